What follows belongs to an exercise in optimizing a design on an open flow for small area; a production flow would make more cautious choices.
The RTL was checked by simulation tests, not by an equivalence proof against the original design.
The runs stand in the order in which they began. Some may have run side by side, so a run need not build on the results above it, and the first need not be the original design.
The series may have gaps, and a smaller design here may also do less where the tests do not look.
Power is estimated from default activity; no workload was simulated.

**design/flow/design.v**
```verilog
package csr_pkg;
  localparam int CSR_XLEN = 64;
  localparam logic [11:0] CSR_MSTATUS  = 12'h300;
  localparam logic [11:0] CSR_MISA     = 12'h301;
  localparam logic [11:0] CSR_MIE      = 12'h304;
  localparam logic [11:0] CSR_MTVEC    = 12'h305;
  localparam logic [11:0] CSR_MSCRATCH = 12'h340;
  localparam logic [11:0] CSR_MEPC     = 12'h341;
  localparam logic [11:0] CSR_MCAUSE   = 12'h342;
  localparam logic [11:0] CSR_MTVAL    = 12'h343;
  localparam logic [11:0] CSR_MIP      = 12'h344;
  localparam logic [11:0] CSR_MCYCLE   = 12'hB00;
  localparam logic [11:0] CSR_MINSTRET = 12'hB02;
  localparam logic [CSR_XLEN-1:0] MISA_VALUE =
    64'h8000_0000_0000_0100;
  localparam int MSTATUS_MIE    = 3;
  localparam int MSTATUS_MPIE   = 7;
  localparam int MSTATUS_MPP_HI = 12;
  localparam int MSTATUS_MPP_LO = 11;
  typedef enum logic [1:0] {
    PRIV_U = 2'b00,
    PRIV_M = 2'b11
  } priv_e;
  typedef enum logic {
    ST_IDLE,
    ST_REDIRECT
  } redir_e;
  typedef struct packed {
    logic [11:0]         addr;
    logic [CSR_XLEN-1:0] data;
    logic                we;
  } csr_op_t;
endpackage
module csr_counter #(
  parameter int W = 64
) (
  input  logic         clk,
  input  logic         reset,
  input  logic         inc_i,
  input  logic         we_i,
  input  logic [W-1:0] wdata_i,
  output logic [W-1:0] count_o
);
  logic [W-1:0] cnt_q, cnt_d;
  always_comb begin
    cnt_d = cnt_q;
    if (we_i)
      cnt_d = wdata_i;
    else if (inc_i)
      cnt_d = cnt_q + W'(1);
  end
  always_ff @(posedge clk or posedge reset) begin
    if (reset)
      cnt_q <= '0;
    else
      cnt_q <= cnt_d;
  end
  assign count_o = cnt_q;
endmodule
module csr_regfile #(
  parameter int NUM_OPS = 3,
  parameter int XLEN    = 64
) (
  input  logic                    clk,
  input  logic                    reset,
  input  logic                    commit_valid,
  input  logic [NUM_OPS*(12+XLEN+1)-1:0] csr_ops,
  input  logic                    is_ecall,
  input  logic                    is_mret,
  input  logic [11:0]             raddr,
  output logic [XLEN-1:0]         rdata,
  output logic                    redirect_valid,
  output logic [XLEN-1:0]         redirect_pc,
  output logic [1:0]              priv_mode
);
  logic [XLEN-1:0] mstatus_q, mstatus_d;
  logic [XLEN-1:0] mie_q, mie_d;
  logic [XLEN-1:0] mtvec_q, mtvec_d;
  logic [XLEN-1:0] mscratch_q, mscratch_d;
  logic [XLEN-1:0] mepc_q, mepc_d;
  logic [XLEN-1:0] mcause_q, mcause_d;
  logic [XLEN-1:0] mtval_q, mtval_d;
  logic            cyc_we, ret_we;
  logic [XLEN-1:0] cyc_wd, ret_wd;
  logic [XLEN-1:0] mcycle, minstret;
  csr_pkg::redir_e          state_q;
  localparam int OPW = 12 + XLEN + 1;
  logic [11:0]     op_addr [NUM_OPS];
  logic [XLEN-1:0] op_data [NUM_OPS];
  logic            op_we   [NUM_OPS];
  for (genvar g = 0; g < NUM_OPS; g++) begin : g_ops
    assign op_we[g]   = csr_ops[g*OPW];
    assign op_data[g] = csr_ops[g*OPW+1 +: XLEN];
    assign op_addr[g] = csr_ops[g*OPW+1+XLEN +: 12];
  end
  logic            rv_q;
  logic [XLEN-1:0] rpc_q;
  logic [1:0]      priv_q;
  logic take_trap, take_ret;
  assign take_trap = commit_valid && is_ecall;
  assign take_ret  = commit_valid && is_mret && !is_ecall;
  always_comb begin
    mstatus_d  = mstatus_q;
    mie_d      = mie_q;
    mtvec_d    = mtvec_q;
    mscratch_d = mscratch_q;
    mepc_d     = mepc_q;
    mcause_d   = mcause_q;
    mtval_d    = mtval_q;
    cyc_we     = 1'b0;
    cyc_wd     = '0;
    ret_we     = 1'b0;
    ret_wd     = '0;
    if (commit_valid) begin
      for (int i = 0; i < NUM_OPS; i++) begin
        if (op_we[i]) begin
          case (op_addr[i])
            csr_pkg::CSR_MSTATUS:  mstatus_d  = op_data[i];
            csr_pkg::CSR_MIE:      mie_d      = op_data[i];
            csr_pkg::CSR_MTVEC:    mtvec_d    =
              {op_data[i][XLEN-1:2], 2'b00};
            csr_pkg::CSR_MSCRATCH: mscratch_d = op_data[i];
            csr_pkg::CSR_MEPC:     mepc_d     =
              {op_data[i][XLEN-1:2], 2'b00};
            csr_pkg::CSR_MCAUSE:   mcause_d   = op_data[i];
            csr_pkg::CSR_MTVAL:    mtval_d    = op_data[i];
            csr_pkg::CSR_MCYCLE: begin
              cyc_we = 1'b1;
              cyc_wd = op_data[i];
            end
            csr_pkg::CSR_MINSTRET: begin
              ret_we = 1'b1;
              ret_wd = op_data[i];
            end
            default: ;
          endcase
        end
      end
    end
  end
  always_ff @(posedge clk or posedge reset) begin
    if (reset) begin
      mstatus_q  <= '0;
      mie_q      <= '0;
      mtvec_q    <= '0;
      mscratch_q <= '0;
      mepc_q     <= '0;
      mcause_q   <= '0;
      mtval_q    <= '0;
    end else begin
      mstatus_q  <= mstatus_d;
      mie_q      <= mie_d;
      mtvec_q    <= mtvec_d;
      mscratch_q <= mscratch_d;
      mepc_q     <= mepc_d;
      mcause_q   <= mcause_d;
      mtval_q    <= mtval_d;
    end
  end
  csr_counter #(.W(XLEN)) u_mcycle (
    .clk     (clk),
    .reset   (reset),
    .inc_i   (1'b1),
    .we_i    (cyc_we),
    .wdata_i (cyc_wd),
    .count_o (mcycle)
  );
  csr_counter #(.W(XLEN)) u_minstret (
    .clk     (clk),
    .reset   (reset),
    .inc_i   (commit_valid),
    .we_i    (ret_we),
    .wdata_i (ret_wd),
    .count_o (minstret)
  );
  always_ff @(posedge clk or posedge reset) begin
    if (reset) begin
      state_q <= csr_pkg::ST_IDLE;
      rv_q    <= 1'b0;
      rpc_q   <= '0;
      priv_q  <= csr_pkg::PRIV_M;
    end else begin
      unique case (state_q)
        csr_pkg::ST_IDLE, csr_pkg::ST_REDIRECT: begin
          if (take_trap || take_ret) begin
            state_q <= csr_pkg::ST_REDIRECT;
            rv_q    <= 1'b1;
            rpc_q   <= take_trap ? mtvec_d : mepc_d;
          end else begin
            state_q <= csr_pkg::ST_IDLE;
            rv_q    <= 1'b0;
          end
        end
        default: begin
          state_q <= csr_pkg::ST_IDLE;
          rv_q    <= 1'b0;
        end
      endcase
      if (take_trap)
        priv_q <= csr_pkg::PRIV_M;
      else if (take_ret)
        priv_q <= mstatus_q[csr_pkg::MSTATUS_MPP_HI:csr_pkg::MSTATUS_MPP_LO];
    end
  end
  always_comb begin
    rdata = '0;
    case (raddr)
      csr_pkg::CSR_MSTATUS:  rdata = mstatus_q;
      csr_pkg::CSR_MISA:     rdata = csr_pkg::MISA_VALUE;
      csr_pkg::CSR_MIE:      rdata = mie_q;
      csr_pkg::CSR_MTVEC:    rdata = mtvec_q;
      csr_pkg::CSR_MSCRATCH: rdata = mscratch_q;
      csr_pkg::CSR_MEPC:     rdata = mepc_q;
      csr_pkg::CSR_MCAUSE:   rdata = mcause_q;
      csr_pkg::CSR_MTVAL:    rdata = mtval_q;
      csr_pkg::CSR_MCYCLE:   rdata = mcycle;
      csr_pkg::CSR_MINSTRET: rdata = minstret;
      default:      rdata = '0;
    endcase
  end
  assign redirect_valid = rv_q;
  assign redirect_pc    = rpc_q;
  assign priv_mode      = priv_q;
endmodule
```
**design/flow/run.sh**
```bash
#!/bin/bash
# synth_recipe.tcl (not shown) runs the flow's synth.tcl, then flattens the netlist and writes it again
# the make line also repeats each setting of config.mk as NAME=value (left out here)
make -C /OpenROAD-flow-scripts/flow DESIGN_CONFIG=/design/flow/config.mk WORK_HOME=/design/flow/orfs CLKGATE_MAP_FILE= SYNTH_SCRIPT=/design/flow/synth_recipe.tcl finish
```
**design/flow/config.mk**
```make
export PLATFORM = sky130hd
export DESIGN_NAME = csr_regfile
export DESIGN_NICKNAME = csr_regfile
export VERILOG_FILES = /design/flow/design.v
export SDC_FILE = /design/flow/constraint.sdc
export NUM_CORES = 4
export LEC_CHECK = 0
export CAP_MARGIN = 20
export CORE_MARGIN = 2
export CORE_UTILIZATION = 40
export SLEW_MARGIN = 20
```
**design/flow/constraint.sdc**
```tcl
create_clock -name core_clock -period 7.0 [get_ports {clk}]
set_input_delay 1.4000 -clock core_clock [delete_from_list [all_inputs] [get_ports {clk}]]
set_output_delay 1.4000 -clock core_clock [all_outputs]
set_load 0.01 [all_outputs]
```
==> results.cfg, run 1 <==
[run_status]
status = finished clean

[synth]
synth_warnings = 5
synth_cell_types = 83
ys_seq_area_frac = 0.342
ys_ff_latch = 643
syn_inst = 6157
synth_area_leader_cell = dfrtp_1
synth-edff-count = 0
synthArstFlopShare = 1.00
ys.flop_type = dfrtp_1
synth_area_sq_um = 47000
avgSynthCellArea_sq_um = 7.64
yosysTopAreaCellShare = 0.341
synth_area_leaders = dfrtp_1 (34%), nand2_1 (7.9%), o21ai_0 (6.1%)

[timing]
setup_slack_ns = 0.483
report.final.slew_viol_count = 0
slew_headroom = 0.109
setup_tns_ns = 0
fin_crit_sh = 0.931
tightest_slew_ns = 1.34
finalCriticalPeriod_ns = 6.52
clock.fmax_ghz = 0.153
hold_viol_final = 0
skew_ns = 0.0304
rsz0062_at_grt = no
finalSetupViolCount = 0

[drt]
wl_mm = 237
final_antenna_net_count = 0
first_pass_iters = 9
wl_per_cell_microns = 30.8
drtIter0Drc = 8201
vias_per_cell = 6.95
drc = 0
vias = 53400

[placed_design]
gp_congestion = 1.01
dp_hpwl_mm = 150
pre_cts_ws_ns = 0.709
portBuffers = 378

[floorplanning]
die_area_sq_um = 120000
coreArea_sq_um = 116000
rows = 125
ios = 379
die_x_microns = 347
die_h_microns = 347
start_util = 0.404

[clocking]
ctsHoldBuffers = 0
cts.sinks = 643
root_buffer = clkbuf_16
clock_latency_ns = 0.69
clkTransAtPathRegs_ns = 0.05
cts_resized = 0
cts_inserted_buffers = 85
cts_max_level = 3
post_cts_buffers = 0
clockBufferDepth = 3
cts_tree = done

[worst_setup_path]
required_ns = 5.60
rr_worst_depth = 6
crit_path_end_kind = primary output
r2r_start = u_minstret.cnt_q[12]
r2r-end = u_minstret.cnt_q[59]
r2r_setup_slack_ns = 3.11
path_max_fanout = 35
worst-setup-path-type = primary input to primary output
start_kind = primary input
crit_arrival_ns = 5.12

[cells_and_area]
final_nets = 6324
area_delta_synth_final_pct = 16.3
drive_above_1_share = 0.0690
fin_util = 0.470

[global_route]
grt_pass1_wl_mm = 346
overflow = 0
antenna_found_initial = 18
grt_pass1_vias = 50000
grt_max_degree = 179
groute.usage.overall = 0.379

[power_and_ir_drop]
p_per_area_nw_per_um2 = 198
leakagePower_nw = 22.0
peakVddDrop_v = 0.000180

[min_path]
hold_class = register to register
worstHoldStart = rpc_q[63]
whs_path_depth = 2
hold_end = rpc_q[63]

[run]
cap_violations = 0
## where the power goes
part           internal, mW  total (mW)  switching [mW]
Combinational         0.729        1.76            1.03
Sequential             4.03        4.37           0.338
Clock                  2.81        4.71            1.90
## cell type report
| type | count | area, sq um |
|---|---|---|
| diodes | 13 | 32.5 |
| fillers | 11500 | 61700 |
| clock buffers | 132 | 2610 |
| well taps | 1524 | 1910 |
| repair buffers | 521 | 5090 |
| inverters | 81 | 317 |
| multi-input cells | 4742 | 28300 |
| flip-flops and latches | 643 | 16100 |
| clock inverters | 23 | 319 |
## worst max-delay path, cell delays in order
cell and delay (ns):
clkdlybuf4s50_1 0.40, nor4b_1 0.30, nand3b_1 0.31, buf_4 0.49, nor2_1 0.24, and3_2 0.62, buf_12 0.27, a221oi_1 0.12
o211ai_1 0.28, clkdlybuf4s50_1 0.66
## through the flow
stage	cell area (sq um)	instances	power (mW)	hold slack, ns
2_1_floorplan	47000	6157	5.37	0.461
5_1_grt	54700	7674	11.2	0.536
3_3_place_gp	51700	7509	6.11	0.489
4_1_cts	54600	7665	10.8	0.516
6_report	54700	7679	10.8	0.515
3_5_place_dp	51700	7510	6.14	0.503
## Yosys cell counts, types with 52 or more instances
master / n
a211oi_1: 70
a21oi_1: 419
a221oi_1: 87
a222oi_1: 77
a22oi_1: 52
a31oi_1: 184
and3_1: 129
buf_1: 56
buf_2: 66
clkbuf_1: 569
dfrtp_1: 641
inv_1: 79
mux2_2: 56
mux2i_1: 282
nand2_1: 992
nand3_1: 152
nand4_1: 53
nor2_1: 544
nor2b_1: 77
nor3_1: 117
o211ai_1: 215
o21ai_0: 570
o221ai_1: 126
o32a_1: 60
## flip-flops by register name, summed over array words and instances (netlist names), 2 cells and up
signal	flops
mtval_q	64
priv_q	2
mscratch_q	64
mstatus_q	64
u_minstret.cnt_q	64
rpc_q	64
mcause_q	64
u_mcycle.cnt_q	64
mie_q	64
mtvec_q	64
mepc_q	64
## cell families after synthesis
kind of cell	Yosys count	synth area share
AO/OA/AOI/OAI	2110	0.295
AND/OR/NAND/NOR	2238	0.215
multiplexers	338	0.0734
adder cells (fa/ha/maj)	2	0.000532
buffers and inverters	772	0.0634
XOR/XNOR	54	0.0101
flip-flops	643	0.342
## layout by cell type (no fill, tap or decap), types with 108 or more instances in the layout
cell | netlist | layout
a21oi_1 | 419 | 419
a31oi_1 | 184 | 183
and3_1 | 129 | 128
buf_4 | 0 | 125
clkdlybuf4s50_1 | 0 | 375
dfrtp_1 | 641 | 641
mux2i_1 | 282 | 282
nand2_1 | 992 | 986
nand3_1 | 152 | 148
nor2_1 | 544 | 539
nor3_1 | 117 | 108
o211ai_1 | 215 | 215
o21ai_0 | 570 | 570
o221ai_1 | 126 | 126
## worst max-delay path by stage
| stage | slack (ns) | end | start | cells after the start |
|---|---|---|---|---|
| 2_1_floorplan | -3.18 | mcause_q[0] | reset | 1 |
| 3_3_place_gp | 0.76 | rdata[63] | raddr[5] | 10 |
| 3_5_place_dp | 0.71 | rdata[63] | raddr[5] | 10 |
| 4_1_cts | 0.70 | rdata[63] | raddr[5] | 10 |
| 5_1_grt | 0.43 | rdata[63] | raddr[4] | 10 |
| 6_report | 0.48 | rdata[63] | raddr[5] | 10 |
## per-layer routing
layer	GRT usage	part of all wire
met4	0.215	0.065
met2	0.569	0.43
met1	0.488	0.38
met3	0.108	0.13
met5	0	0.00022
==> run 2: changes to the inputs <==
==> design/flow/design.v (replaced) <==
package csr_pkg;
  localparam int CSR_XLEN = 64;
  localparam logic [11:0] CSR_MSTATUS  = 12'h300;
  localparam logic [11:0] CSR_MISA     = 12'h301;
  localparam logic [11:0] CSR_MIE      = 12'h304;
  localparam logic [11:0] CSR_MTVEC    = 12'h305;
  localparam logic [11:0] CSR_MSCRATCH = 12'h340;
  localparam logic [11:0] CSR_MEPC     = 12'h341;
  localparam logic [11:0] CSR_MCAUSE   = 12'h342;
  localparam logic [11:0] CSR_MTVAL    = 12'h343;
  localparam logic [11:0] CSR_MIP      = 12'h344;
  localparam logic [11:0] CSR_MCYCLE   = 12'hB00;
  localparam logic [11:0] CSR_MINSTRET = 12'hB02;
  localparam logic [CSR_XLEN-1:0] MISA_VALUE =
    64'h8000_0000_0000_0100;
  localparam int MSTATUS_MIE    = 3;
  localparam int MSTATUS_MPIE   = 7;
  localparam int MSTATUS_MPP_HI = 12;
  localparam int MSTATUS_MPP_LO = 11;
  typedef enum logic [1:0] {
    PRIV_U = 2'b00,
    PRIV_M = 2'b11
  } priv_e;
  typedef enum logic {
    ST_IDLE,
    ST_REDIRECT
  } redir_e;
  typedef struct packed {
    logic [11:0]         addr;
    logic [CSR_XLEN-1:0] data;
    logic                we;
  } csr_op_t;
endpackage
module csr_counter #(
  parameter int W = 64
) (
  input  logic         clk,
  input  logic         live_i,
  input  logic         inc_i,
  input  logic [2:0]   sel_i,      
  input  logic [W-1:0] wdata0_i,
  input  logic [W-1:0] wdata1_i,
  input  logic [W-1:0] wdata2_i,
  output logic [W-1:0] count_o
);
  logic [W-1:0] cnt_q, cnt_d, cnt_inc;
  logic         keep;
  assign keep    = live_i & ~(|sel_i);
  assign cnt_inc = cnt_q + W'(inc_i);
  logic start;
  assign start = ~live_i & ~(|sel_i) & inc_i;
  assign cnt_d = ({W{keep}}     & cnt_inc)
               | ({W{sel_i[0]}} & wdata0_i)
               | ({W{sel_i[1]}} & wdata1_i)
               | ({W{sel_i[2]}} & wdata2_i)
               | W'(start);
  always_ff @(posedge clk)
    cnt_q <= cnt_d;
  assign count_o = cnt_q;
endmodule
module csr_regfile #(
  parameter int NUM_OPS = 3,
  parameter int XLEN    = 64
) (
  input  logic                    clk,
  input  logic                    reset,
  input  logic                    commit_valid,
  input  logic [NUM_OPS*(12+XLEN+1)-1:0] csr_ops,
  input  logic                    is_ecall,
  input  logic                    is_mret,
  input  logic [11:0]             raddr,
  output logic [XLEN-1:0]         rdata,
  output logic                    redirect_valid,
  output logic [XLEN-1:0]         redirect_pc,
  output logic [1:0]              priv_mode
);
  localparam int OPW = 12 + XLEN + 1;
  logic [11:0]     op_addr [NUM_OPS];
  logic [XLEN-1:0] op_data [NUM_OPS];
  logic            op_we   [NUM_OPS];
  for (genvar g = 0; g < NUM_OPS; g++) begin : g_ops
    assign op_we[g]   = csr_ops[g*OPW];
    assign op_data[g] = csr_ops[g*OPW+1 +: XLEN];
    assign op_addr[g] = csr_ops[g*OPW+1+XLEN +: 12];
  end
  localparam int R_MSTATUS  = 0;
  localparam int R_MIE      = 1;
  localparam int R_MTVEC    = 2;
  localparam int R_MSCRATCH = 3;
  localparam int R_MEPC     = 4;
  localparam int R_MCAUSE   = 5;
  localparam int R_MTVAL    = 6;
  localparam int R_MCYCLE   = 7;
  localparam int R_MINSTRET = 8;
  localparam int NREG       = 9;
  function automatic logic [NREG-1:0] decode(input logic [11:0] a);
    decode = '0;
    decode[R_MSTATUS]  = (a == csr_pkg::CSR_MSTATUS);
    decode[R_MIE]      = (a == csr_pkg::CSR_MIE);
    decode[R_MTVEC]    = (a == csr_pkg::CSR_MTVEC);
    decode[R_MSCRATCH] = (a == csr_pkg::CSR_MSCRATCH);
    decode[R_MEPC]     = (a == csr_pkg::CSR_MEPC);
    decode[R_MCAUSE]   = (a == csr_pkg::CSR_MCAUSE);
    decode[R_MTVAL]    = (a == csr_pkg::CSR_MTVAL);
    decode[R_MCYCLE]   = (a == csr_pkg::CSR_MCYCLE);
    decode[R_MINSTRET] = (a == csr_pkg::CSR_MINSTRET);
  endfunction
  logic live_q;
  always_ff @(posedge clk or posedge reset) begin
    if (reset) live_q <= 1'b0;
    else       live_q <= 1'b1;
  end
  logic [NREG-1:0] hit [NUM_OPS];
  for (genvar k = 0; k < NUM_OPS; k++) begin : g_hit
    assign hit[k] = (commit_valid & op_we[k]) ? decode(op_addr[k]) : '0;
  end
  logic [2:0] sel [NREG];
  logic       keep [NREG];
  for (genvar r = 0; r < NREG; r++) begin : g_sel
    assign sel[r][2] = hit[2][r];
    assign sel[r][1] = hit[1][r] & ~hit[2][r];
    assign sel[r][0] = hit[0][r] & ~hit[1][r] & ~hit[2][r];
    assign keep[r]   = live_q & ~(hit[0][r] | hit[1][r] | hit[2][r]);
  end
  logic [XLEN-1:0] mstatus_q, mie_q, mscratch_q, mcause_q, mtval_q;
  logic [XLEN-1:2] mtvec_q, mepc_q;
  function automatic logic [XLEN-1:0] nxt(input logic k, input logic [2:0] s,
                                          input logic [XLEN-1:0] q,
                                          input logic [XLEN-1:0] d0,
                                          input logic [XLEN-1:0] d1,
                                          input logic [XLEN-1:0] d2);
    nxt = ({XLEN{k}} & q) | ({XLEN{s[0]}} & d0) | ({XLEN{s[1]}} & d1)
        | ({XLEN{s[2]}} & d2);
  endfunction
  logic [XLEN-1:0] mtvec_n, mepc_n;
  assign mtvec_n = nxt(keep[R_MTVEC], sel[R_MTVEC], {mtvec_q, 2'b00},
                       op_data[0], op_data[1], op_data[2]);
  assign mepc_n  = nxt(keep[R_MEPC], sel[R_MEPC], {mepc_q, 2'b00},
                       op_data[0], op_data[1], op_data[2]);
  always_ff @(posedge clk) begin
    mstatus_q  <= nxt(keep[R_MSTATUS], sel[R_MSTATUS], mstatus_q,
                      op_data[0], op_data[1], op_data[2]);
    mie_q      <= nxt(keep[R_MIE], sel[R_MIE], mie_q,
                      op_data[0], op_data[1], op_data[2]);
    mscratch_q <= nxt(keep[R_MSCRATCH], sel[R_MSCRATCH], mscratch_q,
                      op_data[0], op_data[1], op_data[2]);
    mcause_q   <= nxt(keep[R_MCAUSE], sel[R_MCAUSE], mcause_q,
                      op_data[0], op_data[1], op_data[2]);
    mtval_q    <= nxt(keep[R_MTVAL], sel[R_MTVAL], mtval_q,
                      op_data[0], op_data[1], op_data[2]);
    mtvec_q    <= mtvec_n[XLEN-1:2];
    mepc_q     <= mepc_n[XLEN-1:2];
  end
  logic [XLEN-1:0] mcycle, minstret;
  csr_counter #(.W(XLEN)) u_mcycle (
    .clk      (clk),
    .live_i   (live_q),
    .inc_i    (1'b1),
    .sel_i    (sel[R_MCYCLE]),
    .wdata0_i (op_data[0]),
    .wdata1_i (op_data[1]),
    .wdata2_i (op_data[2]),
    .count_o  (mcycle)
  );
  csr_counter #(.W(XLEN)) u_minstret (
    .clk      (clk),
    .live_i   (live_q),
    .inc_i    (commit_valid),
    .sel_i    (sel[R_MINSTRET]),
    .wdata0_i (op_data[0]),
    .wdata1_i (op_data[1]),
    .wdata2_i (op_data[2]),
    .count_o  (minstret)
  );
  logic take_trap, take_ret;
  assign take_trap = commit_valid && is_ecall;
  assign take_ret  = commit_valid && is_mret && !is_ecall;
  logic rv_q, trap_q;
  logic [1:0] priv_q;
  logic [1:0] mpp;
  assign mpp = live_q ? mstatus_q[csr_pkg::MSTATUS_MPP_HI:csr_pkg::MSTATUS_MPP_LO]
                      : 2'b00;
  always_ff @(posedge clk or posedge reset) begin
    if (reset) begin
      rv_q   <= 1'b0;
      priv_q <= csr_pkg::PRIV_M;
    end else begin
      rv_q <= take_trap | take_ret;
      if (take_trap)
        priv_q <= csr_pkg::PRIV_M;
      else if (take_ret)
        priv_q <= mpp;
    end
  end
  always_ff @(posedge clk)
    trap_q <= take_trap;
  assign redirect_pc    = trap_q ? {mtvec_q, 2'b00} : {mepc_q, 2'b00};
  assign redirect_valid = rv_q;
  assign priv_mode      = priv_q;
  logic [NREG-1:0] rsel;
  logic            rmisa;
  assign rsel  = live_q ? decode(raddr) : '0;
  assign rmisa = (raddr == csr_pkg::CSR_MISA);
  assign rdata = ({XLEN{rsel[R_MSTATUS]}}  & mstatus_q)
               | ({XLEN{rsel[R_MIE]}}      & mie_q)
               | ({XLEN{rsel[R_MTVEC]}}    & {mtvec_q, 2'b00})
               | ({XLEN{rsel[R_MSCRATCH]}} & mscratch_q)
               | ({XLEN{rsel[R_MEPC]}}     & {mepc_q, 2'b00})
               | ({XLEN{rsel[R_MCAUSE]}}   & mcause_q)
               | ({XLEN{rsel[R_MTVAL]}}    & mtval_q)
               | ({XLEN{rsel[R_MCYCLE]}}   & mcycle)
               | ({XLEN{rsel[R_MINSTRET]}} & minstret)
               | ({XLEN{rmisa}}            & csr_pkg::MISA_VALUE);
endmodule
==> results.cfg, run 2 <==
[drt]
wl_mm = 177
vias = 40000
vias_per_cell = 7.00
final_antenna_net_count = 0
first_pass_iters = 9
wl_per_cell_microns = 30.9
drtIter0Drc = 5749
drc = 0

[worst_setup_path]
start_kind = primary input
r2r-end = mscratch_q[36]
crit_end = rdata[50]
r2r_start = live_q
r2r_setup_slack_ns = 2.94
crit_path_end_kind = primary output
cp-startpoint = raddr[5]
rr_worst_depth = 6
crit_arrival_ns = 5.09
worst-setup-path-type = primary input to primary output
required_ns = 5.60
path_max_fanout = 47

[clocking]
root_buffer = clkbuf_16
ctsHoldBuffers = 0
cts_resized = 0
cts_max_level = 3
post_cts_buffers = 0
cts_inserted_buffers = 71
clockBufferDepth = 3
cts_tree = done
clkTransAtPathRegs_ns = 0.06
clock_latency_ns = 0.64
cts.sinks = 577

[timing]
hold_viol_final = 0
slew_headroom = 0.168
clock.fmax_ghz = 0.154
skew_ns = 0.0248
rsz0062_at_grt = no
fin_crit_sh = 0.927
tightest_slew_ns = 1.25
finalCriticalPeriod_ns = 6.49
report.final.slew_viol_count = 0
finalSetupViolCount = 0
setup_tns_ns = 0

[global_route]
grt_pass1_vias = 38300
grt_pass1_wl_mm = 257
grt_max_degree = 84
antenna_found_initial = 16
groute.usage.overall = 0.372
overflow = 0

[synth]
synth_warnings = 14
avgSynthCellArea_sq_um = 7.77
synthArstFlopShare = 0.00693
yosysMostFrequentCell = dfxtp_1
synth_area_leader_cell = dfxtp_1
yosysTopAreaCellShare = 0.323
ys.flop_type = dfxtp_1
synth_area_sq_um = 35500
synth_cell_types = 68
synth-edff-count = 0
ys_seq_area_frac = 0.326
ys_ff_latch = 577
syn_inst = 4569
synth_area_leaders = dfxtp_1 (32%), a221oi_1 (6.5%), nor2_1 (6.0%)
synthTopCellsByCount = dfxtp_1 (573), nor2_1 (568), clkbuf_1 (472), nand2_1 (300), o21ai_0 (272)

[placed_design]
portBuffers = 376
dp_hpwl_mm = 104
gp_congestion = 0.927
place_area_sq_um = 39200

[floorplanning]
die_x_microns = 302
die_area_sq_um = 91100
die_h_microns = 302
rows = 109
start_util = 0.403
coreArea_sq_um = 88100
ios = 379

[min_path]
hold_class = register to register

[cells_and_area]
multiInputGateArea_sq_um = 21500
fillers = 8732
drive_above_1_share = 0.0933
final_cell_mix = dfxtp_1 (572), nor2_1 (557), clkdlybuf4s50_1 (374)
finalInstanceArea_sq_um = 41600
fin_util = 0.472
final_common_cell = dfxtp_1
final_nets = 4738
seqCellArea_sq_um = 11600
area_delta_synth_final_pct = 17.2

[power_and_ir_drop]
peakVddDrop_v = 0.000179
p_per_area_nw_per_um2 = 184
leakagePower_nw = 14.9
power_mw = 7.65

[run]
cap_violations = 0

[run_status]
status = finished clean
run 2: cell types whose count changed in the layout (fill, tap and decap cells not counted), sizes merged, moves of 214 or more:
cell,previous run,this run
nand2,992,301
dfrtp,641,2
dfxtp,0,573
o21ai,610,332
o22ai,7,257
a21oi,419,180
a221oi,87,325
o211ai,215,0
mux2i,282,68
run 2: power breakdown:
part / switching [mW] / internal (mW)
logic: 0.359 / 0.174
clock network: 1.56 / 2.24
registers: 0.0179 / 3.29
run 2: cells by family after synthesis:
kind of cell / synth area share
other: 0.000212
and+or+nand+nor: 0.199
xor gates and xnor gates: 0.0304
buffers and inverters: 0.0753
adders and majority gates: 0.00106
DFF: 0.326
AOI/OAI and AO/OA: 0.323
muxes: 0.0443
run 2: per-layer routing:
metal	track usage	part of all wire	routed length, microns	vias to the layer above
met1	0.457	0.36	64400	18900
met2	0.591	0.45	78900	3121
met4	0.225	0.067	11800	24
met3	0.0900	0.12	21600	836
li1	-	-	-	17100
met5	0.00155	0.00092	163	-
run 2: worst max-delay path: stages:
cell	delay, ns
clkdlybuf4s50_1	0.41
nor4b_2	0.57
nand3_1	0.35
or2_2	0.43
nor2_4	0.10
buf_4	0.66
a222oi_1	0.25
nand2_1	0.30
clkdlybuf4s50_1	0.61
run 2: per-stage QoR:
stage               setup WS [ns]  hold WS (ns)  instances
finish                      0.512         0.449       5717
global route                0.414         0.464       5711
CTS                         0.626         0.450       5708
detailed placement          0.623         0.442       5578
global placement            0.663         0.432       5578
floorplan                    2.42         0.417       4570
run 2: worst min-delay path by stage:
| stage | cells past startpoint | to | from |
|---|---|---|---|
| 2_1_floorplan | 2 | priv_q[0] | mstatus_q[11] |
| 3_3_place_gp | 2 | mstatus_q[50] | mstatus_q[50] |
| 3_5_place_dp | 2 | mstatus_q[25] | mstatus_q[25] |
| 4_1_cts | 2 | mscratch_q[50] | mscratch_q[50] |
| 5_1_grt | 2 | mscratch_q[46] | mscratch_q[46] |
| 6_report | 2 | mscratch_q[50] | mscratch_q[50] |
run 2: area by class of cell:
type                       instances  share of cell area
antenna                            8            0.000481
clock buffer                     116              0.0524
clock inverter                    14             0.00376
inverter                          19             0.00171
multi-input combinational       3342               0.517
sequential                       577               0.278
tap                             1165              0.0350
timing repair buffer             476               0.111
==> run 3: changes to the inputs <==
--- a/design/flow/design.v
+++ b/design/flow/design.v
@@ -34,29 +34,37 @@
 module csr_counter #(
   parameter int W = 64
 ) (
-  input  logic         clk,
   input  logic         live_i,
   input  logic         inc_i,
   input  logic [2:0]   sel_i,      
+  input  logic [W-1:0] q_i,
   input  logic [W-1:0] wdata0_i,
   input  logic [W-1:0] wdata1_i,
   input  logic [W-1:0] wdata2_i,
-  output logic [W-1:0] count_o
-);
-  logic [W-1:0] cnt_q, cnt_d, cnt_inc;
-  logic         keep;
-  assign keep    = live_i & ~(|sel_i);
-  assign cnt_inc = cnt_q + W'(inc_i);
-  logic start;
+  output logic [W-1:0] d_o
+);
+  localparam int G  = 8;         
+  localparam int NG = W / G;
+  logic [W-1:0]  c;
+  logic [NG:0]   gc;
+  assign gc[0] = inc_i;
+  for (genvar j = 0; j < NG; j++) begin : g_grp
+    assign c[j*G] = gc[j];
+    for (genvar k = 1; k < G; k++) begin : g_bit
+      assign c[j*G+k] = c[j*G+k-1] & q_i[j*G+k-1];
+    end
+    assign gc[j+1] = gc[j] & (&q_i[j*G +: G]);
+  end
+  logic [W-1:0] inc_q;
+  assign inc_q = q_i ^ c;
+  logic keep, start;
+  assign keep  = live_i & ~(|sel_i);
   assign start = ~live_i & ~(|sel_i) & inc_i;
-  assign cnt_d = ({W{keep}}     & cnt_inc)
-               | ({W{sel_i[0]}} & wdata0_i)
-               | ({W{sel_i[1]}} & wdata1_i)
-               | ({W{sel_i[2]}} & wdata2_i)
-               | W'(start);
-  always_ff @(posedge clk)
-    cnt_q <= cnt_d;
-  assign count_o = cnt_q;
+  assign d_o = ({W{keep}}     & inc_q)
+             | ({W{sel_i[0]}} & wdata0_i)
+             | ({W{sel_i[1]}} & wdata1_i)
+             | ({W{sel_i[2]}} & wdata2_i)
+             | W'(start);
 endmodule
 module csr_regfile #(
   parameter int NUM_OPS = 3,
@@ -124,54 +132,64 @@
   end
   logic [XLEN-1:0] mstatus_q, mie_q, mscratch_q, mcause_q, mtval_q;
   logic [XLEN-1:2] mtvec_q, mepc_q;
-  function automatic logic [XLEN-1:0] nxt(input logic k, input logic [2:0] s,
-                                          input logic [XLEN-1:0] q,
-                                          input logic [XLEN-1:0] d0,
-                                          input logic [XLEN-1:0] d1,
-                                          input logic [XLEN-1:0] d2);
-    nxt = ({XLEN{k}} & q) | ({XLEN{s[0]}} & d0) | ({XLEN{s[1]}} & d1)
-        | ({XLEN{s[2]}} & d2);
-  endfunction
-  logic [XLEN-1:0] mtvec_n, mepc_n;
-  assign mtvec_n = nxt(keep[R_MTVEC], sel[R_MTVEC], {mtvec_q, 2'b00},
-                       op_data[0], op_data[1], op_data[2]);
-  assign mepc_n  = nxt(keep[R_MEPC], sel[R_MEPC], {mepc_q, 2'b00},
-                       op_data[0], op_data[1], op_data[2]);
-  always_ff @(posedge clk) begin
-    mstatus_q  <= nxt(keep[R_MSTATUS], sel[R_MSTATUS], mstatus_q,
-                      op_data[0], op_data[1], op_data[2]);
-    mie_q      <= nxt(keep[R_MIE], sel[R_MIE], mie_q,
-                      op_data[0], op_data[1], op_data[2]);
-    mscratch_q <= nxt(keep[R_MSCRATCH], sel[R_MSCRATCH], mscratch_q,
-                      op_data[0], op_data[1], op_data[2]);
-    mcause_q   <= nxt(keep[R_MCAUSE], sel[R_MCAUSE], mcause_q,
-                      op_data[0], op_data[1], op_data[2]);
-    mtval_q    <= nxt(keep[R_MTVAL], sel[R_MTVAL], mtval_q,
-                      op_data[0], op_data[1], op_data[2]);
-    mtvec_q    <= mtvec_n[XLEN-1:2];
-    mepc_q     <= mepc_n[XLEN-1:2];
-  end
-  logic [XLEN-1:0] mcycle, minstret;
+  logic [XLEN-1:0] mcycle_q, minstret_q;
+  logic [XLEN-1:0] mstatus_n, mie_n, mscratch_n, mcause_n, mtval_n;
+  logic [XLEN-1:2] mtvec_n, mepc_n;
+  logic [XLEN-1:0] mcycle_n, minstret_n;
+  csr_wsel #(.W(XLEN)) u_ws_mstatus (
+    .keep_i(keep[R_MSTATUS]), .sel_i(sel[R_MSTATUS]), .q_i(mstatus_q),
+    .d0_i(op_data[0]), .d1_i(op_data[1]), .d2_i(op_data[2]), .d_o(mstatus_n));
+  csr_wsel #(.W(XLEN)) u_ws_mie (
+    .keep_i(keep[R_MIE]), .sel_i(sel[R_MIE]), .q_i(mie_q),
+    .d0_i(op_data[0]), .d1_i(op_data[1]), .d2_i(op_data[2]), .d_o(mie_n));
+  csr_wsel #(.W(XLEN)) u_ws_mscratch (
+    .keep_i(keep[R_MSCRATCH]), .sel_i(sel[R_MSCRATCH]), .q_i(mscratch_q),
+    .d0_i(op_data[0]), .d1_i(op_data[1]), .d2_i(op_data[2]), .d_o(mscratch_n));
+  csr_wsel #(.W(XLEN)) u_ws_mcause (
+    .keep_i(keep[R_MCAUSE]), .sel_i(sel[R_MCAUSE]), .q_i(mcause_q),
+    .d0_i(op_data[0]), .d1_i(op_data[1]), .d2_i(op_data[2]), .d_o(mcause_n));
+  csr_wsel #(.W(XLEN)) u_ws_mtval (
+    .keep_i(keep[R_MTVAL]), .sel_i(sel[R_MTVAL]), .q_i(mtval_q),
+    .d0_i(op_data[0]), .d1_i(op_data[1]), .d2_i(op_data[2]), .d_o(mtval_n));
+  csr_wsel #(.W(XLEN-2)) u_ws_mtvec (
+    .keep_i(keep[R_MTVEC]), .sel_i(sel[R_MTVEC]), .q_i(mtvec_q),
+    .d0_i(op_data[0][XLEN-1:2]), .d1_i(op_data[1][XLEN-1:2]),
+    .d2_i(op_data[2][XLEN-1:2]), .d_o(mtvec_n));
+  csr_wsel #(.W(XLEN-2)) u_ws_mepc (
+    .keep_i(keep[R_MEPC]), .sel_i(sel[R_MEPC]), .q_i(mepc_q),
+    .d0_i(op_data[0][XLEN-1:2]), .d1_i(op_data[1][XLEN-1:2]),
+    .d2_i(op_data[2][XLEN-1:2]), .d_o(mepc_n));
   csr_counter #(.W(XLEN)) u_mcycle (
-    .clk      (clk),
     .live_i   (live_q),
     .inc_i    (1'b1),
     .sel_i    (sel[R_MCYCLE]),
+    .q_i      (mcycle_q),
     .wdata0_i (op_data[0]),
     .wdata1_i (op_data[1]),
     .wdata2_i (op_data[2]),
-    .count_o  (mcycle)
+    .d_o      (mcycle_n)
   );
   csr_counter #(.W(XLEN)) u_minstret (
-    .clk      (clk),
     .live_i   (live_q),
     .inc_i    (commit_valid),
     .sel_i    (sel[R_MINSTRET]),
+    .q_i      (minstret_q),
     .wdata0_i (op_data[0]),
     .wdata1_i (op_data[1]),
     .wdata2_i (op_data[2]),
-    .count_o  (minstret)
+    .d_o      (minstret_n)
   );
+  always_ff @(posedge clk) begin
+    mstatus_q  <= mstatus_n;
+    mie_q      <= mie_n;
+    mscratch_q <= mscratch_n;
+    mcause_q   <= mcause_n;
+    mtval_q    <= mtval_n;
+    mtvec_q    <= mtvec_n;
+    mepc_q     <= mepc_n;
+    mcycle_q   <= mcycle_n;
+    minstret_q <= minstret_n;
+  end
   logic take_trap, take_ret;
   assign take_trap = commit_valid && is_ecall;
   assign take_ret  = commit_valid && is_mret && !is_ecall;
@@ -194,21 +212,117 @@
   end
   always_ff @(posedge clk)
     trap_q <= take_trap;
-  assign redirect_pc    = trap_q ? {mtvec_q, 2'b00} : {mepc_q, 2'b00};
+  logic ret_q;
+  assign ret_q = ~trap_q;
+  for (genvar i = 2; i < XLEN; i++) begin : g_rpc
+    csr_ao22 u_rpc (
+      .a_i(mtvec_q[i]), .as_i(trap_q), .b_i(mepc_q[i]), .bs_i(ret_q),
+      .y_o(redirect_pc[i]));
+  end
+  assign redirect_pc[1:0] = 2'b00;
   assign redirect_valid = rv_q;
   assign priv_mode      = priv_q;
   logic [NREG-1:0] rsel;
   logic            rmisa;
   assign rsel  = live_q ? decode(raddr) : '0;
   assign rmisa = (raddr == csr_pkg::CSR_MISA);
-  assign rdata = ({XLEN{rsel[R_MSTATUS]}}  & mstatus_q)
-               | ({XLEN{rsel[R_MIE]}}      & mie_q)
-               | ({XLEN{rsel[R_MTVEC]}}    & {mtvec_q, 2'b00})
-               | ({XLEN{rsel[R_MSCRATCH]}} & mscratch_q)
-               | ({XLEN{rsel[R_MEPC]}}     & {mepc_q, 2'b00})
-               | ({XLEN{rsel[R_MCAUSE]}}   & mcause_q)
-               | ({XLEN{rsel[R_MTVAL]}}    & mtval_q)
-               | ({XLEN{rsel[R_MCYCLE]}}   & mcycle)
-               | ({XLEN{rsel[R_MINSTRET]}} & minstret)
-               | ({XLEN{rmisa}}            & csr_pkg::MISA_VALUE);
-endmodule
+  csr_rmux #(.W(XLEN)) u_rmux (
+    .sel_i   (rsel),
+    .misa_i  (rmisa),
+    .r0_i    (mstatus_q),
+    .r1_i    (mie_q),
+    .r2_i    ({mtvec_q, 2'b00}),
+    .r3_i    (mscratch_q),
+    .r4_i    ({mepc_q, 2'b00}),
+    .r5_i    (mcause_q),
+    .r6_i    (mtval_q),
+    .r7_i    (mcycle_q),
+    .r8_i    (minstret_q),
+    .rdata_o (rdata)
+  );
+endmodule
+module csr_wsel #(
+  parameter int W = 64
+) (
+  input  logic         keep_i,
+  input  logic [2:0]   sel_i,
+  input  logic [W-1:0] q_i,
+  input  logic [W-1:0] d0_i,
+  input  logic [W-1:0] d1_i,
+  input  logic [W-1:0] d2_i,
+  output logic [W-1:0] d_o
+);
+  for (genvar i = 0; i < W; i++) begin : g_bit
+    csr_wsel_bit u_bit (
+      .keep_i(keep_i), .sel_i(sel_i), .q_i(q_i[i]),
+      .d0_i(d0_i[i]), .d1_i(d1_i[i]), .d2_i(d2_i[i]), .d_o(d_o[i]));
+  end
+endmodule
+module csr_rmux #(
+  parameter int W = 64
+) (
+  input  logic [8:0]   sel_i,
+  input  logic         misa_i,
+  input  logic [W-1:0] r0_i,
+  input  logic [W-1:0] r1_i,
+  input  logic [W-1:0] r2_i,
+  input  logic [W-1:0] r3_i,
+  input  logic [W-1:0] r4_i,
+  input  logic [W-1:0] r5_i,
+  input  logic [W-1:0] r6_i,
+  input  logic [W-1:0] r7_i,
+  input  logic [W-1:0] r8_i,
+  output logic [W-1:0] rdata_o
+);
+  localparam logic [W-1:0] MISA = W'(csr_pkg::MISA_VALUE);
+  for (genvar i = 0; i < W; i++) begin : g_bit
+    csr_rmux_bit #(.MISA(MISA[i])) u_bit (
+      .sel_i(sel_i), .misa_i(misa_i),
+      .r_i({r8_i[i], r7_i[i], r6_i[i], r5_i[i], r4_i[i], r3_i[i], r2_i[i],
+            r1_i[i], r0_i[i]}),
+      .rdata_o(rdata_o[i]));
+  end
+endmodule
+module csr_wsel_bit (
+  input  logic       keep_i,
+  input  logic [2:0] sel_i,
+  input  logic       q_i,
+  input  logic       d0_i,
+  input  logic       d1_i,
+  input  logic       d2_i,
+  output logic       d_o
+);
+  assign d_o = (keep_i & q_i) | (sel_i[0] & d0_i) | (sel_i[1] & d1_i)
+             | (sel_i[2] & d2_i);
+endmodule
+module csr_rmux_bit #(
+  parameter logic MISA = 1'b0
+) (
+  input  logic [8:0] sel_i,
+  input  logic       misa_i,
+  input  logic [8:0] r_i,
+  output logic       rdata_o
+);
+  logic [2:0] n;
+  for (genvar g = 0; g < 3; g++) begin : g_aoi
+    csr_aoi222 u_aoi (
+      .a_i(sel_i[3*g +: 3]), .b_i(r_i[3*g +: 3]), .y_o(n[g]));
+  end
+  assign rdata_o = ~(&n) | (misa_i & MISA);
+endmodule
+module csr_aoi222 (
+  input  logic [2:0] a_i,
+  input  logic [2:0] b_i,
+  output logic       y_o
+);
+  assign y_o = ~|(a_i & b_i);
+endmodule
+module csr_ao22 (
+  input  logic a_i,
+  input  logic as_i,
+  input  logic b_i,
+  input  logic bs_i,
+  output logic y_o
+);
+  assign y_o = (a_i & as_i) | (b_i & bs_i);
+endmodule
==> design/flow/flow/run.sh (new file) <==
#!/bin/bash
# Layout flow: the standard layout (standard.sh), with the port buffers
# that placement inserts on every input and output made from buf_1 cells
# instead of the default delay buffers. Everything else, including the
# synthesis, is the standard flow. make's full output goes to flow_make.log
# here; each ORFS step also keeps its own log under orfs/logs/.
set -euo pipefail
bash standard.sh "BUFFER_PORTS_ARGS=-buffer_cell sky130_fd_sc_hd__buf_1" finish \
  > flow_make.log 2>&1
==> design/flow/standard.sh (new file) <==
#!/bin/bash
# synth_recipe.tcl (not shown) runs the flow's synth.tcl, then flattens the netlist and writes it again
# the make line also repeats each setting of config.mk as NAME=value (left out here)
make -C /OpenROAD-flow-scripts/flow DESIGN_CONFIG=/design/flow/config.mk WORK_HOME=/design/flow/orfs CLKGATE_MAP_FILE= SYNTH_SCRIPT=/design/flow/synth_recipe.tcl "${@:-finish}"
--- a/design/flow/config.mk
+++ b/design/flow/config.mk
@@ -8,4 +8,7 @@
 export CAP_MARGIN = 20
 export CORE_MARGIN = 2
 export CORE_UTILIZATION = 40
+export CTS_BUF_LIST = sky130_fd_sc_hd__clkbuf_4
 export SLEW_MARGIN = 20
+export SYNTH_HIERARCHICAL = 1
+export SYNTH_MINIMUM_KEEP_SIZE = 0
removed: design/flow/run.sh
==> results.cfg, run 3 <==
[timing]
slew_headroom = 0.160
report.final.slew_viol_count = 0
clock.fmax_ghz = 0.176
setup_tns_ns = 0
tightest_slew_ns = 1.26
hold_viol_final = 0
skew_ns = 0.0839
finalCriticalPeriod_ns = 5.69
finalSetupViolCount = 0
setup_slack_ns = 1.31
fin_crit_sh = 0.814
rsz0062_at_grt = no
whs_ns = 0.232

[drt]
vias = 33100
final_antenna_net_count = 0
first_pass_iters = 13
vias_per_cell = 7.19
wl_per_cell_microns = 30.1
wl_mm = 138
drtIter0Drc = 5794
drc = 0

[global_route]
grt_pass1_vias = 32100
overflow = 0
grt_pass1_wl_mm = 202
antenna_found_initial = 18
grt_max_degree = 67
groute.usage.overall = 0.368

[worst_setup_path]
slowest_delay_ns = 0.92
rr_worst_depth = 13
start_kind = register
worst-setup-path-type = register to primary output
r2r_setup_slack_ns = 3.65
path_cells = or3b_2 -> nor2_4 -> buf_12 -> a222oi_1 -> nand3_1 -> buf_1
r2r_start = minstret_q[7]
cpLargestDelayFamily = simple AND/OR/NAND/NOR gates
cp_slowest_cell = nor2_4
r2r-end = minstret_q[63]
required_ns = 5.60
crit_path_end_kind = primary output
cp_num_buf_inv = 2
path_max_fanout = 25
crit_arrival_ns = 4.29

[run]
cap_violations = 0

[placed_design]
dp_hpwl_mm = 79.9
dp.cells = 4304
portBuffers = 376
gp_congestion = 0.901
pre_cts_ws_ns = 1.49

[clocking]
cts_tree = done
clock_latency_ns = 1.06
cts_inserted_buffers = 163
cts_resized = 0
ctsHoldBuffers = 0
root_buffer = clkbuf_4
clockBufferDepth = 3
post_cts_buffers = 0
cts.sinks = 577
clkTransAtPathRegs_ns = 0.06
cts_max_level = 4

[floorplanning]
rows = 97
ios = 379
coreArea_sq_um = 69700
die_h_microns = 269
start_util = 0.402
die_x_microns = 269
die_area_sq_um = 72200

[synth]
yosysMostFrequentCell = a22oi_1
ys_seq_area_frac = 0.413
synth-edff-count = 0
synth_area_leader_cell = dfxtp_1
synth_cell_types = 48
synth_area_sq_um = 28000
synthArstFlopShare = 0.00693
synthTopCellsByCount = a22oi_1 (888), nand2_1 (675), dfxtp_1 (573), a222oi_1 (320), ha_1 (112)
synth_area_leaders = dfxtp_1 (41%), a22oi_1 (24%), a222oi_1 (11%)
yosysTopAreaCellShare = 0.409
ys.flop_type = dfxtp_1
ys_ff_latch = 577
syn_inst = 2976
avgSynthCellArea_sq_um = 9.42
synth_warnings = 19

[cells_and_area]
final_cells = 4596
area_delta_synth_final_pct = 19.5
final_nets = 3889
final_common_cell = a22oi_1
drive_above_1_share = 0.105
final_cell_mix = a22oi_1 (888), nand2_1 (675), dfxtp_1 (572)

[power_and_ir_drop]
leakagePower_nw = 14.1
peakVddDrop_v = 0.000108
p_per_area_nw_per_um2 = 205
power_mw = 6.87

[min_path]
hold_class = primary input to asynchronous set/reset pin

[run_status]
status = finished clean
-- run 3: changes by cell type after synthesis, moves of 257 or more --
cell	before	now
a22oi_1	46	888
nor2_1	568	12
clkbuf_1	472	50
a221oi_1	265	0
nand2_1	300	675
o22ai_1	257	0
o21ai_0	272	0
-- run 3: power breakdown --
part / switching [mW] / internal (mW) / total [mW]
Combinational: 0.308 / 0.0670 / 0.375
Sequential: 0.0116 / 3.29 / 3.30
Clock: 1.53 / 1.67 / 3.19
-- run 3: how the worst max path moves through the flow --
stage | to | start | slack [ns] | depth (start not counted)
final | rdata[51] | live_q | 1.31 | 6
after detailed placement | rdata[38] | raddr[7] | 1.49 | 9
after floorplan | mstatus_q[10] | commit_valid | -0.29 | 6
after global routing | rdata[31] | live_q | 1.24 | 6
after global placement | rdata[36] | raddr[7] | 1.52 | 9
after CTS | rdata[31] | live_q | 1.33 | 6
-- run 3: cell families (layout without fill, tap and decap cells) --
| group | after synthesis | in the layout | share of synthesized area |
|---|---|---|---|
| AO/OA/AOI/OAI | 1289 | 1289 | 0.375 |
| AND/OR/NAND/NOR | 909 | 909 | 0.147 |
| flip-flops | 577 | 577 | 0.413 |
| adder cells (fa/ha/maj) | 112 | 112 | 0.0500 |
| buffers and inverters | 69 | 729 | 0.00964 |
| XOR/XNOR | 16 | 16 | 0.00500 |
| other | 2 | 22 | 0.000268 |
| multiplexers | 2 | 2 | 0.000714 |
-- run 3: per-module statistics from Yosys, one instance, submodules excluded, excerpt --
module,flops+latches,times used
csr_ao22,0,62
csr_aoi222,0,192
csr_regfile,577,1
csr_wsel_bit,0,444
-- run 3: layout make-up --
type | instances | area (sq um)
clock inverters | 41 | 260
well taps | 940 | 1180
diodes | 12 | 30.0
inverters | 4 | 15.0
clock buffers | 239 | 1790
multi-input cells | 2338 | 16600
flip-flops and latches | 577 | 11600
fillers | 6828 | 36200
repair buffers | 445 | 2080
-- run 3: stage by stage --
| step | cell area (sq um) | utilization |
|---|---|---|
| 6_report | 33500 | 0.481 |
| 2_1_floorplan | 28200 | - |
| 4_1_cts | 33500 | 0.480 |
| 3_3_place_gp | 31400 | 0.450 |
| 3_5_place_dp | 31400 | 0.451 |
| 5_1_grt | 33500 | 0.481 |
-- run 3: layer usage --
layer / up-vias / track usage / wire [microns]
met1: 16000 / 0.451 / 50800
met2: 2638 / 0.585 / 62500
met5: - / 0 / 85
met3: 595 / 0.0973 / 17100
met4: 16 / 0.212 / 7650
li1: 13800 / - / -
==> run 4: changes to the inputs <==
==> design/flow/flow/run.sh (replaced) <==
#!/bin/bash
# Layout flow: the standard layout (standard.sh) with two changes.
# - The port buffers that placement puts on every input and output are buf_1
#   cells instead of the default delay buffers.
# - Clock tree synthesis uses clkbuf_8 buffers in clusters of at most 15 sinks
#   and adds no dummy loads.
# Everything else, including the synthesis, is the standard flow. make's full
# output goes to flow_make.log here; each ORFS step also keeps its own log
# under orfs/logs/.
set -euo pipefail
CTS="-sink_clustering_enable -repair_clock_nets -dont_use_dummy_load"
CTS="$CTS -buf_list sky130_fd_sc_hd__clkbuf_8"
CTS="$CTS -sink_clustering_size 15 -sink_clustering_max_diameter 60"
bash standard.sh \
  "BUFFER_PORTS_ARGS=-buffer_cell sky130_fd_sc_hd__buf_1" \
  "CTS_ARGS=$CTS" \
  finish > flow_make.log 2>&1
--- a/design/flow/config.mk
+++ b/design/flow/config.mk
@@ -8,7 +8,6 @@
 export CAP_MARGIN = 20
 export CORE_MARGIN = 2
 export CORE_UTILIZATION = 40
-export CTS_BUF_LIST = sky130_fd_sc_hd__clkbuf_4
 export SLEW_MARGIN = 20
 export SYNTH_HIERARCHICAL = 1
 export SYNTH_MINIMUM_KEEP_SIZE = 0
==> results.cfg, run 4 <==
[drt]
wl_mm = 136
vias = 32000
wl_per_cell_microns = 31.2
vias_per_cell = 7.33
drc = 0
drtIter0Drc = 5798
final_antenna_net_count = 0
first_pass_iters = 14

[min_path]
whs_path_depth = 2
hold_class = register to register
worstHoldStart = mie_q[21]
hold_end = mie_q[21]

[placed_design]
dp.cells = 4304
portBuffers = 376
dp_hpwl_mm = 79.9
gp_congestion = 0.901

[power_and_ir_drop]
seqPwrFrac = 0.600
internal_power_mw = 4.00
peakVddDrop_v = 0.000114
clkPwrFrac = 0.332
leakagePower_nw = 13.3
p_per_area_nw_per_um2 = 171
power.switching_mw = 1.50
power_mw = 5.50
swShare = 0.272
combPwrFrac = 0.068

[floorplanning]
die_x_microns = 269
die_h_microns = 269
ios = 379
coreArea_sq_um = 69700
start_util = 0.402
rows = 97
die_area_sq_um = 72200

[timing]
rsz0062_at_grt = no
finalCriticalPeriod_ns = 5.62
hold_viol_final = 0
report.final.slew_viol_count = 0
finalSetupViolCount = 0
skew_ns = 0.0676
slew_headroom = 0.176
tightest_slew_ns = 1.24
clock.fmax_ghz = 0.178
whs_ns = 0.486
fin_crit_sh = 0.803

[clocking]
cts_resized = 0
root_buffer = clkbuf_8
cts_max_level = 2
clock_latency_ns = 0.73
ctsHoldBuffers = 0
cts_tree = done
cts.sinks = 577
clockBufferDepth = 3
cts_inserted_buffers = 51
clkTransAtPathRegs_ns = 0.07
post_cts_buffers = 0

[run_status]
status = finished clean

[worst_setup_path]
crit_arrival_ns = 4.22
cp_slowest_cell = and3_2
slowest_delay_ns = 0.75
cp-startpoint = raddr[7]
critPathMostFrequentCell = buf_1
r2r_setup_slack_ns = 3.67
rr_worst_depth = 12
cp_num_buf_inv = 4
r2r-end = mcycle_q[55]
r2r_start = mcycle_q[8]
required_ns = 5.60
cpLargestDelayFamily = simple AND/OR/NAND/NOR gates
path_cells = buf_1 -> nor4bb_1 -> and4b_1 -> and3_2 -> buf_12 -> buf_4 -> a222oi_1 -> nand3_1 -> buf_1
worst-setup-path-type = primary input to primary output
start_kind = primary input
crit_path_end_kind = primary output
path_max_fanout = 31

[cells_and_area]
final_nets = 3777
area_delta_synth_final_pct = 14.7
fin_util = 0.461
fillers = 6876
final_cell_mix = a22oi_1 (888), nand2_1 (675), dfxtp_1 (572)
drive_above_1_share = 0.0533
final_cells = 4365
final_common_cell = a22oi_1

[synth]
ys.flop_type = dfxtp_1
synth_area_leaders = dfxtp_1 (41%), a22oi_1 (24%), a222oi_1 (11%)
ys_ff_latch = 577
yosysMostFrequentCell = a22oi_1
synth-edff-count = 0
synth_area_sq_um = 28000
avgSynthCellArea_sq_um = 9.42
yosysTopAreaCellShare = 0.409
synthArstFlopShare = 0.00693
synth_cell_types = 48
synthTopCellsByCount = a22oi_1 (888), nand2_1 (675), dfxtp_1 (573), a222oi_1 (320), ha_1 (112)
synth_warnings = 19
syn_inst = 2976
ys_seq_area_frac = 0.413
synth_area_leader_cell = dfxtp_1

[global_route]
antenna_found_initial = 19
grt_max_degree = 67
overflow = 0
groute.usage.overall = 0.362
grt_pass1_wl_mm = 199
grt_pass1_vias = 31000

[run]
cap_violations = 0
## run 4: cell counts after synthesis
No cell type changed its count.
## run 4: metal layers
metal  up-vias  track usage  part of all wire
met5         -            0           0.00077
met4        20        0.199             0.059
met3       596       0.0873              0.12
met2      2465        0.578              0.45
met1     15500        0.448              0.37
li1      13400            -                 -
## run 4: layout make-up
class | count | area (sq um) | area share
tap | 940 | 1180 | 0.0366
timing repair buffer | 445 | 2080 | 0.0648
antenna | 10 | 25.0 | 0.000779
multi-input combinational | 2338 | 16600 | 0.515
clock buffer | 51 | 702 | 0.0218
inverter | 4 | 15.0 | 0.000467
sequential | 577 | 11600 | 0.360
## run 4: Yosys stat by module (local to each module, per instance), a selection
module,cells,flops+latches
csr_regfile,710,577
csr_wsel_bit,3,0
csr_aoi222,1,0
csr_ao22,1,0
## run 4: power groups by stage
stage / sequential (mW) / clock [mW] / combinational [mW]
4_1_cts: 3.30 / 1.83 / 0.358
3_3_place_gp: 3.38 / 0 / 0.348
2_1_floorplan: 3.37 / 0 / 0.0856
6_report: 3.30 / 1.83 / 0.375
5_1_grt: 3.30 / 1.94 / 0.390
3_5_place_dp: 3.38 / 0 / 0.357
## run 4: metrics by stage
step | instance area, sq um | setup TNS, ns | setup WS, ns
after floorplan | 28200 | -55.10 | -0.295
after global placement | 31400 | 0 | 1.52
after detailed placement | 31400 | 0 | 1.49
after CTS | 32100 | 0 | 1.49
after global routing | 32100 | 0 | 1.30
final | 32100 | 0 | 1.38
## run 4: worst max path at each step
| stage | depth (start not counted) | endpoint | slack (ns) |
|---|---|---|---|
| after floorplan | 6 | mstatus_q[10] | -0.29 |
| after global placement | 9 | rdata[36] | 1.52 |
| after detailed placement | 9 | rdata[38] | 1.49 |
| after CTS | 9 | rdata[38] | 1.49 |
| after global routing | 9 | rdata[43] | 1.30 |
| final | 9 | rdata[39] | 1.38 |
## run 4: cell families after synthesis
| family | after synthesis | share of synthesized area |
|---|---|---|
| other cells | 2 | 0.000268 |
| simple gates | 909 | 0.147 |
| flops | 577 | 0.413 |
| buf+inv | 69 | 0.00964 |
| xor+xnor | 16 | 0.00500 |
| compound gates | 1289 | 0.375 |
| fa+ha+maj | 112 | 0.0500 |
| mux | 2 | 0.000714 |
## run 4: worst min-delay path, cell delays in order, from the launching register on
cell     delay [ns]
dfxtp_1        0.33
a22oi_1        0.08
nand2_1        0.05
==> run 5: changes to the inputs <==
--- a/design/flow/design.v
+++ b/design/flow/design.v
@@ -292,8 +292,17 @@
   input  logic       d2_i,
   output logic       d_o
 );
-  assign d_o = (keep_i & q_i) | (sel_i[0] & d0_i) | (sel_i[1] & d1_i)
-             | (sel_i[2] & d2_i);
+  logic n_new, n_keep;
+  csr_aoi222 u_new (.a_i(sel_i), .b_i({d2_i, d1_i, d0_i}), .y_o(n_new));
+  csr_nand2 u_keep (.a_i(keep_i), .b_i(q_i), .y_o(n_keep));
+  csr_nand2 u_out (.a_i(n_new), .b_i(n_keep), .y_o(d_o));
+endmodule
+module csr_nand2 (
+  input  logic a_i,
+  input  logic b_i,
+  output logic y_o
+);
+  assign y_o = ~(a_i & b_i);
 endmodule
 module csr_rmux_bit #(
   parameter logic MISA = 1'b0
==> results.cfg, run 5 <==
[floorplanning]
rows = 96
start_util = 0.402
ios = 379
die_area_sq_um = 70800
die_x_microns = 266
die_h_microns = 266
coreArea_sq_um = 68300

[drt]
final_antenna_net_count = 0
vias = 32500
vias_per_cell = 7.50
drtIter0Drc = 8603
wl_per_cell_microns = 31.5
first_pass_iters = 17
drc = 0
wl_mm = 136

[worst_setup_path]
cp_slowest_cell = nor3b_4
cpLargestDelayFamily = simple AND/OR/NAND/NOR gates
cp_num_buf_inv = 3
worst-setup-path-type = primary input to primary output
path_max_fanout = 26
path_cells = buf_1 -> nor4bb_1 -> and4b_1 -> nor3b_4 -> buf_12 -> a222oi_1 -> nand3_1 -> buf_1
start_kind = primary input
crit_path_end_kind = primary output
r2r_setup_slack_ns = 3.63
required_ns = 5.60
critPathMostFrequentCell = buf_1
rr_worst_depth = 13
r2r_start = mcycle_q[6]
r2r-end = mcycle_q[63]
slowest_delay_ns = 0.92
crit_arrival_ns = 4.45

[cells_and_area]
final_nets = 3793
drive_above_1_share = 0.0577
multiInputGateArea_sq_um = 16000
final_cells = 4326
seqCellArea_sq_um = 11600
fin_util = 0.462
final_common_cell = nand2_1
finalInstanceArea_sq_um = 31600
fillers = 6596
final_cell_mix = nand2_1 (1,119), a222oi_1 (764), dfxtp_1 (572)
area_delta_synth_final_pct = 15.0

[synth]
ys_seq_area_frac = 0.421
synth_area_leaders = dfxtp_1 (42%), a222oi_1 (28%), nand2_1 (15%)
ys.flop_type = dfxtp_1
yosysTopAreaCellShare = 0.417
syn_inst = 2976
avgSynthCellArea_sq_um = 9.23
ys_ff_latch = 577
synth_warnings = 19
synth-edff-count = 0
synthTopCellsByCount = nand2_1 (1,119), a222oi_1 (764), dfxtp_1 (573), ha_1 (112), nand3_1 (64)
yosysMostFrequentCell = nand2_1
synthArstFlopShare = 0.00693
synth_area_leader_cell = dfxtp_1
synth_area_sq_um = 27500
synth_cell_types = 47

[run]
cap_violations = 0

[clocking]
clkTransAtPathRegs_ns = 0.07
clock_latency_ns = 0.71
cts_inserted_buffers = 52
cts.sinks = 577
post_cts_buffers = 0
ctsHoldBuffers = 0
cts_max_level = 2
root_buffer = clkbuf_8
cts_resized = 0
clockBufferDepth = 3
cts_tree = done

[global_route]
groute.usage.overall = 0.365
grt_pass1_vias = 31100
antenna_found_initial = 18
grt_pass1_wl_mm = 199
grt_max_degree = 68
overflow = 0

[timing]
fin_crit_sh = 0.836
finalCriticalPeriod_ns = 5.85
skew_ns = 0.0488
slew_headroom = 0.199
rsz0062_at_grt = no
clock.fmax_ghz = 0.171
hold_viol_final = 0
tightest_slew_ns = 1.19
finalSetupViolCount = 0
report.final.slew_viol_count = 0

[power_and_ir_drop]
power.switching_mw = 1.48
peakVddDrop_v = 0.000126
seqPwrFrac = 0.601
swShare = 0.269
clkPwrFrac = 0.332
internal_power_mw = 4.01
leakagePower_nw = 13.6
power_mw = 5.49
combPwrFrac = 0.068
p_per_area_nw_per_um2 = 174

[placed_design]
dp.cells = 4258
portBuffers = 376
gp_congestion = 0.909
place_area_sq_um = 30800
dp_hpwl_mm = 81.8

[run_status]
status = finished clean

[min_path]
hold_class = register to register
worstHoldStart = mie_q[61]
hold_end = mie_q[61]
whs_path_depth = 2
==> run 5: changes by cell type in the layout (fill, tap and decap cells not counted) <==
cell / before / now
a222oi_1: 320 / 764
a22oi_1: 888 / 0
and3_2: 1 / 2
and3_4: 1 / 0
and4bb_2: 2 / 1
and4bb_4: 0 / 1
buf_12: 9 / 6
buf_16: 2 / 1
buf_4: 58 / 75
buf_6: 0 / 2
clkbuf_8: 51 / 52
diode_2: 10 / 13
nand2_1: 675 / 1119
==> run 5: Yosys stat by module (local to each module, per instance), excerpt <==
module       copies in the design  cells inside  flops+latches
csr_aoi222                    636             1              0
csr_regfile                     1           710            577
csr_nand2                     888             1              0
csr_ao22                       62             1              0
==> run 5: routing by layer <==
metal / wire, microns / vias to the layer above / GRT usage
met5: 60 / - / 0
met4: 7900 / 10 / 0.213
met3: 19500 / 555 / 0.0963
met2: 60600 / 2891 / 0.577
met1: 48300 / 15500 / 0.450
li1: - / 13500 / -
==> run 5: power groups by stage <==
stage | sequential [mW] | clock, mW | combinational (mW)
after CTS | 3.30 | 1.83 | 0.351
after global placement | 3.38 | 0 | 0.341
after floorplan | 3.37 | 0 | 0.0808
final | 3.30 | 1.82 | 0.371
after detailed placement | 3.38 | 0 | 0.351
after global routing | 3.30 | 1.94 | 0.384
==> run 5: cell type report <==
type                            count  share of cell area
Clock buffer                       52              0.0226
Sequential cell                   577               0.366
Multi-Input combinational cell   2338               0.507
Tap cell                          882              0.0349
Antenna cell                       13             0.00103
Timing Repair Buffer              460              0.0679
Inverter                            4            0.000475
==> run 5: how the worst max path moves through the flow <==
| stage | slack (ns) | cells past startpoint | to | start |
|---|---|---|---|---|
| 2_1_floorplan | -0.91 | 5 | mie_q[0] | csr_ops[223] |
| 3_3_place_gp | 1.26 | 8 | rdata[15] | raddr[7] |
| 3_5_place_dp | 1.17 | 8 | rdata[15] | raddr[7] |
| 4_1_cts | 1.15 | 8 | rdata[15] | raddr[7] |
| 5_1_grt | 1.24 | 8 | rdata[50] | raddr[7] |
| 6_report | 1.15 | 8 | rdata[53] | raddr[7] |
==> run 5: stage by stage <==
step / worst slack (ns) / hold WS, ns / setup TNS (ns)
final: 1.15 / 0.437 / 0
after floorplan: -0.911 / 0.414 / -160.49
after CTS: 1.15 / 0.439 / 0
after detailed placement: 1.17 / 0.428 / 0
after global routing: 1.24 / 0.454 / 0
after global placement: 1.26 / 0.422 / 0
==> run 5: logic make-up (layout without fill, tap and decap cells) <==
logic type               after synthesis  in the layout  share of synthesized area
XOR/XNOR                              16             16                    0.00510
buffers and inverters                 69            516                    0.00984
AO/OA/AOI/OAI                        845            845                      0.302
multiplexers                           2              2                   0.000729
other                                  2             23                   0.000273
adder cells (fa/ha/maj)              112            112                     0.0510
AND/OR/NAND/NOR                     1353           1353                      0.210
flip-flops                           577            577                      0.421
==> run 5: worst min-delay path, stage by stage (launching register included) <==
cell and delay [ns]:
dfxtp_1 0.31, nand2_1 0.05, nand2_1 0.04
==> run 6: changes to the inputs <==
--- a/design/flow/design.v
+++ b/design/flow/design.v
@@ -32,7 +32,8 @@
   } csr_op_t;
 endpackage
 module csr_counter #(
-  parameter int W = 64
+  parameter int W = 64,
+  parameter bit ALWAYS_INC = 1'b0    
 ) (
   input  logic         live_i,
   input  logic         inc_i,
@@ -47,7 +48,7 @@
   localparam int NG = W / G;
   logic [W-1:0]  c;
   logic [NG:0]   gc;
-  assign gc[0] = inc_i;
+  assign gc[0] = ALWAYS_INC | inc_i;
   for (genvar j = 0; j < NG; j++) begin : g_grp
     assign c[j*G] = gc[j];
     for (genvar k = 1; k < G; k++) begin : g_bit
@@ -59,7 +60,7 @@
   assign inc_q = q_i ^ c;
   logic keep, start;
   assign keep  = live_i & ~(|sel_i);
-  assign start = ~live_i & ~(|sel_i) & inc_i;
+  assign start = ~live_i & ~(|sel_i) & (ALWAYS_INC | inc_i);
   assign d_o = ({W{keep}}     & inc_q)
              | ({W{sel_i[0]}} & wdata0_i)
              | ({W{sel_i[1]}} & wdata1_i)
@@ -159,9 +160,9 @@
     .keep_i(keep[R_MEPC]), .sel_i(sel[R_MEPC]), .q_i(mepc_q),
     .d0_i(op_data[0][XLEN-1:2]), .d1_i(op_data[1][XLEN-1:2]),
     .d2_i(op_data[2][XLEN-1:2]), .d_o(mepc_n));
-  csr_counter #(.W(XLEN)) u_mcycle (
+  csr_counter #(.W(XLEN), .ALWAYS_INC(1'b1)) u_mcycle (
     .live_i   (live_q),
-    .inc_i    (1'b1),
+    .inc_i    (1'b0),
     .sel_i    (sel[R_MCYCLE]),
     .q_i      (mcycle_q),
     .wdata0_i (op_data[0]),
--- a/design/flow/config.mk
+++ b/design/flow/config.mk
@@ -5,9 +5,9 @@
 export SDC_FILE = /design/flow/constraint.sdc
 export NUM_CORES = 4
 export LEC_CHECK = 0
-export CAP_MARGIN = 20
+export CAP_MARGIN = 5
 export CORE_MARGIN = 2
 export CORE_UTILIZATION = 40
-export SLEW_MARGIN = 20
+export SLEW_MARGIN = 5
 export SYNTH_HIERARCHICAL = 1
 export SYNTH_MINIMUM_KEEP_SIZE = 0
==> results.cfg, run 6 <==
[placed_design]
gp_congestion = 0.943
dp.cells = 4243
portBuffers = 376
dp_hpwl_mm = 78.0

[floorplanning]
coreArea_sq_um = 68200
die_h_microns = 266
die_x_microns = 266
die_area_sq_um = 70700
ios = 379
rows = 96
start_util = 0.402

[global_route]
antenna_found_initial = 20
groute.usage.overall = 0.358
grt_pass1_vias = 31000
grt_max_degree = 68
grt_pass1_wl_mm = 196
overflow = 0

[cells_and_area]
multiInputGateArea_sq_um = 16000
final_cells = 4311
seqCellArea_sq_um = 11600
final_common_cell = nand2_1
final_nets = 3773
area_delta_synth_final_pct = 14.5
fin_util = 0.460
drive_above_1_share = 0.0542
final_cell_mix = nand2_1 (1,121), a222oi_1 (764), dfxtp_1 (572)
fillers = 6710

[worst_setup_path]
cp_slowest_cell = nor2_4
required_ns = 5.60
cpLargestDelayFamily = simple AND/OR/NAND/NOR gates
path_max_fanout = 25
slowest_delay_ns = 0.67
crit_path_end_kind = primary output
start_kind = primary input
cp-startpoint = raddr[7]
path_cells = buf_1 -> nor4bb_1 -> nand4b_1 -> nor2_4 -> buf_4 -> a222oi_1 -> nand3_1 -> buf_1
worst-setup-path-type = primary input to primary output
crit_arrival_ns = 4.35
cp_num_buf_inv = 3
r2r_start = minstret_q[12]
r2r_setup_slack_ns = 3.28
critPathMostFrequentCell = buf_1

[synth]
avgSynthCellArea_sq_um = 9.23
synth_cell_types = 50
synth_mux_area_frac = 0.000365
synth_area_sq_um = 27400
synth_comb_area_leader = compound AO/OA/AOI/OAI gates
yosysTopAreaCellShare = 0.418
synthArstFlopShare = 0.00693
synthTopCellsByCount = nand2_1 (1,121), a222oi_1 (764), dfxtp_1 (573), ha_1 (111), nand3_1 (64)
synth-compound-area-share = 0.302
ys.flop_type = dfxtp_1
synth_xor_area_frac = 0.00511
synth_warnings = 19
ys_seq_area_frac = 0.422
syn_inst = 2972
yosys.area_share.simple = 0.210
synthAdderAreaFrac = 0.0506
yosysMostFrequentCell = nand2_1
synth_area_leader_cell = dfxtp_1
synth_area_leaders = dfxtp_1 (42%), a222oi_1 (28%), nand2_1 (15%)
synth-edff-count = 0
ys_ff_latch = 577

[run]
cap_violations = 0

[timing]
clock.fmax_ghz = 0.174
hold_viol_final = 0
slew_headroom = 0.144
report.final.slew_viol_count = 0
rsz0062_at_grt = no
finalSetupViolCount = 0
finalCriticalPeriod_ns = 5.75
tightest_slew_ns = 1.28
fin_crit_sh = 0.822
skew_ns = 0.0506

[clocking]
post_cts_buffers = 0
clkTransAtPathRegs_ns = 0.10
cts_max_level = 2
ctsHoldBuffers = 0
cts.sinks = 577
root_buffer = clkbuf_8
cts_inserted_buffers = 51
clock_latency_ns = 0.71
clockBufferDepth = 3
cts_resized = 0
cts_tree = done

[power_and_ir_drop]
seqPwrFrac = 0.601
clkPwrFrac = 0.332
leakagePower_nw = 13.5
combPwrFrac = 0.067
swShare = 0.271
power.switching_mw = 1.49
p_per_area_nw_per_um2 = 175
internal_power_mw = 4.00
peakVddDrop_v = 0.000128

[drt]
first_pass_iters = 17
vias_per_cell = 7.45
drtIter0Drc = 8233
vias = 32100
drc = 0
final_antenna_net_count = 0
wl_per_cell_microns = 30.9
wl_mm = 133

[min_path]
worstHoldStart = mie_q[1]
hold_class = register to register

[run_status]
status = finished clean
-- run 6: changes by cell type in the layout (fill, tap and decap cells not counted), sizes merged, moves of 2 or more --
cell,delta
buf,-12
conb,-3
diode,+4
nand2,+2
nor2,+2
nor4,-2
-- run 6: kinds of logic (layout without fill, tap and decap cells) --
kind of cell / count (synthesis) / count (layout)
AO/OA/AOI/OAI: 845 / 845
XOR/XNOR: 16 / 16
adder cells (fa/ha/maj): 111 / 111
buffers and inverters: 68 / 503
flip-flops: 577 / 577
multiplexers: 1 / 1
other: 2 / 24
AND/OR/NAND/NOR: 1352 / 1352
-- run 6: power groups by stage --
stage | clock [mW] | sequential (mW) | combinational (mW)
after detailed placement | 0 | 3.37 | 0.348
final | 1.83 | 3.30 | 0.367
after global placement | 0 | 3.37 | 0.338
after CTS | 1.83 | 3.30 | 0.349
after global routing | 1.95 | 3.30 | 0.382
after floorplan | 0 | 3.37 | 0.0802
-- run 6: worst reg2reg max path, cell delays in order, from the launching register on --
cell	delay (ns)
dfxtp_1	0.41
nand4_1	0.21
or4_4	0.67
nor4_1	0.80
ha_1	0.33
ha_1	0.18
ha_1	0.15
ha_1	0.14
ha_1	0.14
ha_1	0.18
ha_1	0.18
xnor2_1	0.12
o21ai_1	0.07
-- run 6: cell type report --
class | instances | area share
clock buffers | 51 | 0.0223
repair buffers | 448 | 0.0641
well taps | 882 | 0.0351
flip-flops and latches | 577 | 0.369
diodes | 17 | 0.00135
inverters | 4 | 0.000478
multi-input cells | 2332 | 0.508
-- run 6: path summary, 6_finish.rpt --
path / endpoint / cells past startpoint
worst max register to register: minstret_q[63] / 12
min in group asynchronous: rv_q / 2
worst max-delay path: rdata[3] / 8
worst min register to register: mie_q[1] / 2
worst min-delay path: mie_q[1] / 2
max in group asynchronous: priv_q[1] / 2
-- run 6: metrics by stage --
stage	power, mW	hold WS (ns)	setup TNS (ns)	cell area, sq um	setup slack [ns]
after global placement	3.71	0.422	0	30700	1.42
after floorplan	3.45	0.414	-160.49	27500	-0.911
final	5.49	0.442	0	31400	1.25
after CTS	5.48	0.440	0	31400	1.42
after global routing	5.63	0.456	0	31400	1.19
after detailed placement	3.72	0.428	0	30700	1.42
-- run 6: per-module statistics from Yosys (local to each module, per instance), excerpt --
module       area [sq um]  flops+latches
csr_aoi222           10.0              0
csr_nand2            3.75              0
csr_regfile         12500            577
csr_ao22             8.76              0
-- run 6: metal layers --
metal  part of all wire  vias to the layer above  track usage  wire (microns)
met2               0.45                     2705        0.581           60600
met5            0.00049                        -            0              65
li1                   -                    13400            -               -
met3               0.13                      431       0.0688           18000
met1               0.36                    15500        0.450           48400
met4              0.047                       10        0.188            6250
==> run 7: changes to the inputs <==
==> design/flow/flow/run.sh (replaced) <==
#!/bin/bash
# Layout flow: the standard layout (standard.sh) with two changes.
# - The port buffers that placement puts on every input and output are buf_1
#   cells instead of the default delay buffers.
# - Clock tree synthesis uses clkbuf_8 buffers in clusters of at most 16 sinks
#   and adds no dummy loads.
# Everything else, including the synthesis, is the standard flow. make's full
# output goes to flow_make.log here; each ORFS step also keeps its own log
# under orfs/logs/.
set -euo pipefail
CTS="-sink_clustering_enable -repair_clock_nets -dont_use_dummy_load"
CTS="$CTS -buf_list sky130_fd_sc_hd__clkbuf_8"
CTS="$CTS -sink_clustering_size 16 -sink_clustering_max_diameter 70"
bash standard.sh \
  "BUFFER_PORTS_ARGS=-buffer_cell sky130_fd_sc_hd__buf_1" \
  "CTS_ARGS=$CTS" \
  finish > flow_make.log 2>&1
==> results.cfg, run 7 <==
[drt]
dr_wl_met3_mm = 17.9
drtIter0Drc = 8261
first_pass_iters = 19
wl_per_cell_microns = 30.9
wl_mm = 133
drc = 0
wl_met2_mm = 60.6
final_antenna_net_count = 0
vias = 32100
top_layer_used = met5
wl_met1_mm = 48.5
vias_per_cell = 7.46

[placed_design]
gp_congestion = 0.943
dp_hpwl_mm = 78.0
place_area_sq_um = 30700
portBuffers = 376

[worst_setup_path]
cp_slowest_cell = nor2_4
r2r_setup_slack_ns = 3.28
cp_num_buf_inv = 3
critPathMostFrequentCell = buf_1
r2r_start = minstret_q[8]
path_max_fanout = 22
cpLargestDelayFamily = simple AND/OR/NAND/NOR gates
crit_arrival_ns = 4.28
required_ns = 5.60
worst-setup-path-type = primary input to primary output
path_cells = buf_1 -> nor4bb_1 -> nand4b_1 -> nor2_4 -> buf_4 -> a222oi_1 -> nand3_1 -> buf_1
rr_worst_depth = 12
r2r-end = minstret_q[63]
start_kind = primary input
slowest_delay_ns = 0.67
crit_path_end_kind = primary output

[synth]
synth-edff-count = 0
ys.flop_type = dfxtp_1
avgSynthCellArea_sq_um = 9.23
synth_warnings = 19
ys_seq_area_frac = 0.422
synth_area_leaders = dfxtp_1 (42%), a222oi_1 (28%), nand2_1 (15%)
syn_inst = 2972
yosysTopAreaCellShare = 0.418
synth_area_leader_cell = dfxtp_1
synth_cell_types = 50
yosysMostFrequentCell = nand2_1
synth_area_sq_um = 27400
synthTopCellsByCount = nand2_1 (1,121), a222oi_1 (764), dfxtp_1 (573), ha_1 (111), nand3_1 (64)
ys_ff_latch = 577
synthArstFlopShare = 0.00693

[timing]
finalSetupViolCount = 0
fin_crit_sh = 0.811
setup_tns_ns = 0
report.final.slew_viol_count = 0
tightest_slew_ns = 1.31
finalCriticalPeriod_ns = 5.68
rsz0062_at_grt = no
hold_viol_final = 0
slew_headroom = 0.129
clock.fmax_ghz = 0.176
skew_ns = 0.0959

[clocking]
cts_inserted_buffers = 46
cts_tree = done
cts_max_level = 2
cts.sinks = 577
clkTransAtPathRegs_ns = 0.04
root_buffer = clkbuf_8
clockBufferDepth = 3
cts_resized = 0
post_cts_buffers = 0
ctsHoldBuffers = 0
clock_latency_ns = 0.71

[global_route]
grt_pass1_wl_mm = 196
groute.usage.overall = 0.357
antenna_found_initial = 20
grt_pass1_vias = 31000
grt_max_degree = 68
overflow = 0

[cells_and_area]
fin_util = 0.459
final_common_cell = nand2_1
finalInstanceArea_sq_um = 31300
drive_above_1_share = 0.0528
fillers = 6704
final_cell_mix = nand2_1 (1,121), a222oi_1 (764), dfxtp_1 (572)
area_delta_synth_final_pct = 14.2
seqCellArea_sq_um = 11600
multiInputGateArea_sq_um = 16000
final_nets = 3768

[min_path]
hold_end = mstatus_q[14]
worstHoldStart = mstatus_q[14]
whs_path_depth = 2
hold_class = register to register

[power_and_ir_drop]
leakagePower_nw = 13.5
peakVddDrop_v = 0.000115
power_mw = 5.40
p_per_area_nw_per_um2 = 172

[floorplanning]
start_util = 0.402
coreArea_sq_um = 68200
die_area_sq_um = 70700
die_h_microns = 266
ios = 379
rows = 96
die_x_microns = 266

[run]
cap_violations = 0

[run_status]
status = finished clean
## run 7: per-stage QoR
step / hold WS, ns / std cells / setup WS [ns]
detailed placement: 0.428 / 4243 / 1.42
CTS: 0.435 / 4289 / 1.42
finish: 0.437 / 4306 / 1.32
global route: 0.456 / 4299 / 1.17
global placement: 0.422 / 4243 / 1.42
floorplan: 0.414 / 2977 / -0.911
## run 7: modules after synthesis (local to each module, per instance), excerpt
module       area, sq um  flops+latches  times used  cells inside
csr_ao22            8.76              0          62             1
csr_aoi222          10.0              0         636             1
csr_nand2           3.75              0         888             1
csr_regfile        12500            577           1           710
## run 7: routing by layer
layer,vias to the layer above,track usage
li1,13400,-
met1,15600,0.451
met2,2715,0.583
met3,448,0.0691
met4,14,0.180
met5,-,0
## run 7: layout make-up
cell class,instances,share of cell area
Tap cell,882,0.0352
Multi-Input combinational cell,2332,0.509
Antenna cell,17,0.00136
Inverter,4,0.000479
Timing Repair Buffer,448,0.0643
Sequential cell,577,0.369
Clock buffer,46,0.0202
## run 7: how the worst max path moves through the flow
stage / startpoint / slack, ns / cells past startpoint / end
after floorplan: csr_ops[223] / -0.91 / 5 / mie_q[0]
after global placement: raddr[9] / 1.42 / 8 / rdata[3]
after detailed placement: raddr[7] / 1.42 / 8 / rdata[3]
after CTS: raddr[7] / 1.42 / 8 / rdata[3]
after global routing: raddr[7] / 1.17 / 8 / rdata[6]
final: raddr[7] / 1.32 / 8 / rdata[6]
## run 7: logic make-up (layout without fill, tap and decap cells)
kind of cell | count (synthesis) | count (layout) | synth area share
AOI/OAI and AO/OA | 845 | 845 | 0.302
muxes | 1 | 1 | 0.000365
xor gates and xnor gates | 16 | 16 | 0.00511
and+or+nand+nor | 1352 | 1352 | 0.210
DFF | 577 | 577 | 0.422
buffers and inverters | 68 | 498 | 0.00994
adders and majority gates | 111 | 111 | 0.0506
other | 2 | 24 | 0.000274
## run 7: power breakdown
group	switching (mW)	internal, mW
Clock	1.15	0.588
Sequential	0.00876	3.29
Combinational	0.300	0.0672
Total	1.46	3.94
## run 7: worst register-to-register path: stages, from the launching register on
cell and delay, ns:
dfxtp_1 0.41, nand4_1 0.23, or4_4 0.67, nor4_1 0.76, ha_1 0.33, ha_1 0.19
ha_1 0.15, ha_1 0.14, ha_1 0.14, ha_1 0.18, ha_1 0.17, xnor2_1 0.12
o21ai_1 0.07

port drivers added, routing unchanged:
The results above use ideal ports. As a check the final layouts listed here were re-extracted and re-timed, cells and wires unchanged.
Step 1 (the two cells are an assumption about what drives the block):
set clk [get_ports {clk}]
set_driving_cell -lib_cell sky130_fd_sc_hd__clkbuf_16 $clk
set_driving_cell -lib_cell sky130_fd_sc_hd__buf_2 [delete_from_list [all_inputs] $clk]
Step 2 also shifts input and output timing later by t, the mid clock arrival at the registers, as if the neighbouring blocks saw the same clock.
a / b / c = no drivers / after step 1 / after step 2; a / b = the first two.
run	t (ns)	setup slack, ns	worst setup path after step 2	clock arrival spread, ns	worst register clock-pin slew, ns
run 1	0.754	0.483 / 0.459 / 0.459	input to output	0.033 / 0.033	0.06 / 0.06
run 2	0.692	0.512 / 0.487 / 0.487	input to output	0.025 / 0.025	0.06 / 0.06
run 3	1.088	1.305 / 1.239 / 1.351	input to output	0.084 / 0.084	0.08 / 0.08
run 4	0.749	1.376 / 1.353 / 1.353	input to output	0.086 / 0.086	0.11 / 0.11
run 5	0.759	1.150 / 1.129 / 1.129	input to output	0.072 / 0.072	0.11 / 0.11
run 6	0.761	1.248 / 1.224 / 1.224	input to output	0.068 / 0.068	0.11 / 0.11
run 7	0.728	1.320 / 1.295 / 1.295	input to output	0.103 / 0.103	0.11 / 0.11
After both steps every run listed still meets setup and hold.
